From an optimization exercise on the open Yosys and OpenROAD flow, aimed at a short achievable clock period and few clock cycles per item; shortcuts taken in it are not production practice.
Function was checked by simulation only, so behaviour that the tests miss may differ from the original.
Order is by start time. A run may have started before the one above it ended, and the first run may already hold edits.
The series may have gaps, and a smaller design here may also do less where the tests do not look.

`flow/constraint.sdc`:
```
create_clock -name core_clock -period 7.5 [get_ports {clk}]
set_input_delay 1.5000 -clock core_clock [delete_from_list [all_inputs] [get_ports {clk}]]
set_output_delay 1.5000 -clock core_clock [all_outputs]
set_load 0.01 [all_outputs]
```
`flow/design.v`:
```
package rv_pkg;
    typedef enum logic [6:0] {
        op_lui    = 7'b0110111,
        op_imm    = 7'b0010011,
        op_reg    = 7'b0110011,
        op_load   = 7'b0000011,
        op_store  = 7'b0100011,
        op_branch = 7'b1100011
    } opcode_e;
    typedef enum logic [3:0] {
        alu_add  = 4'b0000,
        alu_sll  = 4'b0001,
        alu_slt  = 4'b0010,
        alu_sltu = 4'b0011,
        alu_xor  = 4'b0100,
        alu_srl  = 4'b0101,
        alu_or   = 4'b0110,
        alu_and  = 4'b0111,
        alu_sub  = 4'b1000,
        alu_sra  = 4'b1101
    } alu_op_e;
    typedef enum logic [2:0] {
        br_eq  = 3'b000,
        br_ne  = 3'b001,
        br_lt  = 3'b100,
        br_ge  = 3'b101,
        br_ltu = 3'b110,
        br_geu = 3'b111
    } br_op_e;
    typedef enum logic [1:0] {
        wb_alu  = 2'd0,
        wb_load = 2'd1,
        wb_imm  = 2'd2
    } wb_sel_e;
    typedef struct packed {
        alu_op_e alu_op;
        logic    use_imm;
        logic    branch;
        br_op_e  br_op;
        logic    mem_read;
        logic    mem_write;
        wb_sel_e wb_sel;
        logic    reg_write;
        logic    uses_rs1;
        logic    uses_rs2;
    } ctrl_t;
endpackage
`timescale 1ns/1ps
module rv_decode (
    input  logic [32-1:0]  i_instr,
    output rv_pkg::ctrl_t        o_ctrl,
    output logic [5-1:0] o_rs1,
    output logic [5-1:0] o_rs2,
    output logic [5-1:0] o_rd,
    output logic [32-1:0]  o_imm
);
    rv_pkg::opcode_e     opcode;
    logic [2:0]          funct3;
    logic                f7_alt;
    logic [32-1:0] imm_i;
    logic [32-1:0] imm_s;
    logic [32-1:0] imm_b;
    logic [32-1:0] imm_u;
    assign opcode = rv_pkg::opcode_e'(i_instr[6:0]);
    assign funct3 = i_instr[14:12];
    assign f7_alt = i_instr[30];
    assign o_rs1 = i_instr[19:15];
    assign o_rs2 = i_instr[24:20];
    assign o_rd  = i_instr[11:7];
    assign imm_i = {{20{i_instr[31]}}, i_instr[31:20]};
    assign imm_s = {{20{i_instr[31]}}, i_instr[31:25], i_instr[11:7]};
    assign imm_b = {{19{i_instr[31]}}, i_instr[31], i_instr[7], i_instr[30:25],
                    i_instr[11:8], 1'b0};
    assign imm_u = {i_instr[31:12], 12'b0};
    always_comb begin
        o_ctrl = '0;
        o_imm  = imm_i;
        case (opcode)
            rv_pkg::op_lui: begin
                o_ctrl.wb_sel    = rv_pkg::wb_imm;
                o_ctrl.reg_write = 1'b1;
                o_imm            = imm_u;
            end
            rv_pkg::op_imm: begin
                o_ctrl.alu_op    = rv_pkg::alu_op_e'({(funct3 == 3'b101) && f7_alt, funct3});
                o_ctrl.use_imm   = 1'b1;
                o_ctrl.reg_write = 1'b1;
                o_ctrl.uses_rs1  = 1'b1;
            end
            rv_pkg::op_reg: begin
                o_ctrl.alu_op    = rv_pkg::alu_op_e'({(funct3 == 3'b000 || funct3 == 3'b101)
                                                      && f7_alt, funct3});
                o_ctrl.reg_write = 1'b1;
                o_ctrl.uses_rs1  = 1'b1;
                o_ctrl.uses_rs2  = 1'b1;
            end
            rv_pkg::op_load: begin
                if (funct3 == 3'b010) begin
                    o_ctrl.use_imm   = 1'b1;
                    o_ctrl.mem_read  = 1'b1;
                    o_ctrl.wb_sel    = rv_pkg::wb_load;
                    o_ctrl.reg_write = 1'b1;
                    o_ctrl.uses_rs1  = 1'b1;
                end
            end
            rv_pkg::op_store: begin
                if (funct3 == 3'b010) begin
                    o_ctrl.use_imm   = 1'b1;
                    o_ctrl.mem_write = 1'b1;
                    o_ctrl.uses_rs1  = 1'b1;
                    o_ctrl.uses_rs2  = 1'b1;
                end
                o_imm = imm_s;
            end
            rv_pkg::op_branch: begin
                if (funct3[2:1] != 2'b01) begin
                    o_ctrl.branch   = 1'b1;
                    o_ctrl.br_op    = rv_pkg::br_op_e'(funct3);
                    o_ctrl.uses_rs1 = 1'b1;
                    o_ctrl.uses_rs2 = 1'b1;
                end
                o_imm = imm_b;
            end
            default: ;
        endcase
    end
endmodule
`timescale 1ns/1ps
module rv_regfile (
    input  logic                 clk,
    input  logic                 i_arst_n,
    input  logic                 i_we,
    input  logic [5-1:0] i_waddr,
    input  logic [32-1:0]  i_wdata,
    input  logic [5-1:0] i_raddr_a,
    input  logic [5-1:0] i_raddr_b,
    output logic [32-1:0]  o_rdata_a,
    output logic [32-1:0]  o_rdata_b
);
    logic [32-1:0] regs [32];
    always_ff @(posedge clk or negedge i_arst_n) begin
        if (!i_arst_n) begin
            for (int i = 0; i < 32; i++) begin
                regs[i] <= '0;
            end
        end else if (i_we && i_waddr != '0) begin
            regs[i_waddr] <= i_wdata;
        end
    end
    assign o_rdata_a = (i_raddr_a == '0) ? '0 :
                       (i_we && i_raddr_a == i_waddr) ? i_wdata : regs[i_raddr_a];
    assign o_rdata_b = (i_raddr_b == '0) ? '0 :
                       (i_we && i_raddr_b == i_waddr) ? i_wdata : regs[i_raddr_b];
endmodule
`timescale 1ns/1ps
module rv_execute (
    input  rv_pkg::ctrl_t        i_ctrl,
    input  logic [32-1:0]  i_pc,
    input  logic [5-1:0] i_rs1,
    input  logic [5-1:0] i_rs2,
    input  logic [32-1:0]  i_rs1_val,
    input  logic [32-1:0]  i_rs2_val,
    input  logic [32-1:0]  i_imm,
    input  logic [5-1:0] i_fwd_mem_rd,
    input  logic                 i_fwd_mem_wr,
    input  logic                 i_fwd_mem_is_load,
    input  logic [32-1:0]  i_fwd_mem_value,
    input  logic [5-1:0] i_fwd_wb_rd,
    input  logic                 i_fwd_wb_wr,
    input  logic [32-1:0]  i_fwd_wb_value,
    output logic [32-1:0]  o_result,
    output logic [32-1:0]  o_store_data,
    output logic                 o_taken,
    output logic [32-1:0]  o_target
);
    logic [32-1:0] op_a;
    logic [32-1:0] op_b;
    logic [32-1:0] alu_b;
    logic                cmp_hit;
    always_comb begin
        op_a = i_rs1_val;
        if (i_rs1 != '0) begin
            if (i_fwd_mem_wr && !i_fwd_mem_is_load && i_fwd_mem_rd == i_rs1) begin
                op_a = i_fwd_mem_value;
            end else if (i_fwd_wb_wr && i_fwd_wb_rd == i_rs1) begin
                op_a = i_fwd_wb_value;
            end
        end
        op_b = i_rs2_val;
        if (i_rs2 != '0) begin
            if (i_fwd_mem_wr && !i_fwd_mem_is_load && i_fwd_mem_rd == i_rs2) begin
                op_b = i_fwd_mem_value;
            end else if (i_fwd_wb_wr && i_fwd_wb_rd == i_rs2) begin
                op_b = i_fwd_wb_value;
            end
        end
    end
    assign alu_b = i_ctrl.use_imm ? i_imm : op_b;
    always_comb begin
        o_result = '0;
        case (i_ctrl.alu_op)
            rv_pkg::alu_sub:  o_result = op_a - alu_b;
            rv_pkg::alu_sll:  o_result = op_a << alu_b[4:0];
            rv_pkg::alu_slt:  o_result[0] = $signed(op_a) < $signed(alu_b);
            rv_pkg::alu_sltu: o_result[0] = op_a < alu_b;
            rv_pkg::alu_xor:  o_result = op_a ^ alu_b;
            rv_pkg::alu_srl:  o_result = op_a >> alu_b[4:0];
            rv_pkg::alu_sra:  o_result = $signed(op_a) >>> alu_b[4:0];
            rv_pkg::alu_or:   o_result = op_a | alu_b;
            rv_pkg::alu_and:  o_result = op_a & alu_b;
            default:          o_result = op_a + alu_b;
        endcase
    end
    always_comb begin
        case (i_ctrl.br_op)
            rv_pkg::br_eq:  cmp_hit = op_a == op_b;
            rv_pkg::br_ne:  cmp_hit = op_a != op_b;
            rv_pkg::br_lt:  cmp_hit = $signed(op_a) < $signed(op_b);
            rv_pkg::br_ge:  cmp_hit = $signed(op_a) >= $signed(op_b);
            rv_pkg::br_ltu: cmp_hit = op_a < op_b;
            rv_pkg::br_geu: cmp_hit = op_a >= op_b;
            default:        cmp_hit = 1'b0;
        endcase
    end
    assign o_taken      = i_ctrl.branch && cmp_hit;
    assign o_target     = i_pc + i_imm;
    assign o_store_data = op_b;
endmodule
`timescale 1ns/1ps
module rv_hazard (
    input  logic                 clk,
    input  logic                 i_arst_n,
    input  logic [5-1:0] i_ex_rs1,
    input  logic [5-1:0] i_ex_rs2,
    input  rv_pkg::ctrl_t        i_ex_ctrl,
    input  logic                 i_taken,
    input  logic                 i_imem_resp,
    input  logic                 i_dmem_req,
    input  logic                 i_dmem_resp,
    input  logic [5-1:0] i_fwd_mem_rd,
    input  logic                 i_fwd_mem_is_load,
    output logic                 o_load_pc,
    output logic                 o_load_id,
    output logic                 o_load_ex,
    output logic                 o_load_mem,
    output logic                 o_load_wb,
    output logic                 o_flush_id,
    output logic                 o_flush_ex,
    output logic                 o_bubble_mem
);
    logic mem_wait;
    logic raw_load;
    logic load_use;
    logic bubbled_q;
    assign mem_wait = !i_imem_resp || (i_dmem_req && !i_dmem_resp);
    assign raw_load = i_fwd_mem_is_load && i_fwd_mem_rd != '0 &&
                      ((i_ex_ctrl.uses_rs1 && i_ex_rs1 == i_fwd_mem_rd) ||
                       (i_ex_ctrl.uses_rs2 && i_ex_rs2 == i_fwd_mem_rd));
    assign load_use = raw_load && !bubbled_q;
    always_ff @(posedge clk or negedge i_arst_n) begin
        if (!i_arst_n) begin
            bubbled_q <= 1'b0;
        end else if (!mem_wait) begin
            bubbled_q <= load_use;
        end
    end
    assign o_load_mem   = !mem_wait;
    assign o_load_wb    = !mem_wait;
    assign o_load_pc    = !mem_wait && !load_use;
    assign o_load_id    = o_load_pc;
    assign o_load_ex    = o_load_pc;
    assign o_bubble_mem = load_use;
    assign o_flush_id = i_taken && o_load_pc;
    assign o_flush_ex = o_flush_id;
endmodule
`timescale 1ns/1ps
module rv_pipeline (
    input  logic                clk,
    input  logic                i_arst_n,
    input  logic [32-1:0] i_imem_data,
    input  logic                i_imem_resp,
    input  logic [32-1:0] i_dmem_rdata,
    input  logic                i_dmem_resp,
    output logic [32-1:0] o_imem_addr,
    output logic                o_imem_rd,
    output logic [32-1:0] o_dmem_addr,
    output logic [32-1:0] o_dmem_wdata,
    output logic                o_dmem_rd,
    output logic                o_dmem_wr
);
    logic [32-1:0]  pc_q;
    logic [32-1:0]  id_instr, id_pc, id_imm, id_rs1_val, id_rs2_val;
    logic [5-1:0] id_rs1, id_rs2, id_rd;
    rv_pkg::ctrl_t        id_ctrl;
    logic [32-1:0]  ex_pc, ex_imm, ex_rs1_val, ex_rs2_val;
    logic [5-1:0] ex_rs1, ex_rs2, ex_rd;
    rv_pkg::ctrl_t        ex_ctrl;
    logic [32-1:0]  ex_result, ex_store_data, ex_target;
    logic                 ex_taken;
    logic [32-1:0]  mem_alu, mem_store, mem_imm, mem_value;
    logic [5-1:0] mem_rd;
    rv_pkg::ctrl_t        mem_ctrl;
    logic [32-1:0]  wb_result, wb_load, wb_value;
    logic [5-1:0] wb_rd;
    rv_pkg::ctrl_t        wb_ctrl;
    logic                 rf_we;
    logic                 load_pc, load_id, load_ex, load_mem, load_wb;
    logic                 flush_id, flush_ex, bubble_mem;
    assign o_imem_addr = pc_q;
    assign o_imem_rd   = 1'b1;
    always_ff @(posedge clk or negedge i_arst_n) begin
        if (!i_arst_n) begin
            pc_q     <= 32'h0000_0000;
            id_instr <= '0;
            ex_ctrl  <= '0;
            mem_ctrl <= '0;
            wb_ctrl  <= '0;
        end else begin
            if (load_pc) begin
                pc_q <= ex_taken ? ex_target : pc_q + 32'(4);
            end
            if (load_id) begin
                id_instr <= flush_id ? '0 : i_imem_data;
            end
            if (load_ex) begin
                ex_ctrl <= flush_ex ? '0 : id_ctrl;
            end
            if (load_mem) begin
                mem_ctrl <= bubble_mem ? '0 : ex_ctrl;
            end
            if (load_wb) begin
                wb_ctrl <= mem_ctrl;
            end
        end
    end
    always_ff @(posedge clk) begin
        if (load_id) begin
            id_pc <= pc_q;
        end
        if (load_ex) begin
            ex_pc      <= id_pc;
            ex_rs1     <= id_rs1;
            ex_rs2     <= id_rs2;
            ex_rd      <= id_rd;
            ex_imm     <= id_imm;
            ex_rs1_val <= id_rs1_val;
            ex_rs2_val <= id_rs2_val;
        end else if (rf_we) begin
            if (wb_rd == ex_rs1) begin
                ex_rs1_val <= wb_value;
            end
            if (wb_rd == ex_rs2) begin
                ex_rs2_val <= wb_value;
            end
        end
        if (load_mem) begin
            mem_rd    <= ex_rd;
            mem_alu   <= ex_result;
            mem_store <= ex_store_data;
            mem_imm   <= ex_imm;
        end
        if (load_wb) begin
            wb_rd     <= mem_rd;
            wb_result <= mem_value;
            wb_load   <= i_dmem_rdata;
        end
    end
    rv_decode u_decode (
        .i_instr (id_instr),
        .o_ctrl  (id_ctrl),
        .o_rs1   (id_rs1),
        .o_rs2   (id_rs2),
        .o_rd    (id_rd),
        .o_imm   (id_imm)
    );
    assign rf_we = wb_ctrl.reg_write && load_wb && wb_rd != '0;
    rv_regfile u_regfile (
        .clk       (clk),
        .i_arst_n  (i_arst_n),
        .i_we      (rf_we),
        .i_waddr   (wb_rd),
        .i_wdata   (wb_value),
        .i_raddr_a (id_rs1),
        .i_raddr_b (id_rs2),
        .o_rdata_a (id_rs1_val),
        .o_rdata_b (id_rs2_val)
    );
    rv_execute u_execute (
        .i_ctrl       (ex_ctrl),
        .i_pc         (ex_pc),
        .i_rs1        (ex_rs1),
        .i_rs2        (ex_rs2),
        .i_rs1_val    (ex_rs1_val),
        .i_rs2_val    (ex_rs2_val),
        .i_imm        (ex_imm),
        .i_fwd_mem_rd      (mem_rd),
        .i_fwd_mem_wr      (mem_ctrl.reg_write),
        .i_fwd_mem_is_load (mem_ctrl.mem_read),
        .i_fwd_mem_value   (mem_value),
        .i_fwd_wb_rd       (wb_rd),
        .i_fwd_wb_wr       (wb_ctrl.reg_write),
        .i_fwd_wb_value    (wb_value),
        .o_result     (ex_result),
        .o_store_data (ex_store_data),
        .o_taken      (ex_taken),
        .o_target     (ex_target)
    );
    rv_hazard u_hazard (
        .clk          (clk),
        .i_arst_n     (i_arst_n),
        .i_ex_rs1     (ex_rs1),
        .i_ex_rs2     (ex_rs2),
        .i_ex_ctrl    (ex_ctrl),
        .i_taken      (ex_taken),
        .i_imem_resp  (i_imem_resp),
        .i_dmem_req   (o_dmem_rd || o_dmem_wr),
        .i_dmem_resp  (i_dmem_resp),
        .i_fwd_mem_rd      (mem_rd),
        .i_fwd_mem_is_load (mem_ctrl.mem_read),
        .o_load_pc    (load_pc),
        .o_load_id    (load_id),
        .o_load_ex    (load_ex),
        .o_load_mem   (load_mem),
        .o_load_wb    (load_wb),
        .o_flush_id   (flush_id),
        .o_flush_ex   (flush_ex),
        .o_bubble_mem (bubble_mem)
    );
    assign mem_value    = (mem_ctrl.wb_sel == rv_pkg::wb_imm) ? mem_imm : mem_alu;
    assign o_dmem_addr  = {mem_alu[32-1:2], 2'b00};
    assign o_dmem_wdata = mem_store;
    assign o_dmem_rd    = mem_ctrl.mem_read;
    assign o_dmem_wr    = mem_ctrl.mem_write;
    assign wb_value = (wb_ctrl.wb_sel == rv_pkg::wb_load) ? wb_load : wb_result;
endmodule
```
`flow/config.mk`:
```
export PLATFORM = sky130hd
export DESIGN_NAME = rv_pipeline
export DESIGN_NICKNAME = rv_pipeline
export VERILOG_FILES = /design/flow/design.v
export SDC_FILE = /design/flow/constraint.sdc
export NUM_CORES = 4
export LEC_CHECK = 0
export CAP_MARGIN = 20
export CORE_MARGIN = 2
export CORE_UTILIZATION = 30
export PLACE_DENSITY = 0.45
export SLEW_MARGIN = 20
```
`flow/run.sh`:
```
#!/bin/bash
# synth_recipe.tcl (not shown) runs the flow's synth.tcl, then flattens the netlist and writes it again
# the make line also repeats each setting of config.mk as NAME=value (left out here)
make -C /OpenROAD-flow-scripts/flow DESIGN_CONFIG=/design/flow/config.mk WORK_HOME=/design/flow/orfs CLKGATE_MAP_FILE= SYNTH_SCRIPT=/design/flow/synth_recipe.tcl finish
```
==> run_results.csv, run 1 <==
group,metric,value,unit
cts,cts_buffers,167,
setup_path,cp_data_arrival_time,7.40,ns
synth,synth-seq-area-share,49.8,%
global_routing,grt_pass1_wl,566000,microns
placed_design,placed_cells,11133,
floorplanning,fp.dieH,504,microns
setup_path,cp.required,8.10,ns
detailed_routing,vias,71933,
placed_design,portBuffers,163,
final_layout,layout_common_cells,"1258 x a21oi_1, 1169 x nor2_1, 1078 x dfrtp_1",
floorplanning,coreArea,249000,sq um
timing,min_period,6.81,ns
final_layout,final_cells,11448,
cts,clk_latency,0.89,ns
final_layout,syn2layout_area_growth,17.5,%
placed_design,hpwl,265000,microns
cts,cts-root-buf,"clkbuf_16",
setup_path,path_cells,"or4_1 > nor2_2 > inv_2 > buf_4 > o21a_1 > o22ai_1 > o21ai_4 > buf_4 > ha_1 > o21bai_1 > a211oi_1 > o41ai_1 > buf_4 > nand4b_1 > a211oi_1 > o31ai_1 > nand2b_1 > a21o_1 > a211oi_1 > a2111oi_0 > nand3b_1",
detailed_routing,via_per_inst,6.28,
synth,syn_avg_cell_area,9.36,sq um
detailed_routing,drtPass1Iterations,9,
floorplanning,rows,183,
timing,slew_headroom,16.8,%
timing,worstMarginPinSlew,1.25,ns
setup_path,cpMaxStageDelayCell,"a211oi_1",
setup_path,slowest_delay,0.70,ns
setup_path,crit_type,"reg -> reg",
detailed_routing,wire_per_inst,36.1,microns
final_layout,fin_area,88200,sq um
synth,synth_edf_count,345,
cts,clk_path_buf_depth,3,
detailed_routing,detail-route-antenna-nets,0,
synth,syn_inst,8022,
synth,synth.distinct_cells,101,
setup_path,cp-start-kind,"register",
synth,synthFlopType,"dfrtp_1",
setup_path,critPathCaptureType,"register",
floorplanning,die-area,254000,sq um
synth,synth-seq-cells,1426,
global_routing,grt_pass1_vias,67211,
cts,tritoncts,"built",
placed_design,postPlaceCellArea,82300,sq um
timing,max_freq,147,MHz
cts,htree_levels,4,
outcome,status,"no timing/DRC/antenna violations",
global_routing,antenna_found_initial,24,
timing,whs,0.413,ns
timing,clock_skew,0.0547,ns
final_layout,layout.nets,8207,
floorplanning,start_util,30.2,%
timing,finalCritPeriodShare,90.7,%
detailed_routing,dr.first_iter.drc_count,11566,
global_routing,grt_usage,31.3,%
synth,yosysWarnings,6,
detailed_routing,drc,0,
synth,synthArstFlopShare,75.8,%
timing,slew_viol_final,0,
global_routing,grt_max_degree,151,
final_layout,layout-drive-gt1-share,10.4,%
floorplanning,die_w,504,microns
detailed_routing,wirelength,413000,microns
timing,tns,0,ns
setup_path,crit_fanout,29,
hold_path,holdCritPathClass,"reg -> reg",
cts,ctsResizeCount,0,
floorplanning,io-pin-count,167,
cts,cts_setup_buffers,0,
global_routing,gr-total-overflow,0,
cts,hold_buffers,0,
synth,synth_area,75100,sq um
timing,setup_viol,0,
timing,hold_viol,0,
final_layout,final_common_cell,"a21oi_1",
timing,rsz0062_at_grt,"no",
placed_design,gp_congestion,0.992,
run,cap_violations,0,
cts,clkTransAtPathRegs,0.06,ns
cts,cts_sinks,1426,
==> cell type report <==
class | instances | area (sq um)
inverters | 153 | 587
multi-input cells | 5727 | 35400
flip-flops and latches | 1426 | 37400
repair buffers | 500 | 4820
clock inverters | 57 | 785
diodes | 10 | 25.0
well taps | 3330 | 4170
fillers | 25214 | 160000
clock buffers | 245 | 5010
==> cells in the mapped netlist (63+ instances only) <==
cell      count  area share (%)
o21ai_0     258             1.7
clkbuf_1    600             3.0
a22oi_1     548             5.5
xnor2_1      63            0.73
nand2_1     428             2.1
nor3_1      118            0.79
nand4_1     181             1.5
a21oi_1    1259             8.4
a22o_1      184             2.1
mux2i_1     194             2.6
nand3_1     103            0.69
dfrtp_1    1081              36
edfxtp_1    345              14
ha_1        161             2.7
a222oi_1     64            0.85
nor2_1     1264             6.3
a221oi_1    192             2.2
inv_1       144            0.72
==> final timing paths <==
path / from / end / slack, ns / depth (start not counted)
max: ex_rs2[3]$_DFFE_PP_ / mem_alu[29]$_DFFE_PN_ / 0.69 / 21
min: id_pc[4]$_DFFE_PP_ / ex_pc[4]$_DFFE_PP_ / 0.41 / 0
max reg2reg: ex_rs2[3]$_DFFE_PP_ / mem_alu[29]$_DFFE_PN_ / 0.69 / 21
min reg2reg: id_pc[4]$_DFFE_PP_ / ex_pc[4]$_DFFE_PP_ / 0.41 / 0
max in group asynchronous: i_arst_n / u_regfile.regs[22][9]$_DFFE_PN0P_ / 5.12 / 3
min in group asynchronous: i_arst_n / u_regfile.regs[28][23]$_DFFE_PN0P_ / 0.61 / 1
==> through the flow <==
step,utilization [%],setup slack (ns)
6_report,35.5,0.695
5_1_grt,35.5,0.397
4_1_cts,35.4,0.886
3_5_place_dp,33.1,0.905
3_3_place_gp,33.1,0.912
2_1_floorplan,-,0.423
==> cells by family (layout without fill, tap and decap cells) <==
kind of cell    count (synthesis)  in the layout  synth area share [%]
flops                        1426           1426                  49.8
fa+ha+maj                     164            164                  2.76
other cells                     2             13                0.0100
mux                           240            240                  3.31
buf+inv                       870            955                  4.67
simple gates                 2294           2294                  13.2
xor+xnor                       82             82                 0.956
compound gates               2944           2944                  25.3
==> layer usage <==
| layer | wire [microns] | global-route usage, % | vias up |
|---|---|---|---|
| met5 | 35 | 0 | - |
| met4 | 27200 | 17.5 | 6 |
| met3 | 43700 | 7.75 | 1339 |
| met2 | 178000 | 47.0 | 5257 |
| met1 | 164000 | 41.0 | 35747 |
| li1 | - | - | 29584 |
==> critical path: cells and delay by family, from the launching register on <==
family	cells	cell delay [ns]
compound gates	11	3.39
flops	1	0.43
fa+ha+maj	1	0.40
simple gates	5	1.54
buf+inv	4	0.80
==> registers in the layout (all words and copies together) (netlist names) <==
register and flops:
mem_imm 32, ex_ctrl 16, mem_alu 32, wb_ctrl 3, ex_rs2 5, pc_q 32
mem_store 32, mem_ctrl 5, ex_rs1_val 32, ex_imm 32, ex_rs1 5, ex_rs2_val 32
wb_result 32, wb_load 32, mem_rd 5, ex_pc 32, ex_rd 5, id_pc 32
id_instr 32, wb_rd 5, u_regfile.regs 992, u_hazard.bubbled_q 1
Testbench counts, summed over its fixed seeds: cycles 49,283, instrs 35,698.
Power of run 1 is not shown: the default activity estimate is doubtful for this run.
==> run 2: changes to the inputs <==
--- a/flow/design.v
+++ b/flow/design.v
@@ -288,148 +288,316 @@
     output logic                o_dmem_rd,
     output logic                o_dmem_wr
 );
-    logic [32-1:0]  pc_q;
-    logic [32-1:0]  id_instr, id_pc, id_imm, id_rs1_val, id_rs2_val;
-    logic [5-1:0] id_rs1, id_rs2, id_rd;
-    rv_pkg::ctrl_t        id_ctrl;
-    logic [32-1:0]  ex_pc, ex_imm, ex_rs1_val, ex_rs2_val;
-    logic [5-1:0] ex_rs1, ex_rs2, ex_rd;
-    rv_pkg::ctrl_t        ex_ctrl;
-    logic [32-1:0]  ex_result, ex_store_data, ex_target;
-    logic                 ex_taken;
-    logic [32-1:0]  mem_alu, mem_store, mem_imm, mem_value;
-    logic [5-1:0] mem_rd;
-    rv_pkg::ctrl_t        mem_ctrl;
-    logic [32-1:0]  wb_result, wb_load, wb_value;
-    logic [5-1:0] wb_rd;
-    rv_pkg::ctrl_t        wb_ctrl;
-    logic                 rf_we;
-    logic                 load_pc, load_id, load_ex, load_mem, load_wb;
-    logic                 flush_id, flush_ex, bubble_mem;
+    localparam int QD   = 4;      
+    localparam int QW   = 2;
+    localparam int NB   = 32;     
+    localparam int BW   = 5;
+    localparam int TAGW = 10;     
+    logic freeze;
+    logic mem_rd_q, mem_wr_q;
+    assign freeze = (mem_rd_q || mem_wr_q) && !(i_dmem_resp && i_imem_resp);
+    logic        redirect;
+    logic [31:0] redirect_pc;
+    logic [31:0]     pc_q;
+    logic [31:2]     btb_tgt [NB];
+    logic [TAGW-1:0] btb_tag [NB];
+    logic [1:0]      btb_ctr [NB];
+    logic [BW-1:0]   f_idx;
+    logic            f_hit;
+    logic [31:0]     f_next;
+    assign f_idx  = pc_q[BW+1:2];
+    assign f_hit  = btb_ctr[f_idx][1] && (btb_tag[f_idx] == pc_q[BW+2 +: TAGW]);
+    assign f_next = f_hit ? {btb_tgt[f_idx], 2'b00} : pc_q + 32'd4;
+    logic [31:0] fq_instr [QD];
+    logic [31:0] fq_pc    [QD];
+    logic        fq_pred  [QD];
+    logic [31:2] fq_ptgt  [QD];
+    logic [QW-1:0] fq_wp, fq_rp;
+    logic [QW:0]   fq_cnt;
+    logic          fq_push, fq_pop;
+    assign fq_push = i_imem_resp && (fq_cnt != (QW+1)'(QD));
     assign o_imem_addr = pc_q;
     assign o_imem_rd   = 1'b1;
     always_ff @(posedge clk or negedge i_arst_n) begin
         if (!i_arst_n) begin
-            pc_q     <= 32'h0000_0000;
-            id_instr <= '0;
-            ex_ctrl  <= '0;
-            mem_ctrl <= '0;
-            wb_ctrl  <= '0;
+            pc_q   <= 32'h0000_0000;
+            fq_wp  <= '0;
+            fq_rp  <= '0;
+            fq_cnt <= '0;
+        end else if (redirect) begin
+            pc_q   <= redirect_pc;
+            fq_wp  <= '0;
+            fq_rp  <= '0;
+            fq_cnt <= '0;
         end else begin
-            if (load_pc) begin
-                pc_q <= ex_taken ? ex_target : pc_q + 32'(4);
+            if (fq_push) begin
+                pc_q  <= f_next;
+                fq_wp <= fq_wp + 1'b1;
             end
-            if (load_id) begin
-                id_instr <= flush_id ? '0 : i_imem_data;
-            end
-            if (load_ex) begin
-                ex_ctrl <= flush_ex ? '0 : id_ctrl;
-            end
-            if (load_mem) begin
-                mem_ctrl <= bubble_mem ? '0 : ex_ctrl;
-            end
-            if (load_wb) begin
-                wb_ctrl <= mem_ctrl;
+            if (fq_pop) begin
+                fq_rp <= fq_rp + 1'b1;
             end
+            fq_cnt <= fq_cnt + (QW+1)'(fq_push) - (QW+1)'(fq_pop);
         end
     end
     always_ff @(posedge clk) begin
-        if (load_id) begin
-            id_pc <= pc_q;
+        if (fq_push) begin
+            fq_instr[fq_wp] <= i_imem_data;
+            fq_pc[fq_wp]    <= pc_q;
+            fq_pred[fq_wp]  <= f_hit;
+            fq_ptgt[fq_wp]  <= btb_tgt[f_idx];
         end
-        if (load_ex) begin
-            ex_pc      <= id_pc;
-            ex_rs1     <= id_rs1;
-            ex_rs2     <= id_rs2;
-            ex_rd      <= id_rd;
-            ex_imm     <= id_imm;
-            ex_rs1_val <= id_rs1_val;
-            ex_rs2_val <= id_rs2_val;
-        end else if (rf_we) begin
-            if (wb_rd == ex_rs1) begin
-                ex_rs1_val <= wb_value;
-            end
-            if (wb_rd == ex_rs2) begin
-                ex_rs2_val <= wb_value;
+    end
+    logic        id_valid;
+    logic [31:0] id_instr, id_pc;
+    logic        id_pred;
+    logic [31:2] id_ptgt;
+    assign id_valid = (fq_cnt != '0);
+    assign id_instr = fq_instr[fq_rp];
+    assign id_pc    = fq_pc[fq_rp];
+    assign id_pred  = fq_pred[fq_rp];
+    assign id_ptgt  = fq_ptgt[fq_rp];
+    logic [6:0]  opc;
+    logic [2:0]  f3;
+    logic [4:0]  rs1, rs2, rd;
+    logic        d_lui, d_opi, d_op, d_ld, d_st, d_br;
+    logic        d_wr, d_use1, d_use2, d_useimm;
+    logic        d_sub, d_sra;
+    logic [31:0] d_imm, d_tgt;
+    assign opc = id_instr[6:0];
+    assign f3  = id_instr[14:12];
+    assign rs1 = id_instr[19:15];
+    assign rs2 = id_instr[24:20];
+    assign rd  = id_instr[11:7];
+    assign d_lui = (opc == 7'b0110111);
+    assign d_opi = (opc == 7'b0010011);
+    assign d_op  = (opc == 7'b0110011);
+    assign d_ld  = (opc == 7'b0000011) && (f3 == 3'b010);
+    assign d_st  = (opc == 7'b0100011) && (f3 == 3'b010);
+    assign d_br  = (opc == 7'b1100011) && (f3[2:1] != 2'b01);
+    assign d_wr    = (d_lui || d_opi || d_op || d_ld) && (rd != 5'd0);
+    assign d_use1  = d_opi || d_op || d_ld || d_st || d_br;
+    assign d_use2  = d_op || d_st || d_br;
+    assign d_useimm = !d_op;
+    assign d_sub   = d_op && id_instr[30] && (f3 == 3'b000);
+    assign d_sra   = id_instr[30];
+    always_comb begin
+        if (d_lui)     d_imm = {id_instr[31:12], 12'b0};
+        else if (d_st) d_imm = {{20{id_instr[31]}}, id_instr[31:25], id_instr[11:7]};
+        else           d_imm = {{20{id_instr[31]}}, id_instr[31:20]};
+    end
+    assign d_tgt = id_pc + {{19{id_instr[31]}}, id_instr[31], id_instr[7],
+                            id_instr[30:25], id_instr[11:8], 1'b0};
+    logic a_add, a_sll, a_slt, a_sltu, a_xor, a_srl, a_or, a_and;
+    assign a_add  = d_lui || d_ld || d_st || ((d_opi || d_op) && f3 == 3'b000);
+    assign a_sll  = (d_opi || d_op) && f3 == 3'b001;
+    assign a_slt  = (d_opi || d_op) && f3 == 3'b010;
+    assign a_sltu = (d_opi || d_op) && f3 == 3'b011;
+    assign a_xor  = (d_opi || d_op) && f3 == 3'b100;
+    assign a_srl  = (d_opi || d_op) && f3 == 3'b101;
+    assign a_or   = (d_opi || d_op) && f3 == 3'b110;
+    assign a_and  = (d_opi || d_op) && f3 == 3'b111;
+    logic [31:0] regs [1:31];
+    logic        wb_we;
+    logic [4:0]  wb_rd;
+    logic [31:0] wb_val;
+    always_ff @(posedge clk or negedge i_arst_n) begin
+        if (!i_arst_n) begin
+            for (int i = 1; i < 32; i++) regs[i] <= '0;
+        end else if (wb_we) begin
+            regs[wb_rd] <= wb_val;
+        end
+    end
+    logic [31:0] rf_a, rf_b;
+    always_comb begin
+        rf_a = (rs1 == 5'd0) ? 32'd0 : regs[rs1];
+        rf_b = (rs2 == 5'd0) ? 32'd0 : regs[rs2];
+        if (wb_we && wb_rd == rs1 && rs1 != 5'd0) rf_a = wb_val;
+        if (wb_we && wb_rd == rs2 && rs2 != 5'd0) rf_b = wb_val;
+        if (d_lui) rf_a = 32'd0;
+    end
+    logic       ex_valid, ex_wr, ex_ld;
+    logic [4:0] ex_rd;
+    logic       mem_valid_wr;
+    logic [4:0] mem_rd;
+    logic a_from_ex, b_from_ex, a_from_mem, b_from_mem;
+    assign a_from_ex  = d_use1 && ex_valid && ex_wr && ex_rd == rs1;
+    assign b_from_ex  = d_use2 && ex_valid && ex_wr && ex_rd == rs2;
+    assign a_from_mem = d_use1 && mem_valid_wr && mem_rd == rs1;
+    assign b_from_mem = d_use2 && mem_valid_wr && mem_rd == rs2;
+    logic lu_stall, id_adv;
+    assign lu_stall = ex_ld && (a_from_ex || b_from_ex);
+    assign id_adv   = id_valid && !freeze && !lu_stall && !redirect;
+    assign fq_pop   = id_adv;
+    logic [31:0] ex_a, ex_b, ex_imm, ex_tgt, ex_pc4;
+    logic        ex_sa_mem, ex_sa_wb, ex_sb_mem, ex_sb_wb;
+    logic        ex_useimm, ex_sub, ex_sra, ex_st, ex_br;
+    logic [2:0]  ex_f3;
+    logic        ex_add, ex_sll, ex_slt, ex_sltu, ex_xor, ex_srl, ex_or, ex_and;
+    logic        ex_mis_t, ex_mis_n, ex_fixed;
+    logic        ex_pred;
+    logic [BW-1:0]   ex_idx;
+    logic [TAGW-1:0] ex_tag;
+    logic [31:0] mem_res;
+    always_ff @(posedge clk or negedge i_arst_n) begin
+        if (!i_arst_n) begin
+            ex_valid <= 1'b0;
+            ex_fixed <= 1'b0;
+        end else if (!freeze) begin
+            ex_valid <= id_adv;
+            ex_fixed <= 1'b0;
+        end else if (redirect) begin
+            ex_fixed <= 1'b1;
+        end
+    end
+    always_ff @(posedge clk) begin
+        if (!freeze) begin
+            ex_wr     <= d_wr;
+            ex_ld     <= d_ld;
+            ex_st     <= d_st;
+            ex_br     <= d_br;
+            ex_rd     <= rd;
+            ex_a      <= rf_a;
+            ex_b      <= rf_b;
+            ex_sa_mem <= a_from_ex;
+            ex_sb_mem <= b_from_ex;
+            ex_sa_wb  <= !a_from_ex && a_from_mem;
+            ex_sb_wb  <= !b_from_ex && b_from_mem;
+            ex_imm    <= d_imm;
+            ex_useimm <= d_useimm;
+            ex_sub    <= d_sub;
+            ex_sra    <= d_sra;
+            ex_f3     <= f3;
+            ex_add    <= a_add;
+            ex_sll    <= a_sll;
+            ex_slt    <= a_slt;
+            ex_sltu   <= a_sltu;
+            ex_xor    <= a_xor;
+            ex_srl    <= a_srl;
+            ex_or     <= a_or;
+            ex_and    <= a_and;
+            ex_tgt    <= d_tgt;
+            ex_pc4    <= id_pc + 32'd4;
+            ex_pred   <= id_pred;
+            ex_mis_t  <= !(id_pred && id_ptgt == d_tgt[31:2]);
+            ex_mis_n  <= id_pred;
+            ex_idx    <= id_pc[BW+1:2];
+            ex_tag    <= id_pc[BW+2 +: TAGW];
+        end
+    end
+    logic [31:0] op_a, op_b, alu_b, ex_res;
+    always_comb begin
+        op_a = ex_sa_mem ? mem_res : ex_sa_wb ? wb_val : ex_a;
+        op_b = ex_sb_mem ? mem_res : ex_sb_wb ? wb_val : ex_b;
+    end
+    assign alu_b = ex_useimm ? ex_imm : op_b;
+    logic [31:0] sum, shl, shr;
+    logic        lt, ltu;
+    assign sum = op_a + (alu_b ^ {32{ex_sub}}) + {31'd0, ex_sub};
+    assign lt  = $signed(op_a) < $signed(alu_b);
+    assign ltu = op_a < alu_b;
+    assign shl = op_a << alu_b[4:0];
+    assign shr = $signed({ex_sra && op_a[31], op_a}) >>> alu_b[4:0];
+    always_comb begin
+        ex_res = ({32{ex_add}} & sum)
+               | ({32{ex_sll}} & shl)
+               | ({32{ex_srl}} & shr)
+               | ({32{ex_xor}} & (op_a ^ alu_b))
+               | ({32{ex_or}}  & (op_a | alu_b))
+               | ({32{ex_and}} & (op_a & alu_b));
+        ex_res[0] = ex_res[0] | (ex_slt & lt) | (ex_sltu & ltu);
+    end
+    logic b_eq, b_lt, b_ltu, taken, mispred;
+    assign b_eq  = (op_a == op_b);
+    assign b_lt  = $signed(op_a) < $signed(op_b);
+    assign b_ltu = op_a < op_b;
+    always_comb begin
+        case (ex_f3)
+            3'b000:  taken = b_eq;
+            3'b001:  taken = !b_eq;
+            3'b100:  taken = b_lt;
+            3'b101:  taken = !b_lt;
+            3'b110:  taken = b_ltu;
+            default: taken = !b_ltu;
+        endcase
+        taken = taken && ex_br;
+    end
+    assign mispred     = taken ? ex_mis_t : ex_mis_n;
+    assign redirect    = ex_valid && !ex_fixed && mispred;
+    assign redirect_pc = taken ? ex_tgt : ex_pc4;
+    logic            bu_v, bu_taken;
+    logic [BW-1:0]   bu_idx;
+    logic [TAGW-1:0] bu_tag;
+    logic [31:2]     bu_tgt;
+    logic            bu_hit;
+    always_ff @(posedge clk or negedge i_arst_n) begin
+        if (!i_arst_n) begin
+            bu_v <= 1'b0;
+        end else begin
+            bu_v <= ex_valid && ex_br && !freeze;
+        end
+    end
+    always_ff @(posedge clk) begin
+        bu_taken <= taken;
+        bu_idx   <= ex_idx;
+        bu_tag   <= ex_tag;
+        bu_tgt   <= ex_tgt[31:2];
+    end
+    assign bu_hit = (btb_ctr[bu_idx] != 2'd0) && (btb_tag[bu_idx] == bu_tag);
+    always_ff @(posedge clk or negedge i_arst_n) begin
+        if (!i_arst_n) begin
+            for (int i = 0; i < NB; i++) btb_ctr[i] <= 2'd0;
+        end else if (bu_v) begin
+            if (bu_taken) begin
+                btb_ctr[bu_idx] <= !bu_hit ? 2'd2 :
+                                   (btb_ctr[bu_idx] == 2'd3) ? 2'd3 : btb_ctr[bu_idx] + 2'd1;
+            end else if (bu_hit) begin
+                btb_ctr[bu_idx] <= (btb_ctr[bu_idx] == 2'd1) ? 2'd1 : btb_ctr[bu_idx] - 2'd1;
             end
         end
-        if (load_mem) begin
+    end
+    always_ff @(posedge clk) begin
+        if (bu_v && bu_taken) begin
+            btb_tag[bu_idx] <= bu_tag;
+            btb_tgt[bu_idx] <= bu_tgt;
+        end
+    end
+    logic [31:0] mem_wdata;
+    logic        mem_ld;
+    always_ff @(posedge clk or negedge i_arst_n) begin
+        if (!i_arst_n) begin
+            mem_rd_q     <= 1'b0;
+            mem_wr_q     <= 1'b0;
+            mem_valid_wr <= 1'b0;
+        end else if (!freeze) begin
+            mem_rd_q     <= ex_valid && ex_ld;
+            mem_wr_q     <= ex_valid && ex_st;
+            mem_valid_wr <= ex_valid && ex_wr;
+        end
+    end
+    always_ff @(posedge clk) begin
+        if (!freeze) begin
+            mem_res   <= ex_res;
+            mem_wdata <= op_b;
             mem_rd    <= ex_rd;
-            mem_alu   <= ex_result;
-            mem_store <= ex_store_data;
-            mem_imm   <= ex_imm;
-        end
-        if (load_wb) begin
-            wb_rd     <= mem_rd;
-            wb_result <= mem_value;
-            wb_load   <= i_dmem_rdata;
-        end
-    end
-    rv_decode u_decode (
-        .i_instr (id_instr),
-        .o_ctrl  (id_ctrl),
-        .o_rs1   (id_rs1),
-        .o_rs2   (id_rs2),
-        .o_rd    (id_rd),
-        .o_imm   (id_imm)
-    );
-    assign rf_we = wb_ctrl.reg_write && load_wb && wb_rd != '0;
-    rv_regfile u_regfile (
-        .clk       (clk),
-        .i_arst_n  (i_arst_n),
-        .i_we      (rf_we),
-        .i_waddr   (wb_rd),
-        .i_wdata   (wb_value),
-        .i_raddr_a (id_rs1),
-        .i_raddr_b (id_rs2),
-        .o_rdata_a (id_rs1_val),
-        .o_rdata_b (id_rs2_val)
-    );
-    rv_execute u_execute (
-        .i_ctrl       (ex_ctrl),
-        .i_pc         (ex_pc),
-        .i_rs1        (ex_rs1),
-        .i_rs2        (ex_rs2),
-        .i_rs1_val    (ex_rs1_val),
-        .i_rs2_val    (ex_rs2_val),
-        .i_imm        (ex_imm),
-        .i_fwd_mem_rd      (mem_rd),
-        .i_fwd_mem_wr      (mem_ctrl.reg_write),
-        .i_fwd_mem_is_load (mem_ctrl.mem_read),
-        .i_fwd_mem_value   (mem_value),
-        .i_fwd_wb_rd       (wb_rd),
-        .i_fwd_wb_wr       (wb_ctrl.reg_write),
-        .i_fwd_wb_value    (wb_value),
-        .o_result     (ex_result),
-        .o_store_data (ex_store_data),
-        .o_taken      (ex_taken),
-        .o_target     (ex_target)
-    );
-    rv_hazard u_hazard (
-        .clk          (clk),
-        .i_arst_n     (i_arst_n),
-        .i_ex_rs1     (ex_rs1),
-        .i_ex_rs2     (ex_rs2),
-        .i_ex_ctrl    (ex_ctrl),
-        .i_taken      (ex_taken),
-        .i_imem_resp  (i_imem_resp),
-        .i_dmem_req   (o_dmem_rd || o_dmem_wr),
-        .i_dmem_resp  (i_dmem_resp),
-        .i_fwd_mem_rd      (mem_rd),
-        .i_fwd_mem_is_load (mem_ctrl.mem_read),
-        .o_load_pc    (load_pc),
-        .o_load_id    (load_id),
-        .o_load_ex    (load_ex),
-        .o_load_mem   (load_mem),
-        .o_load_wb    (load_wb),
-        .o_flush_id   (flush_id),
-        .o_flush_ex   (flush_ex),
-        .o_bubble_mem (bubble_mem)
-    );
-    assign mem_value    = (mem_ctrl.wb_sel == rv_pkg::wb_imm) ? mem_imm : mem_alu;
-    assign o_dmem_addr  = {mem_alu[32-1:2], 2'b00};
-    assign o_dmem_wdata = mem_store;
-    assign o_dmem_rd    = mem_ctrl.mem_read;
-    assign o_dmem_wr    = mem_ctrl.mem_write;
-    assign wb_value = (wb_ctrl.wb_sel == rv_pkg::wb_load) ? wb_load : wb_result;
+            mem_ld    <= ex_ld;
+        end
+    end
+    assign o_dmem_addr  = {mem_res[31:2], 2'b00};
+    assign o_dmem_wdata = mem_wdata;
+    assign o_dmem_rd    = mem_rd_q;
+    assign o_dmem_wr    = mem_wr_q;
+    always_ff @(posedge clk or negedge i_arst_n) begin
+        if (!i_arst_n) begin
+            wb_we <= 1'b0;
+        end else if (!freeze) begin
+            wb_we <= mem_valid_wr;
+        end
+    end
+    always_ff @(posedge clk) begin
+        if (!freeze) begin
+            wb_rd  <= mem_rd;
+            wb_val <= mem_ld ? i_dmem_rdata : mem_res;
+        end
+    end
 endmodule
--- a/flow/config.mk
+++ b/flow/config.mk
@@ -5,8 +5,11 @@
 export SDC_FILE = /design/flow/constraint.sdc
 export NUM_CORES = 4
 export LEC_CHECK = 0
+export ABC_CLOCK_PERIOD_IN_PS = 3500
 export CAP_MARGIN = 20
 export CORE_MARGIN = 2
 export CORE_UTILIZATION = 30
+export GPL_TIMING_DRIVEN = 1
 export PLACE_DENSITY = 0.45
+export SETUP_SLACK_MARGIN = 3.5
 export SLEW_MARGIN = 20
==> run_results.csv, run 2 <==
group,metric,value,unit
cts,cts-root-buf,"clkbuf_16",
timing,finalCritPeriodShare,65.5,%
synth,synth.distinct_cells,101,
synth,synth_edf_count,1970,
outcome,status,"no timing/DRC/antenna violations",
cts,clk_latency,1.02,ns
cts,clk_path_buf_depth,4,
floorplanning,io-pin-count,167,
global_routing,grt_usage,25.9,%
synth,synth_area,146000,sq um
timing,min_period,4.92,ns
synth,synth.most_common_cell,"edfxtp_1",
synth,yosys.area.top_type,"edfxtp_1",
timing,slew_headroom,17.6,%
cts,hold_buffers,0,
placed_design,hpwl,386000,microns
final_layout,largest_register_ffs,992,
placed_design,gp_congestion,0.910,
global_routing,grt_pass1_vias,102776,
floorplanning,start_util,30.2,%
detailed_routing,vias,105274,
setup_path,cpMaxStageDelayCell,"edfxtp_1",
cts,htree_levels,5,
synth,synth_area_leaders,"edfxtp_1 41%, dfrtp_1 19%, mux2_2 8.7%",
timing,clock_skew,0.0964,ns
global_routing,gr-total-overflow,0,
final_layout,final_cells,17381,
setup_path,timing.rr.start,"ex_sb_wb$_DFFE_PN_",
setup_path,cp-start-kind,"register",
floorplanning,coreArea,483000,sq um
synth,yosys-top-cells-count,"1970 x edfxtp_1, 1121 x mux2_2, 1102 x dfrtp_1",
detailed_routing,highest_layer,"met5",
setup_path,slowest_delay,0.41,ns
synth,synthFlopType,"edfxtp_1",
floorplanning,fp.dieH,701,microns
floorplanning,die-area,491000,sq um
final_layout,top_regs,"regs x992, btb_tgt x960, btb_tag x320",
final_layout,layout_common_cells,"1970 x edfxtp_1, 1120 x mux2_2, 1089 x dfrtp_1",
timing,worstMarginPinSlew,1.24,ns
final_layout,layout-drive-gt1-share,34.3,%
detailed_routing,via_per_inst,6.06,
synth,synth-seq-area-share,60.1,%
timing,slew_viol_final,0,
detailed_routing,wire_per_inst,38.2,microns
hold_path,hold_depth,0,
hold_path,hold_end,"bu_tag[4]$_DFF_P_",
setup_path,worstRegToRegCells,25,
final_layout,syn2layout_area_growth,21.9,%
synth,syn_inst,10025,
synth,synthArstFlopShare,35.3,%
detailed_routing,dr_wl_met2,293000,microns
global_routing,antenna_found_initial,50,
synth,synth-seq-cells,3118,
placed_design,portBuffers,163,
floorplanning,die_w,701,microns
cts,cts_buffers,353,
detailed_routing,m1WireLength,264000,microns
run,cap_violations,0,
setup_path,crit_fanout,5,
global_routing,grt_max_degree,178,
setup_path,startpoint,"ex_sb_wb$_DFFE_PN_",
final_layout,regMostFlops,"regs",
placed_design,placed_cells,16206,
timing,hold_viol,0,
final_layout,final_common_cell,"edfxtp_1",
setup_path,cp_data_arrival_time,5.75,ns
cts,tritoncts,"built",
setup_path,crit_type,"reg -> reg",
detailed_routing,met3_length,62100,microns
synth,synth_top_area_share,40.6,%
setup_path,r2r_end,"fq_cnt[2]$_DFF_PN0_",
cts,clkTransAtPathRegs,0.06,ns
hold_path,worst_hold_startpoint,"ex_tag[4]$_DFFE_PN_",
floorplanning,rows,255,
synth,yosysWarnings,3,
hold_path,holdCritPathClass,"reg -> reg",
detailed_routing,wirelength,664000,microns
detailed_routing,detail-route-antenna-nets,0,
detailed_routing,drc,0,
global_routing,grt_pass1_wl,888000,microns
detailed_routing,drtPass1Iterations,10,
setup_path,r2r_slack,2.58,ns
synth,syn_avg_cell_area,14.5,sq um
setup_path,cp.required,8.33,ns
detailed_routing,dr.first_iter.drc_count,15055,
final_layout,layout.nets,10912,
timing,rsz0062_at_grt,"yes",
timing,max_freq,203,MHz
setup_path,critPathCaptureType,"register",
cts,cts_sinks,3118,
timing,setup_viol,0,
## run 2: cell count changes after synthesis, sizes merged, moves of 148 or more
cell    before   now
mux4         0   537
edfxtp     345  1970
a21oi     1259   363
buf        116   280
mux2        44  1121
a221oi     194   342
nor2      1268   400
a22oi      548   307
## run 2: area by class of cell
class | count | area (sq um)
antenna | 31 | 77.6
clock buffer | 482 | 9950
clock inverter | 165 | 1650
fill | 45817 | 305000
inverter | 161 | 673
multi-input combinational | 5940 | 58100
sequential | 3118 | 87700
tap | 6425 | 8040
timing repair buffer | 1058 | 11500
timing repair inverter | 1 | 16.3
## run 2: what timing repair did
item	4_1_cts	5_1_grt
pin swaps	92	162
setup buffers	297	158
resized for setup	473	358
cloned	15	24
endpoints found under the setup margin	545	385
hold endpoints to repair	0	0
## run 2: worst max-delay path: cells and delay by family (launching register included)
family          cells  cell delay, ns
compound gates      7            1.63
fa+ha+maj           4            0.96
buf+inv             6            0.59
xor+xnor            3            0.48
flops               1            0.41
mux                 2            0.40
simple gates        3            0.34
## run 2: logic make-up (layout without fill, tap and decap cells)
family | after synthesis | count (layout) | synth area share [%]
flip-flops | 3118 | 3118 | 60.1
AO/OA/AOI/OAI | 2009 | 2009 | 10.3
multiplexers | 1863 | 1864 | 18.4
AND/OR/NAND/NOR | 1662 | 1665 | 5.34
buffers and inverters | 972 | 1867 | 2.85
adder cells (fa/ha/maj) | 211 | 211 | 1.83
XOR/XNOR | 188 | 188 | 1.15
other | 2 | 34 | 0.00515
## run 2: how the worst max path moves through the flow
stage / to
finish: fq_cnt[2]$_DFF_PN0_
global route: fq_cnt[2]$_DFF_PN0_
CTS: fq_cnt[2]$_DFF_PN0_
detailed placement: pc_q[21]$_DFFE_PN0P_
global placement: fq_cnt[2]$_DFF_PN0_
floorplan: fq_cnt[2]$_DFF_PN0_
## run 2: per-stage QoR
| step | setup TNS (ns) | util (%) | cell area (sq um) | setup WS [ns] | hold slack (ns) |
|---|---|---|---|---|---|
| final | 0 | 36.8 | 178000 | 2.58 | 0.367 |
| after global placement | 0 | 32.5 | 157000 | 1.32 | 0.338 |
| after detailed placement | 0 | 32.5 | 157000 | 1.38 | 0.327 |
| after CTS | 0 | 36.0 | 174000 | 2.58 | 0.367 |
| after floorplan | -0.549 | - | 146000 | -0.337 | 0.323 |
| after global routing | 0 | 36.8 | 178000 | 2.42 | 0.380 |
## run 2: layer usage
layer / GRT usage [%] / vias up
met5: 0 / -
met4: 13.8 / 18
met3: 5.92 / 1912
met2: 39.8 / 6608
met1: 34.0 / 55750
li1: - / 40986
Testbench counts for the RTL of run 2, summed over its fixed seeds: cycles 42,803, instrs 35,698.
Power of run 2 is not shown: the default activity estimate is doubtful for this run.
==> run 3: changes to the inputs <==
==> flow/design.v (replaced) <==
package rv_pkg;
    typedef enum logic [6:0] {
        op_lui    = 7'b0110111,
        op_imm    = 7'b0010011,
        op_reg    = 7'b0110011,
        op_load   = 7'b0000011,
        op_store  = 7'b0100011,
        op_branch = 7'b1100011
    } opcode_e;
    typedef enum logic [3:0] {
        alu_add  = 4'b0000,
        alu_sll  = 4'b0001,
        alu_slt  = 4'b0010,
        alu_sltu = 4'b0011,
        alu_xor  = 4'b0100,
        alu_srl  = 4'b0101,
        alu_or   = 4'b0110,
        alu_and  = 4'b0111,
        alu_sub  = 4'b1000,
        alu_sra  = 4'b1101
    } alu_op_e;
    typedef enum logic [2:0] {
        br_eq  = 3'b000,
        br_ne  = 3'b001,
        br_lt  = 3'b100,
        br_ge  = 3'b101,
        br_ltu = 3'b110,
        br_geu = 3'b111
    } br_op_e;
    typedef enum logic [1:0] {
        wb_alu  = 2'd0,
        wb_load = 2'd1,
        wb_imm  = 2'd2
    } wb_sel_e;
    typedef struct packed {
        alu_op_e alu_op;
        logic    use_imm;
        logic    branch;
        br_op_e  br_op;
        logic    mem_read;
        logic    mem_write;
        wb_sel_e wb_sel;
        logic    reg_write;
        logic    uses_rs1;
        logic    uses_rs2;
    } ctrl_t;
endpackage
`timescale 1ns/1ps
module rv_decode (
    input  logic [32-1:0]  i_instr,
    output rv_pkg::ctrl_t        o_ctrl,
    output logic [5-1:0] o_rs1,
    output logic [5-1:0] o_rs2,
    output logic [5-1:0] o_rd,
    output logic [32-1:0]  o_imm
);
    rv_pkg::opcode_e     opcode;
    logic [2:0]          funct3;
    logic                f7_alt;
    logic [32-1:0] imm_i;
    logic [32-1:0] imm_s;
    logic [32-1:0] imm_b;
    logic [32-1:0] imm_u;
    assign opcode = rv_pkg::opcode_e'(i_instr[6:0]);
    assign funct3 = i_instr[14:12];
    assign f7_alt = i_instr[30];
    assign o_rs1 = i_instr[19:15];
    assign o_rs2 = i_instr[24:20];
    assign o_rd  = i_instr[11:7];
    assign imm_i = {{20{i_instr[31]}}, i_instr[31:20]};
    assign imm_s = {{20{i_instr[31]}}, i_instr[31:25], i_instr[11:7]};
    assign imm_b = {{19{i_instr[31]}}, i_instr[31], i_instr[7], i_instr[30:25],
                    i_instr[11:8], 1'b0};
    assign imm_u = {i_instr[31:12], 12'b0};
    always_comb begin
        o_ctrl = '0;
        o_imm  = imm_i;
        case (opcode)
            rv_pkg::op_lui: begin
                o_ctrl.wb_sel    = rv_pkg::wb_imm;
                o_ctrl.reg_write = 1'b1;
                o_imm            = imm_u;
            end
            rv_pkg::op_imm: begin
                o_ctrl.alu_op    = rv_pkg::alu_op_e'({(funct3 == 3'b101) && f7_alt, funct3});
                o_ctrl.use_imm   = 1'b1;
                o_ctrl.reg_write = 1'b1;
                o_ctrl.uses_rs1  = 1'b1;
            end
            rv_pkg::op_reg: begin
                o_ctrl.alu_op    = rv_pkg::alu_op_e'({(funct3 == 3'b000 || funct3 == 3'b101)
                                                      && f7_alt, funct3});
                o_ctrl.reg_write = 1'b1;
                o_ctrl.uses_rs1  = 1'b1;
                o_ctrl.uses_rs2  = 1'b1;
            end
            rv_pkg::op_load: begin
                if (funct3 == 3'b010) begin
                    o_ctrl.use_imm   = 1'b1;
                    o_ctrl.mem_read  = 1'b1;
                    o_ctrl.wb_sel    = rv_pkg::wb_load;
                    o_ctrl.reg_write = 1'b1;
                    o_ctrl.uses_rs1  = 1'b1;
                end
            end
            rv_pkg::op_store: begin
                if (funct3 == 3'b010) begin
                    o_ctrl.use_imm   = 1'b1;
                    o_ctrl.mem_write = 1'b1;
                    o_ctrl.uses_rs1  = 1'b1;
                    o_ctrl.uses_rs2  = 1'b1;
                end
                o_imm = imm_s;
            end
            rv_pkg::op_branch: begin
                if (funct3[2:1] != 2'b01) begin
                    o_ctrl.branch   = 1'b1;
                    o_ctrl.br_op    = rv_pkg::br_op_e'(funct3);
                    o_ctrl.uses_rs1 = 1'b1;
                    o_ctrl.uses_rs2 = 1'b1;
                end
                o_imm = imm_b;
            end
            default: ;
        endcase
    end
endmodule
`timescale 1ns/1ps
module rv_regfile (
    input  logic                 clk,
    input  logic                 i_arst_n,
    input  logic                 i_we,
    input  logic [5-1:0] i_waddr,
    input  logic [32-1:0]  i_wdata,
    input  logic [5-1:0] i_raddr_a,
    input  logic [5-1:0] i_raddr_b,
    output logic [32-1:0]  o_rdata_a,
    output logic [32-1:0]  o_rdata_b
);
    logic [32-1:0] regs [32];
    always_ff @(posedge clk or negedge i_arst_n) begin
        if (!i_arst_n) begin
            for (int i = 0; i < 32; i++) begin
                regs[i] <= '0;
            end
        end else if (i_we && i_waddr != '0) begin
            regs[i_waddr] <= i_wdata;
        end
    end
    assign o_rdata_a = (i_raddr_a == '0) ? '0 :
                       (i_we && i_raddr_a == i_waddr) ? i_wdata : regs[i_raddr_a];
    assign o_rdata_b = (i_raddr_b == '0) ? '0 :
                       (i_we && i_raddr_b == i_waddr) ? i_wdata : regs[i_raddr_b];
endmodule
`timescale 1ns/1ps
module rv_add32 (
    input  logic [31:0] i_a,
    input  logic [31:0] i_b,
    input  logic        i_cin,
    output logic [31:0] o_sum
);
    logic [5:0][31:0] g;
    logic [5:0][31:0] p;
    logic [31:0] x;
    assign x = i_a ^ i_b;
    assign g[0] = {i_a[31:1] & i_b[31:1], (i_a[0] & i_b[0]) | (x[0] & i_cin)};
    assign p[0] = x;
    for (genvar l = 0; l < 5; l++) begin : g_lvl
        for (genvar i = 0; i < 32; i++) begin : g_bit
            if (i >= (1 << l)) begin : g_comb
                assign g[l+1][i] = g[l][i] | (p[l][i] & g[l][i - (1 << l)]);
                assign p[l+1][i] = p[l][i] & p[l][i - (1 << l)];
            end else begin : g_pass
                assign g[l+1][i] = g[l][i];
                assign p[l+1][i] = p[l][i];
            end
        end
    end
    assign o_sum = x ^ {g[5][30:0], i_cin};
endmodule
module rv_cmp32 (
    input  logic [31:0] i_a,
    input  logic [31:0] i_b,
    output logic        o_eq,
    output logic        o_lt
);
    logic [5:0][31:0] lt;
    logic [5:0][31:0] eq;
    assign lt[0] = ~i_a & i_b;
    assign eq[0] = ~(i_a ^ i_b);
    for (genvar l = 0; l < 5; l++) begin : g_lvl
        for (genvar i = 0; i < 32; i++) begin : g_grp
            if (i % (2 << l) == 0) begin : g_comb
                assign lt[l+1][i] = lt[l][i + (1 << l)] |
                                    (eq[l][i + (1 << l)] & lt[l][i]);
                assign eq[l+1][i] = eq[l][i + (1 << l)] & eq[l][i];
            end else begin : g_none
                assign lt[l+1][i] = 1'b0;
                assign eq[l+1][i] = 1'b0;
            end
        end
    end
    assign o_eq = eq[5][0];
    assign o_lt = lt[5][0];
endmodule
`timescale 1ns/1ps
module rv_hazard (
    input  logic                 clk,
    input  logic                 i_arst_n,
    input  logic [5-1:0] i_ex_rs1,
    input  logic [5-1:0] i_ex_rs2,
    input  rv_pkg::ctrl_t        i_ex_ctrl,
    input  logic                 i_taken,
    input  logic                 i_imem_resp,
    input  logic                 i_dmem_req,
    input  logic                 i_dmem_resp,
    input  logic [5-1:0] i_fwd_mem_rd,
    input  logic                 i_fwd_mem_is_load,
    output logic                 o_load_pc,
    output logic                 o_load_id,
    output logic                 o_load_ex,
    output logic                 o_load_mem,
    output logic                 o_load_wb,
    output logic                 o_flush_id,
    output logic                 o_flush_ex,
    output logic                 o_bubble_mem
);
    logic mem_wait;
    logic raw_load;
    logic load_use;
    logic bubbled_q;
    assign mem_wait = !i_imem_resp || (i_dmem_req && !i_dmem_resp);
    assign raw_load = i_fwd_mem_is_load && i_fwd_mem_rd != '0 &&
                      ((i_ex_ctrl.uses_rs1 && i_ex_rs1 == i_fwd_mem_rd) ||
                       (i_ex_ctrl.uses_rs2 && i_ex_rs2 == i_fwd_mem_rd));
    assign load_use = raw_load && !bubbled_q;
    always_ff @(posedge clk or negedge i_arst_n) begin
        if (!i_arst_n) begin
            bubbled_q <= 1'b0;
        end else if (!mem_wait) begin
            bubbled_q <= load_use;
        end
    end
    assign o_load_mem   = !mem_wait;
    assign o_load_wb    = !mem_wait;
    assign o_load_pc    = !mem_wait && !load_use;
    assign o_load_id    = o_load_pc;
    assign o_load_ex    = o_load_pc;
    assign o_bubble_mem = load_use;
    assign o_flush_id = i_taken && o_load_pc;
    assign o_flush_ex = o_flush_id;
endmodule
`timescale 1ns/1ps
module rv_pipeline (
    input  logic                clk,
    input  logic                i_arst_n,
    input  logic [32-1:0] i_imem_data,
    input  logic                i_imem_resp,
    input  logic [32-1:0] i_dmem_rdata,
    input  logic                i_dmem_resp,
    output logic [32-1:0] o_imem_addr,
    output logic                o_imem_rd,
    output logic [32-1:0] o_dmem_addr,
    output logic [32-1:0] o_dmem_wdata,
    output logic                o_dmem_rd,
    output logic                o_dmem_wr
);
    localparam int QD   = 4;      
    localparam int QW   = 2;
    localparam int MD   = 4;      
    localparam int MW   = 2;
    localparam int NB   = 32;     
    localparam int BW   = 5;
    localparam int TAGW = 10;     
    logic        redirect;
    logic [31:0] pc_next;
    logic        red_q, red_tk_q;             
    logic [31:0] red_tgt_q, red_pc4_q;
    logic        redf_n, redf_tk_n;           
    logic [31:0] redf_tgt_n, redf_pc4_n;
    logic        stall;
    logic        mq_st   [MD];
    logic [4:0]  mq_rd   [MD];
    logic [MD-1:0] mq_v;
    logic        id_bt, hd_fix;
    logic [31:0] d_imm, d_tgt;
    logic [31:0]     pc_q;            
    logic [31:0]     pcf_n;           
    logic [31:0]     pcf_q;
    assign pcf_q = ~pcf_n;
    logic [31:2]     btb_tgt [NB];
    logic [TAGW-1:0] btb_tag [NB];
    logic [1:0]      btb_ctr [NB];    
    logic            btb_pt  [NB];    
    logic            btb_bwd [NB];    
    logic            btb_cf  [NB];    
    logic [4:0]      btb_lc  [NB];    
    logic [4:0]      btb_tr  [NB];    
    logic [BW-1:0]   f_idx;
    logic            f_hit, f_known, f_tag;
    logic [31:0]     f_next;
    assign f_idx  = pcf_q[BW+1:2];
    assign f_tag   = (btb_tag[f_idx] == pcf_q[BW+2 +: TAGW]);
    assign f_hit   = btb_pt[f_idx] && f_tag && redf_n;
    assign f_known = (btb_ctr[f_idx] != 2'd0) && f_tag && redf_n;
    logic [31:0] fa;
    assign fa = !redf_n ? (!redf_tk_n ? ~redf_tgt_n : ~redf_pc4_n) : pcf_q;
    logic [31:0] f_seq;
    rv_add32 u_fseq (.i_a(fa), .i_b(32'd4), .i_cin(1'b0), .o_sum(f_seq));
    assign f_next = f_hit ? {btb_tgt[f_idx], 2'b00} : f_seq;
    logic [31:0] fq_instr [QD];
    logic [31:0] fq_pc    [QD];
    logic        fq_pred  [QD];
    logic        fq_known [QD];
    logic [31:2] fq_ptgt  [QD];
    logic [QW:0] fq_cnt;
    logic        fq_push, fq_pop;
    assign fq_push = i_imem_resp && (fq_cnt != (QW+1)'(QD));
    assign o_imem_addr = red_q ? (red_tk_q ? red_tgt_q : red_pc4_q) : pc_q;
    assign o_imem_rd   = 1'b1;
    logic [31:0] pc_norm;
    assign pc_norm = id_bt ? d_tgt : fq_push ? f_next : fa;
    always_ff @(posedge clk or negedge i_arst_n) begin
        if (!i_arst_n) begin
            pc_q   <= 32'h0000_0000;
            pcf_n  <= ~32'h0000_0000;
        end else begin
            pc_q   <= pc_next;
            pcf_n  <= ~pc_next;
        end
    end
    always_ff @(posedge clk or negedge i_arst_n) begin
        if (!i_arst_n) begin
            hd_fix <= 1'b0;
            fq_cnt <= '0;
        end else if (redirect) begin
            hd_fix <= 1'b0;
            fq_cnt <= '0;
        end else if (id_bt) begin
            hd_fix <= !fq_pop;
            fq_cnt <= fq_pop ? '0 : (QW+1)'(1);
        end else begin
            if (fq_pop) begin
                hd_fix <= 1'b0;
            end
            fq_cnt <= fq_cnt + (QW+1)'(fq_push) - (QW+1)'(fq_pop);
        end
    end
    logic [QW:0] fq_slot;
    assign fq_slot = fq_pop ? fq_cnt - 1'b1 : fq_cnt;
    always_ff @(posedge clk) begin
        for (int k = 0; k < QD; k++) begin
            if (fq_push && fq_slot == (QW+1)'(k)) begin
                fq_instr[k] <= i_imem_data;
                fq_pc[k]    <= fa;
                fq_pred[k]  <= f_hit;
                fq_known[k] <= f_known;
                fq_ptgt[k]  <= btb_tgt[f_idx];
            end else if (fq_pop && k < QD - 1) begin
                fq_instr[k] <= fq_instr[(k + 1) % QD];
                fq_pc[k]    <= fq_pc[(k + 1) % QD];
                fq_pred[k]  <= fq_pred[(k + 1) % QD];
                fq_known[k] <= fq_known[(k + 1) % QD];
                fq_ptgt[k]  <= fq_ptgt[(k + 1) % QD];
            end
        end
    end
    logic        id_valid;
    logic [31:0] id_instr, id_pc;
    logic        id_pred, id_known;
    logic [31:2] id_ptgt;
    assign id_valid = (fq_cnt != '0);
    assign id_instr = fq_instr[0];
    assign id_pc    = fq_pc[0];
    assign id_pred  = fq_pred[0];
    assign id_known = fq_known[0];
    assign id_ptgt  = fq_ptgt[0];
    logic [6:0]  opc;
    logic [2:0]  f3;
    logic [4:0]  rs1, rs2, rd;
    logic        d_lui, d_opi, d_op, d_ld, d_st, d_br;
    logic        d_wr, d_wr_alu, d_use1, d_use2, d_useimm;
    logic        d_sub, d_sra;
    assign opc = id_instr[6:0];
    assign f3  = id_instr[14:12];
    assign rs1 = id_instr[19:15];
    assign rs2 = id_instr[24:20];
    assign rd  = id_instr[11:7];
    assign d_lui = (opc == 7'b0110111);
    assign d_opi = (opc == 7'b0010011);
    assign d_op  = (opc == 7'b0110011);
    assign d_ld  = (opc == 7'b0000011) && (f3 == 3'b010);
    assign d_st  = (opc == 7'b0100011) && (f3 == 3'b010);
    assign d_br  = (opc == 7'b1100011) && (f3[2:1] != 2'b01);
    assign d_wr     = (d_lui || d_opi || d_op || d_ld) && (rd != 5'd0);
    assign d_wr_alu = (d_lui || d_opi || d_op) && (rd != 5'd0);
    assign d_use1   = d_opi || d_op || d_ld || d_st || d_br;
    assign d_use2   = d_op || d_st || d_br;
    assign d_useimm = !(d_op || d_br);
    assign d_sub    = d_op && id_instr[30] && (f3 == 3'b000);
    assign d_sra    = id_instr[30];
    always_comb begin
        if (d_lui)     d_imm = {id_instr[31:12], 12'b0};
        else if (d_st) d_imm = {{20{id_instr[31]}}, id_instr[31:25], id_instr[11:7]};
        else           d_imm = {{20{id_instr[31]}}, id_instr[31:20]};
    end
    logic [31:0] d_immb, d_pc4;
    assign d_immb = {{19{id_instr[31]}}, id_instr[31], id_instr[7],
                     id_instr[30:25], id_instr[11:8], 1'b0};
    rv_add32 u_dtgt (.i_a(id_pc), .i_b(d_immb), .i_cin(1'b0), .o_sum(d_tgt));
    rv_add32 u_dpc4 (.i_a(id_pc), .i_b(32'd4),  .i_cin(1'b0), .o_sum(d_pc4));
    assign id_bt = id_valid && d_br && id_instr[31] && !id_pred && !id_known && !hd_fix;
    logic a_add, a_sll, a_slt, a_sltu, a_xor, a_srl, a_or, a_and;
    assign a_add  = d_lui || d_ld || d_st || ((d_opi || d_op) && f3 == 3'b000);
    assign a_sll  = (d_opi || d_op) && f3 == 3'b001;
    assign a_slt  = (d_opi || d_op) && f3 == 3'b010;
    assign a_sltu = (d_opi || d_op) && f3 == 3'b011;
    assign a_xor  = (d_opi || d_op) && f3 == 3'b100;
    assign a_srl  = (d_opi || d_op) && f3 == 3'b101;
    assign a_or   = (d_opi || d_op) && f3 == 3'b110;
    assign a_and  = (d_opi || d_op) && f3 == 3'b111;
    logic [31:0] regs [1:31];
    logic        wb_we;
    logic [4:0]  wb_rd;
    logic [31:0] wb_val;
    logic [31:0] wq_add, wq_sub, wq_shl, wq_shr, wq_log;
    logic        wt_add, wt_sub, wt_shl, wt_shr, wt_log;
    logic        lr_we;
    logic [4:0]  lr_rd;
    logic [31:0] lr_val;
    always_ff @(posedge clk or negedge i_arst_n) begin
        if (!i_arst_n) begin
            for (int i = 1; i < 32; i++) regs[i] <= '0;
        end else begin
            for (int i = 1; i < 32; i++) begin
                if (wb_we && wb_rd == 5'(i))      regs[i] <= wb_val;
                else if (lr_we && lr_rd == 5'(i)) regs[i] <= lr_val;
            end
        end
    end
    logic [31:0] rf_a, rf_b;
    always_comb begin
        rf_a = (rs1 == 5'd0) ? 32'd0 : regs[rs1];
        rf_b = (rs2 == 5'd0) ? 32'd0 : regs[rs2];
        if (lr_we && lr_rd == rs1) rf_a = lr_val;
        if (lr_we && lr_rd == rs2) rf_b = lr_val;
        if (wb_we && wb_rd == rs1) rf_a = wb_val;
        if (wb_we && wb_rd == rs2) rf_b = wb_val;
        if (d_lui) rf_a = 32'd0;
    end
    logic        mq_acc, mq_hd_ld;
    logic [4:0]  mq_hd_rd;
    logic        ld_ret;           
    assign ld_ret = mq_acc && mq_hd_ld;
    logic       ex_valid, ex_wr, ex_ld, ex_st;
    logic [4:0] ex_rd;
    logic       ex_ldw;
    assign ex_ldw = ex_valid && ex_ld && ex_rd != 5'd0;
    logic p1, p2, pw, r1_now, r2_now;
    logic [MD-1:0] q1, q2, qw;
    always_comb begin
        for (int k = 0; k < MD; k++) begin
            q1[k] = mq_v[k] && !mq_st[k] && mq_rd[k] == rs1;
            q2[k] = mq_v[k] && !mq_st[k] && mq_rd[k] == rs2;
            qw[k] = mq_v[k] && !mq_st[k] && mq_rd[k] == rd;
        end
    end
    assign p1     = d_use1 && rs1 != 5'd0 && ((|q1) || (ex_ldw && ex_rd == rs1));
    assign p2     = d_use2 && rs2 != 5'd0 && ((|q2) || (ex_ldw && ex_rd == rs2));
    assign pw     = d_wr && ((|qw) || (ex_ldw && ex_rd == rd));
    assign r1_now = ld_ret && mq_hd_rd == rs1;
    assign r2_now = ld_ret && mq_hd_rd == rs2;
    logic a_from_ex, b_from_ex;
    assign a_from_ex = d_use1 && ex_valid && ex_wr && ex_rd == rs1;
    assign b_from_ex = d_use2 && ex_valid && ex_wr && ex_rd == rs2;
    logic ld_stall, id_adv, m1, m2, ls0, ls1, acc_in;
    assign acc_in   = i_dmem_resp && i_imem_resp;
    assign m1       = mq_hd_ld && mq_hd_rd == rs1;
    assign m2       = mq_hd_ld && mq_hd_rd == rs2;
    assign ls0      = pw || (p1 && !m1) || (p2 && !m2);
    assign ls1      = p1 || p2;
    assign ld_stall = ls0 || (ls1 && !acc_in);
    assign fq_pop   = (id_valid && !stall && !ls0) && (!ls1 || acc_in);
    assign id_adv   = fq_pop && !redirect;
    logic [31:0] ex_a, ex_b, ex_bi, ex_tgt, ex_pc4;
    logic [4:0]  ex_sa_u, ex_sb_u, ex_si_u;
    logic        ex_sa_lr, ex_sa_rf;
    logic        ex_sb_lr, ex_sb_rf;
    logic        ex_si_lr, ex_si_rf;
    logic [4:0]  ex_sa_un, ex_sb_un, ex_si_un;
    logic        ex_sa_lrn, ex_sa_rfn;
    logic        ex_sb_lrn, ex_sb_rfn;
    logic        ex_si_lrn, ex_si_rfn;
    logic        ex_sub, ex_sra, ex_br;
    logic        ex_add, ex_sll, ex_slt, ex_sltu, ex_xor, ex_srl, ex_or, ex_and;
    logic        ex_beq, ex_bne, ex_blt, ex_bge, ex_bltu, ex_bgeu;
    logic        ex_pred, ex_fixed, ex_bwd;
    logic [31:2] ex_ptgt;
    logic [BW-1:0]   ex_idx;
    logic [TAGW-1:0] ex_tag;
    logic [31:0] op_a, op_b, op_i;
    always_ff @(posedge clk or negedge i_arst_n) begin
        if (!i_arst_n) begin
            ex_valid <= 1'b0;
            ex_fixed <= 1'b0;
        end else if (!stall) begin
            ex_valid <= id_adv;
            ex_fixed <= 1'b0;
        end else if (redirect) begin
            ex_fixed <= 1'b1;
        end
    end
    logic a_wb, a_lr, b_wb, b_lr;
    logic [4:0] ex_unit;
    assign ex_unit = {!ex_add && !ex_sll && !ex_srl, ex_srl, ex_sll, ex_add && ex_sub,
                      ex_add && !ex_sub};
    assign a_wb = a_from_ex;
    assign a_lr = p1;
    assign b_wb = b_from_ex;
    assign b_lr = p2;
    always_ff @(posedge clk) begin
        if (!stall) begin
            ex_wr     <= d_wr_alu;
            ex_ld     <= d_ld;
            ex_st     <= d_st;
            ex_br     <= d_br;
            ex_rd     <= rd;
            ex_a      <= rf_a;
            ex_b      <= rf_b;
            ex_bi     <= d_useimm ? d_imm : rf_b;
            ex_sa_u   <= {5{a_wb && !a_lr}} & ex_unit;
            ex_sa_lr  <= a_lr;
            ex_sa_rf  <= !a_wb && !a_lr;
            ex_sb_u   <= {5{b_wb && !b_lr}} & ex_unit;
            ex_sb_lr  <= b_lr;
            ex_sb_rf  <= !b_wb && !b_lr;
            ex_si_u   <= {5{!d_useimm && b_wb && !b_lr}} & ex_unit;
            ex_si_lr  <= !d_useimm && b_lr;
            ex_si_rf  <= d_useimm || (!b_wb && !b_lr);
            ex_sa_un  <= ~({5{a_wb && !a_lr}} & ex_unit);
            ex_sa_lrn <= !a_lr;
            ex_sa_rfn <= !(!a_wb && !a_lr);
            ex_sb_un  <= ~({5{b_wb && !b_lr}} & ex_unit);
            ex_sb_lrn <= !b_lr;
            ex_sb_rfn <= !(!b_wb && !b_lr);
            ex_si_un  <= ~({5{!d_useimm && b_wb && !b_lr}} & ex_unit);
            ex_si_lrn <= !(!d_useimm && b_lr);
            ex_si_rfn <= !(d_useimm || (!b_wb && !b_lr));
            ex_sub    <= d_sub;
            ex_sra    <= d_sra;
            ex_add    <= a_add;
            ex_sll    <= a_sll;
            ex_slt    <= a_slt;
            ex_sltu   <= a_sltu;
            ex_xor    <= a_xor;
            ex_srl    <= a_srl;
            ex_or     <= a_or;
            ex_and    <= a_and;
            ex_beq    <= d_br && f3 == 3'b000;
            ex_bne    <= d_br && f3 == 3'b001;
            ex_blt    <= d_br && f3 == 3'b100;
            ex_bge    <= d_br && f3 == 3'b101;
            ex_bltu   <= d_br && f3 == 3'b110;
            ex_bgeu   <= d_br && f3 == 3'b111;
            ex_tgt    <= d_tgt;
            ex_pc4    <= d_pc4;
            ex_pred   <= id_pred || id_bt || hd_fix;
            ex_bwd    <= id_instr[31];
            ex_ptgt   <= (id_bt || hd_fix) ? d_tgt[31:2] : id_ptgt;
            ex_idx    <= id_pc[BW+1:2];
            ex_tag    <= id_pc[BW+2 +: TAGW];
        end else begin
            ex_a     <= op_a;
            ex_b     <= op_b;
            ex_bi    <= op_i;
            ex_sa_u  <= '0;
            ex_sa_lr <= 1'b0;
            ex_sa_rf <= 1'b1;
            ex_sb_u  <= '0;
            ex_sb_lr <= 1'b0;
            ex_sb_rf <= 1'b1;
            ex_si_u  <= '0;
            ex_si_lr <= 1'b0;
            ex_si_rf <= 1'b1;
            ex_sa_un  <= '1;
            ex_sa_lrn <= 1'b1;
            ex_sa_rfn <= 1'b0;
            ex_sb_un  <= '1;
            ex_sb_lrn <= 1'b1;
            ex_sb_rfn <= 1'b0;
            ex_si_un  <= '1;
            ex_si_lrn <= 1'b1;
            ex_si_rfn <= 1'b0;
        end
    end
    assign op_a[15:0] = ({16{ex_sa_u[0]}} & wq_add[15:0]) | ({16{ex_sa_u[1]}} & wq_sub[15:0])
                     | ({16{ex_sa_u[2]}} & wq_shl[15:0]) | ({16{ex_sa_u[3]}} & wq_shr[15:0])
                     | ({16{ex_sa_u[4]}} & wq_log[15:0]) | ({16{ex_sa_lr}} & lr_val[15:0])
                     | ({16{ex_sa_rf}} & ex_a[15:0]);
    assign op_a[31:16] = ({16{~ex_sa_un[0]}} & wq_add[31:16]) | ({16{~ex_sa_un[1]}} & wq_sub[31:16])
                     | ({16{~ex_sa_un[2]}} & wq_shl[31:16]) | ({16{~ex_sa_un[3]}} & wq_shr[31:16])
                     | ({16{~ex_sa_un[4]}} & wq_log[31:16]) | ({16{~ex_sa_lrn}} & lr_val[31:16])
                     | ({16{~ex_sa_rfn}} & ex_a[31:16]);
    assign op_b[15:0] = ({16{ex_sb_u[0]}} & wq_add[15:0]) | ({16{ex_sb_u[1]}} & wq_sub[15:0])
                     | ({16{ex_sb_u[2]}} & wq_shl[15:0]) | ({16{ex_sb_u[3]}} & wq_shr[15:0])
                     | ({16{ex_sb_u[4]}} & wq_log[15:0]) | ({16{ex_sb_lr}} & lr_val[15:0])
                     | ({16{ex_sb_rf}} & ex_b[15:0]);
    assign op_b[31:16] = ({16{~ex_sb_un[0]}} & wq_add[31:16]) | ({16{~ex_sb_un[1]}} & wq_sub[31:16])
                     | ({16{~ex_sb_un[2]}} & wq_shl[31:16]) | ({16{~ex_sb_un[3]}} & wq_shr[31:16])
                     | ({16{~ex_sb_un[4]}} & wq_log[31:16]) | ({16{~ex_sb_lrn}} & lr_val[31:16])
                     | ({16{~ex_sb_rfn}} & ex_b[31:16]);
    assign op_i[15:0] = ({16{ex_si_u[0]}} & wq_add[15:0]) | ({16{ex_si_u[1]}} & wq_sub[15:0])
                     | ({16{ex_si_u[2]}} & wq_shl[15:0]) | ({16{ex_si_u[3]}} & wq_shr[15:0])
                     | ({16{ex_si_u[4]}} & wq_log[15:0]) | ({16{ex_si_lr}} & lr_val[15:0])
                     | ({16{ex_si_rf}} & ex_bi[15:0]);
    assign op_i[31:16] = ({16{~ex_si_un[0]}} & wq_add[31:16]) | ({16{~ex_si_un[1]}} & wq_sub[31:16])
                     | ({16{~ex_si_un[2]}} & wq_shl[31:16]) | ({16{~ex_si_un[3]}} & wq_shr[31:16])
                     | ({16{~ex_si_un[4]}} & wq_log[31:16]) | ({16{~ex_si_lrn}} & lr_val[31:16])
                     | ({16{~ex_si_rfn}} & ex_bi[31:16]);
    logic [31:0] sum_add, sum_sub, shl, shr;
    logic        lt, ltu;
    logic        eq_i_unused, eq_is_unused;
    rv_add32 u_add (.i_a(op_a), .i_b(op_i),  .i_cin(1'b0), .o_sum(sum_add));
    rv_add32 u_sub (.i_a(op_a), .i_b(~op_i), .i_cin(1'b1), .o_sum(sum_sub));
    rv_cmp32 u_ltu (.i_a(op_a), .i_b(op_i), .o_eq(eq_i_unused), .o_lt(ltu));
    rv_cmp32 u_lt  (.i_a({~op_a[31], op_a[30:0]}), .i_b({~op_i[31], op_i[30:0]}),
                    .o_eq(eq_is_unused), .o_lt(lt));
    assign shl = op_a << op_i[4:0];
    assign shr = $signed({ex_sra && op_a[31], op_a}) >>> op_i[4:0];
    logic [31:0] logic_res;
    always_comb begin
        logic_res = ({32{ex_xor}} & (op_a ^ op_i))
                  | ({32{ex_or}}  & (op_a | op_i))
                  | ({32{ex_and}} & (op_a & op_i));
        logic_res[0] = logic_res[0] | (ex_slt & lt) | (ex_sltu & ltu);
    end
    logic        b_eq, b_eqs_unused, b_lt, b_ltu, taken, mispred, tgt_ok;
    rv_cmp32 u_bltu (.i_a(op_a), .i_b(op_b), .o_eq(b_eq), .o_lt(b_ltu));
    rv_cmp32 u_blt  (.i_a({~op_a[31], op_a[30:0]}), .i_b({~op_b[31], op_b[30:0]}),
                     .o_eq(b_eqs_unused), .o_lt(b_lt));
    assign taken = (ex_beq & b_eq) | (ex_bne & !b_eq) | (ex_blt & b_lt) | (ex_bge & !b_lt)
                 | (ex_bltu & b_ltu) | (ex_bgeu & !b_ltu);
    logic        ex_live, red_t, red_n;
    assign ex_live  = ex_valid && !ex_fixed;
    assign tgt_ok   = ex_pred && (ex_ptgt == ex_tgt[31:2]);
    assign red_t    = ex_live && !tgt_ok;
    assign red_n    = ex_live && ex_pred;
    assign redirect = taken ? red_t : red_n;
    assign pc_next  = pc_norm;
    always_ff @(posedge clk or negedge i_arst_n) begin
        if (!i_arst_n) begin
            red_q  <= 1'b0;
            redf_n <= 1'b1;
        end else begin
            red_q  <= redirect;
            redf_n <= !redirect;
        end
    end
    always_ff @(posedge clk) begin
        red_tk_q   <= taken;
        red_tgt_q  <= ex_tgt;
        red_pc4_q  <= ex_pc4;
        redf_tk_n  <= !taken;
        redf_tgt_n <= ~ex_tgt;
        redf_pc4_n <= ~ex_pc4;
    end
    logic            bu_v, bu_taken, bu_bwd;
    logic [BW-1:0]   bu_idx;
    logic [TAGW-1:0] bu_tag;
    logic [31:2]     bu_tgt;
    logic            bu_hit;
    always_ff @(posedge clk or negedge i_arst_n) begin
        if (!i_arst_n) begin
            bu_v <= 1'b0;
        end else begin
            bu_v <= ex_valid && ex_br && !stall;
        end
    end
    logic [1:0] bu_ctr;
    logic [4:0] bu_lc, bu_tr;
    logic       bu_cf;
    always_ff @(posedge clk) begin
        bu_taken <= taken;
        bu_bwd   <= ex_bwd;
        bu_idx   <= ex_idx;
        bu_tag   <= ex_tag;
        bu_tgt   <= ex_tgt[31:2];
        bu_hit   <= (btb_ctr[ex_idx] != 2'd0) && (btb_tag[ex_idx] == ex_tag);
        bu_ctr   <= btb_ctr[ex_idx];
        bu_lc    <= btb_lc[ex_idx];
        bu_tr    <= btb_tr[ex_idx];
        bu_cf    <= btb_cf[ex_idx];
    end
    logic [1:0] u_ctr;
    logic [4:0] u_lc, u_tr;
    logic       u_cf, u_wr;
    always_comb begin
        u_ctr = bu_ctr;
        u_lc  = bu_lc;
        u_tr  = bu_tr;
        u_cf  = bu_cf;
        u_wr  = 1'b0;
        if (bu_hit) begin
            u_wr = 1'b1;
            if (bu_taken) begin
                u_ctr = (u_ctr == 2'd3) ? 2'd3 : u_ctr + 2'd1;
                u_lc  = (u_lc == 5'd31) ? 5'd31 : u_lc + 5'd1;
            end else begin
                u_ctr = (u_ctr == 2'd1) ? 2'd1 : u_ctr - 2'd1;
                u_cf  = (u_tr == u_lc) && (u_lc != 5'd31);
                u_tr  = u_lc;
                u_lc  = 5'd0;
            end
        end else if (bu_taken || bu_bwd) begin
            u_wr  = 1'b1;
            u_ctr = bu_taken ? 2'd2 : 2'd1;
            u_lc  = bu_taken ? 5'd1 : 5'd0;
            u_tr  = 5'd0;
            u_cf  = 1'b0;
        end
    end
    always_ff @(posedge clk or negedge i_arst_n) begin
        if (!i_arst_n) begin
            for (int i = 0; i < NB; i++) begin
                btb_ctr[i] <= 2'd0;
                btb_pt[i]  <= 1'b0;
                btb_cf[i]  <= 1'b0;
            end
        end else if (bu_v && u_wr) begin
            btb_ctr[bu_idx] <= u_ctr;
            btb_cf[bu_idx]  <= u_cf;
            btb_pt[bu_idx]  <= (bu_bwd && u_cf) ? (u_lc != u_tr) : u_ctr[1];
        end
    end
    always_ff @(posedge clk) begin
        if (bu_v && u_wr) begin
            btb_tag[bu_idx] <= bu_tag;
            btb_tgt[bu_idx] <= bu_tgt;
            btb_bwd[bu_idx] <= bu_bwd;
            btb_lc[bu_idx]  <= u_lc;
            btb_tr[bu_idx]  <= u_tr;
        end
    end
    always_ff @(posedge clk or negedge i_arst_n) begin
        if (!i_arst_n) begin
            wb_we <= 1'b0;
        end else begin
            wb_we <= ex_valid && ex_wr && !stall;
        end
    end
    always_ff @(posedge clk) begin
        wb_rd  <= ex_rd;
        wq_add <= sum_add;
        wq_sub <= sum_sub;
        wq_shl <= shl;
        wq_shr <= shr;
        wq_log <= logic_res;
        wt_add <= ex_add && !ex_sub;
        wt_sub <= ex_add && ex_sub;
        wt_shl <= ex_sll;
        wt_shr <= ex_srl;
        wt_log <= !ex_add && !ex_sll && !ex_srl;
    end
    assign wb_val = ({32{wt_add}} & wq_add) | ({32{wt_sub}} & wq_sub) | ({32{wt_shl}} & wq_shl)
                  | ({32{wt_shr}} & wq_shr) | ({32{wt_log}} & wq_log);
    logic [31:2] mq_addr [MD];
    logic [31:0] mq_data [MD];
    logic [MW:0] mq_cnt;
    logic        mq_push, mq_rq_rd, mq_rq_wr;
    assign stall   = ex_valid && (ex_ld || ex_st) && (mq_cnt == (MW+1)'(MD));
    assign mq_push = ex_valid && (ex_ld || ex_st) && !stall;
    assign mq_acc  = (mq_rq_rd || mq_rq_wr) && i_dmem_resp && i_imem_resp;
    assign mq_hd_ld = mq_rq_rd;
    assign mq_hd_rd = mq_rd[0];
    logic [MW:0] mq_slot;
    assign mq_slot = mq_acc ? mq_cnt - 1'b1 : mq_cnt;
    logic [MW:0] mq_cnt_n;
    assign mq_cnt_n = mq_cnt - (MW+1)'(mq_acc) + (MW+1)'(mq_push);
    logic        hd_st_n;
    always_comb begin
        if (mq_push && mq_slot == '0) hd_st_n = ex_st;
        else if (mq_acc)              hd_st_n = mq_st[1];
        else                          hd_st_n = mq_st[0];
    end
    always_ff @(posedge clk or negedge i_arst_n) begin
        if (!i_arst_n) begin
            mq_cnt   <= '0;
            mq_v     <= '0;
            mq_rq_rd <= 1'b0;
            mq_rq_wr <= 1'b0;
        end else begin
            mq_cnt   <= mq_cnt_n;
            for (int k = 0; k < MD; k++) mq_v[k] <= (mq_cnt_n > (MW+1)'(k));
            mq_rq_rd <= (mq_cnt_n != '0) && !hd_st_n;
            mq_rq_wr <= (mq_cnt_n != '0) &&  hd_st_n;
        end
    end
    always_ff @(posedge clk) begin
        for (int k = 0; k < MD; k++) begin
            if (mq_push && mq_slot == (MW+1)'(k)) begin
                mq_addr[k] <= sum_add[31:2];
                mq_data[k] <= op_b;
                mq_st[k]   <= ex_st;
                mq_rd[k]   <= ex_rd;
            end else if (mq_acc && k < MD - 1) begin
                mq_addr[k] <= mq_addr[(k + 1) % MD];
                mq_data[k] <= mq_data[(k + 1) % MD];
                mq_st[k]   <= mq_st[(k + 1) % MD];
                mq_rd[k]   <= mq_rd[(k + 1) % MD];
            end
        end
    end
    assign o_dmem_addr  = {mq_addr[0], 2'b00};
    assign o_dmem_wdata = mq_data[0];
    assign o_dmem_rd    = mq_rq_rd;
    assign o_dmem_wr    = mq_rq_wr;
    always_ff @(posedge clk or negedge i_arst_n) begin
        if (!i_arst_n) begin
            lr_we <= 1'b0;
        end else begin
            lr_we <= ld_ret && mq_hd_rd != 5'd0;
        end
    end
    always_ff @(posedge clk) begin
        if (ld_ret) begin
            lr_rd  <= mq_hd_rd;
            lr_val <= i_dmem_rdata;
        end
    end
endmodule
--- a/flow/config.mk
+++ b/flow/config.mk
@@ -8,8 +8,8 @@
 export ABC_CLOCK_PERIOD_IN_PS = 3500
 export CAP_MARGIN = 20
 export CORE_MARGIN = 2
-export CORE_UTILIZATION = 30
+export CORE_UTILIZATION = 35
 export GPL_TIMING_DRIVEN = 1
-export PLACE_DENSITY = 0.45
+export PLACE_DENSITY = 0.5
 export SETUP_SLACK_MARGIN = 3.5
 export SLEW_MARGIN = 20
==> run_results.csv, run 3 <==
group,metric,value,unit
synth,synth_edf_count,2427,
cts,clkTransAtPathRegs,0.07,ns
setup_path,crit_type,"reg -> reg",
final_layout,largest_register_ffs,992,
floorplanning,start_util,35.1,%
synth,yosys.area.top_type,"edfxtp_1",
final_layout,layout.nets,16449,
hold_path,hold_depth,0,
timing,slew_viol_final,0,
global_routing,antenna_found_initial,60,
setup_path,cp.required,8.40,ns
global_routing,met1_usage,38.9,%
hold_path,holdCritPathClass,"reg -> reg",
global_routing,grt_pass1_wl,1180000,microns
detailed_routing,wirelength,877000,microns
detailed_routing,drtPass1Iterations,13,
final_layout,layout_common_cells,"2427 x edfxtp_1, 1352 x nand2_1, 1170 x dfrtp_1",
synth,yosysWarnings,46,
outcome,status,"no timing/DRC/antenna violations",
synth,synthArstFlopShare,29.4,%
placed_design,gp_congestion,0.980,
synth,synth.most_common_cell,"edfxtp_1",
run,cap_violations,0,
final_layout,layout-drive-gt1-share,21.9,%
setup_path,crit_fanout,26,
detailed_routing,dr.first_iter.drc_count,24167,
setup_path,timing.rr.start,"fq_instr[0][16]$_DFFE_PP_",
setup_path,r2r_slack,3.22,ns
timing,finalCritPeriodShare,57.0,%
global_routing,grt_pass1_vias,139071,
global_routing,grt_max_degree,157,
cts,tritoncts,"built",
final_layout,ff_latch_area,113000,sq um
cts,clk_latency,1.09,ns
global_routing,gr-total-overflow,0,
final_layout,final_common_cell,"edfxtp_1",
timing,min_period,4.28,ns
placed_design,portBuffers,163,
floorplanning,fp.dieH,746,microns
timing,clock_skew,0.0752,ns
final_layout,regMostFlops,"regs",
cts,hold_buffers,0,
synth,synth.distinct_cells,98,
synth,synth-seq-cells,4102,
detailed_routing,wire_per_inst,36.8,microns
final_layout,top_regs,"regs x992, btb_tgt x960, btb_tag x320",
detailed_routing,vias,149356,
hold_path,hold_end,"red_pc4_q[15]$_DFF_P_",
synth,synth-seq-area-share,58.3,%
detailed_routing,via_per_inst,6.26,
synth,synth_area,193000,sq um
floorplanning,die_w,746,microns
cts,clk_path_buf_depth,4,
global_routing,grt_use_met3,8.81,%
timing,max_freq,234,MHz
hold_path,worst_hold_startpoint,"ex_pc4[15]$_DFFE_PN_",
setup_path,cp-start-kind,"register",
global_routing,met2_usage,44.7,%
setup_path,cp_data_arrival_time,5.18,ns
timing,rsz0062_at_grt,"yes",
floorplanning,rows,272,
cts,cts-root-buf,"clkbuf_16",
timing,tns,0,ns
synth,synth_top_area_share,37.8,%
timing,slew_headroom,9.32,%
cts,htree_levels,5,
floorplanning,coreArea,549000,sq um
final_layout,fill_cells,50886,
floorplanning,die-area,557000,sq um
final_layout,multi_input_area,78700,sq um
timing,hold_viol,0,
detailed_routing,drc,0,
setup_path,r2r_end,"ex_a[20]$_DFF_P_",
synth,synthFlopType,"edfxtp_1",
floorplanning,io-pin-count,167,
placed_design,hpwl,515000,microns
final_layout,syn2layout_area_growth,19.0,%
global_routing,grt_usage,30.0,%
global_routing,top_usage_layer,"met2",
synth,syn_avg_cell_area,12.2,sq um
cts,cts_sinks,4102,
cts,cts_buffers,428,
synth,syn_inst,15823,
setup_path,worstRegToRegCells,11,
synth,synth_area_leaders,"edfxtp_1 38%, dfrtp_1 15%, mux4_2 6.5%",
synth,yosys-top-cells-count,"2427 x edfxtp_1, 1411 x nand2_1, 1257 x nor2_1",
setup_path,critPathCaptureType,"register",
detailed_routing,detail-route-antenna-nets,0,
timing,setup_viol,0,
timing,worstMarginPinSlew,1.35,ns
run 3: area by class of cell:
type | instances | area share [%]
clock inverter | 215 | 1.03
timing repair buffer | 1234 | 5.65
sequential | 4102 | 49.1
multi-input combinational | 10019 | 34.3
clock buffer | 586 | 5.22
tap | 7261 | 3.96
antenna | 46 | 0.0502
inverter | 380 | 0.691
timing repair inverter | 6 | 0.0164
run 3: worst max-delay path by stage:
stage,cells past startpoint,slack [ns],from,to
after CTS,6,3.31,red_tk_q$_DFF_P_,o_imem_addr[7]
after global routing,16,3.28,lr_val[0]$_DFFE_PP_,mq_addr[1][30]$_DFFE_PP_
after detailed placement,10,1.80,pcf_n[2]$_DFF_PN1_,pc_q[26]$_DFF_PN0_
after floorplan,8,2.47,i_imem_resp,mq_addr[2][10]$_DFFE_PP_
after global placement,10,1.80,pcf_n[2]$_DFF_PN1_,pcf_n[25]$_DFF_PN1_
final,11,3.22,fq_instr[0][16]$_DFFE_PP_,ex_a[20]$_DFF_P_
run 3: logic make-up (layout without fill, tap and decap cells):
group / after synthesis / in the layout / synth area share [%]
compound gates: 3822 / 3823 / 12.6
xor+xnor: 268 / 268 / 1.22
fa+ha+maj: 210 / 210 / 1.38
buf+inv: 1711 / 2421 / 3.46
flops: 4102 / 4102 / 58.3
mux: 2107 / 2107 / 14.9
other cells: 2 / 49 / 0.00389
simple gates: 3601 / 3608 / 8.14
run 3: per-stage QoR:
step	instance area (sq um)	hold slack, ns	worst slack, ns	instances	utilization (%)
after floorplan	193000	0.323	2.47	15824	-
after global placement	204000	0.353	1.80	22433	37.3
after detailed placement	205000	0.353	1.80	22443	37.3
after CTS	226000	0.367	3.31	23602	41.1
after global routing	229000	0.382	3.28	23814	41.8
final	230000	0.366	3.22	23849	41.8
run 3: timing repair:
item / CTS / global route
gates resized for setup: 764 / 411
endpoints found under the hold margin: 0 / 0
pin swaps: 165 / 180
gates cloned: 43 / 17
setup buffers: 315 / 177
endpoints found under the setup margin: 1815 / 1069
run 3: layer usage:
metal,part of all wire [%],vias up
met1,38,75609
li1,-,60526
met5,0.037,-
met3,11,2905
met2,43,10278
met4,7.5,38
run 3: critical path: stages, from the launching register on:
cell	delay [ns]
edfxtp_1	0.32
buf_4	0.47
nand3b_1	0.45
nor2_4	0.23
buf_12	0.27
a22oi_1	0.25
and4_1	0.22
nand4_1	0.08
nor3_1	1.03
o21ai_0	0.33
o2111ai_1	0.26
o21ai_0	0.13
Testbench counts for the RTL of run 3, summed over its fixed seeds: cycles 40,998, instrs 35,698.
Power of run 3 is not shown: the default activity estimate is doubtful for this run.
==> run 4: changes to the inputs <==
--- a/flow/design.v
+++ b/flow/design.v
@@ -274,10 +274,11 @@
     localparam int TAGW = 10;     
     logic        redirect;
     logic [31:0] pc_next;
-    logic        red_q, red_tk_q;             
+    logic        os_pc, os_t, os_n;           
     logic [31:0] red_tgt_q, red_pc4_q;
-    logic        redf_n, redf_tk_n;           
+    logic        fsn_pc, fsn_t, fsn_n;        
     logic [31:0] redf_tgt_n, redf_pc4_n;
+    logic [31:0] redf_tgt4_n, redf_pc8_n;     
     logic        stall;
     logic        mq_st   [MD];
     logic [4:0]  mq_rd   [MD];
@@ -301,12 +302,15 @@
     logic [31:0]     f_next;
     assign f_idx  = pcf_q[BW+1:2];
     assign f_tag   = (btb_tag[f_idx] == pcf_q[BW+2 +: TAGW]);
-    assign f_hit   = btb_pt[f_idx] && f_tag && redf_n;
-    assign f_known = (btb_ctr[f_idx] != 2'd0) && f_tag && redf_n;
+    assign f_hit   = btb_pt[f_idx] && f_tag && !fsn_pc;
+    assign f_known = (btb_ctr[f_idx] != 2'd0) && f_tag && !fsn_pc;
     logic [31:0] fa;
-    assign fa = !redf_n ? (!redf_tk_n ? ~redf_tgt_n : ~redf_pc4_n) : pcf_q;
-    logic [31:0] f_seq;
-    rv_add32 u_fseq (.i_a(fa), .i_b(32'd4), .i_cin(1'b0), .o_sum(f_seq));
+    assign fa = ({32{!fsn_pc}} & pcf_q) | ({32{!fsn_t}} & ~redf_tgt_n)
+              | ({32{!fsn_n}} & ~redf_pc4_n);
+    logic [31:0] f_seq, f_inc;
+    rv_add32 u_fseq (.i_a(pcf_q), .i_b(32'd4), .i_cin(1'b0), .o_sum(f_inc));
+    assign f_seq = ({32{!fsn_pc}} & f_inc) | ({32{!fsn_t}} & ~redf_tgt4_n)
+                 | ({32{!fsn_n}} & ~redf_pc8_n);
     assign f_next = f_hit ? {btb_tgt[f_idx], 2'b00} : f_seq;
     logic [31:0] fq_instr [QD];
     logic [31:0] fq_pc    [QD];
@@ -316,7 +320,8 @@
     logic [QW:0] fq_cnt;
     logic        fq_push, fq_pop;
     assign fq_push = i_imem_resp && (fq_cnt != (QW+1)'(QD));
-    assign o_imem_addr = red_q ? (red_tk_q ? red_tgt_q : red_pc4_q) : pc_q;
+    assign o_imem_addr = ({32{os_pc}} & pc_q) | ({32{os_t}} & red_tgt_q)
+                       | ({32{os_n}} & red_pc4_q);
     assign o_imem_rd   = 1'b1;
     logic [31:0] pc_norm;
     assign pc_norm = id_bt ? d_tgt : fq_push ? f_next : fa;
@@ -646,23 +651,34 @@
     assign red_t    = ex_live && !tgt_ok;
     assign red_n    = ex_live && ex_pred;
     assign redirect = taken ? red_t : red_n;
+    logic [31:0] ex_tgt4, ex_pc8;
+    rv_add32 u_tgt4 (.i_a(ex_tgt), .i_b(32'd4), .i_cin(1'b0), .o_sum(ex_tgt4));
+    rv_add32 u_pc8  (.i_a(ex_pc4), .i_b(32'd4), .i_cin(1'b0), .o_sum(ex_pc8));
     assign pc_next  = pc_norm;
     always_ff @(posedge clk or negedge i_arst_n) begin
         if (!i_arst_n) begin
-            red_q  <= 1'b0;
-            redf_n <= 1'b1;
+            os_pc  <= 1'b1;
+            os_t   <= 1'b0;
+            os_n   <= 1'b0;
+            fsn_pc <= 1'b0;
+            fsn_t  <= 1'b1;
+            fsn_n  <= 1'b1;
         end else begin
-            red_q  <= redirect;
-            redf_n <= !redirect;
+            os_pc  <= !redirect;
+            os_t   <= redirect && taken;
+            os_n   <= redirect && !taken;
+            fsn_pc <= redirect;
+            fsn_t  <= !(redirect && taken);
+            fsn_n  <= !(redirect && !taken);
         end
     end
     always_ff @(posedge clk) begin
-        red_tk_q   <= taken;
-        red_tgt_q  <= ex_tgt;
-        red_pc4_q  <= ex_pc4;
-        redf_tk_n  <= !taken;
-        redf_tgt_n <= ~ex_tgt;
-        redf_pc4_n <= ~ex_pc4;
+        red_tgt_q   <= ex_tgt;
+        red_pc4_q   <= ex_pc4;
+        redf_tgt_n  <= ~ex_tgt;
+        redf_pc4_n  <= ~ex_pc4;
+        redf_tgt4_n <= ~ex_tgt4;
+        redf_pc8_n  <= ~ex_pc8;
     end
     logic            bu_v, bu_taken, bu_bwd;
     logic [BW-1:0]   bu_idx;
==> run_results.csv, run 4 <==
group,metric,value,unit
synth,synthArstFlopShare,29.0,%
setup_path,startpoint,"pcf_n[2]$_DFF_PN1_",
placed_design,portBuffers,163,
synth,yosysWarnings,46,
global_routing,grt_pass1_vias,143163,
floorplanning,die_w,750,microns
floorplanning,start_util,35.1,%
floorplanning,rows,274,
synth,synth-seq-cells,4163,
setup_path,timing.rr.start,"pcf_n[2]$_DFF_PN1_",
synth,synth_edf_count,2427,
timing,tns,0,ns
floorplanning,die-area,563000,sq um
setup_path,path_cells,"buf_12 > bufbuf_16 > mux4_2 > a211oi_4 > o21ai_2 > a221oi_2 > nand4_1 > buf_6 > buf_6 > or4b_4 > buf_12 > o211ai_2 > o21ai_2 > a221oi_4",
synth,synth.distinct_cells,96,
final_layout,regMostFlops,"regs",
final_layout,layout-drive-gt1-share,21.0,%
final_layout,layout.nets,16778,
global_routing,grt_pass1_wl,1210000,microns
timing,worstMarginPinSlew,1.29,ns
setup_path,critPathCaptureType,"register",
detailed_routing,wire_per_inst,36.9,microns
final_layout,multi_input_area,78400,sq um
setup_path,cp_data_arrival_time,5.27,ns
detailed_routing,dr.first_iter.drc_count,26590,
timing,slew_viol_final,0,
synth,synthFlopType,"edfxtp_1",
detailed_routing,vias,153598,
setup_path,slowest_delay,0.63,ns
detailed_routing,drtPass1Iterations,14,
setup_path,crit_type,"reg -> reg",
synth,synth-seq-area-share,58.3,%
final_layout,top_regs,"regs x992, btb_tgt x960, btb_tag x320",
timing,setup_viol,0,
timing,finalCritPeriodShare,57.9,%
detailed_routing,via_per_inst,6.30,
global_routing,grt_max_degree,158,
cts,cts-root-buf,"clkbuf_16",
detailed_routing,detail-route-antenna-nets,0,
floorplanning,fp.dieH,750,microns
timing,max_freq,230,MHz
synth,synth_top_area_share,37.4,%
synth,synth_area,195000,sq um
timing,slew_headroom,13.4,%
timing,hold_viol,0,
cts,cts_buffers,437,
floorplanning,coreArea,556000,sq um
hold_path,worst_hold_startpoint,"ex_pc4[20]$_DFFE_PN_",
cts,tritoncts,"built",
synth,yosys.area.top_type,"edfxtp_1",
cts,clkTransAtPathRegs,0.06,ns
synth,synth_area_leaders,"edfxtp_1 37%, dfrtp_1 15%, mux4_2 6.4%",
final_layout,ff_latch_area,114000,sq um
setup_path,crit_fanout,6,
hold_path,holdCritPathClass,"reg -> reg",
detailed_routing,drc,0,
synth,syn_avg_cell_area,12.0,sq um
cts,clk_path_buf_depth,4,
placed_design,hpwl,532000,microns
cts,hold_buffers,0,
global_routing,antenna_found_initial,74,
synth,syn_inst,16179,
global_routing,gr-total-overflow,0,
final_layout,final_common_cell,"edfxtp_1",
detailed_routing,wirelength,901000,microns
global_routing,grt_usage,30.7,%
cts,clk_latency,1.10,ns
final_layout,layout_common_cells,"2427 x edfxtp_1, 1287 x a21oi_1, 1258 x nor2_1",
synth,synth.most_common_cell,"edfxtp_1",
run,cap_violations,0,
outcome,status,"no timing/DRC/antenna violations",
timing,rsz0062_at_grt,"yes",
cts,cts_sinks,4163,
setup_path,cp-start-kind,"register",
floorplanning,io-pin-count,167,
timing,min_period,4.34,ns
timing,clock_skew,0.0701,ns
setup_path,cp.required,8.43,ns
final_layout,largest_register_ffs,992,
setup_path,cpMaxStageDelayCell,"dfstp_4",
final_layout,fill_cells,51832,
placed_design,gp_congestion,1.00,
final_layout,syn2layout_area_growth,18.4,%
cts,htree_levels,5,
synth,yosys-top-cells-count,"2427 x edfxtp_1, 1385 x nor2_1, 1324 x a21oi_1",
-- run 4: cell types whose count changed after synthesis, sizes merged, moves of 70 or more --
cell	before	now
a21oi	1211	1324
buf	267	197
clkbuf	1064	1173
nand2	1412	1266
o21ai	818	1029
nor2	1258	1385
mux2i	1060	809
inv	374	452
-- run 4: worst paths after layout --
path	endpoint	slack (ns)	cells after the start
setup / recovery	pc_q[18]$_DFF_PN0_	3.16	14
hold / removal	red_pc4_q[20]$_DFF_P_	0.37	0
setup reg to reg	pc_q[18]$_DFF_PN0_	3.16	14
hold reg to reg	red_pc4_q[20]$_DFF_P_	0.37	0
max in group asynchronous	btb_pt[12]$_DFFE_PN0P_	5.21	3
min in group asynchronous	regs[14][9]$_DFFE_PN0P_	0.45	1
-- run 4: stage by stage --
stage               worst slack, ns  utilization (%)  cells  hold WS, ns  area, sq um
floorplan                      2.63                -  16180        0.323       195000
global placement              0.467             37.2  22957        0.365       207000
detailed placement             1.49             37.2  22966        0.360       207000
CTS                            3.09             41.0  24148        0.370       228000
global route                   3.12             41.5  24336        0.395       231000
finish                         3.16             41.5  24374        0.373       231000
-- run 4: layer usage --
layer	part of all wire, %	routed length (microns)	track usage, %	vias up
li1	-	-	-	61683
met1	38	344000	39.9	77632
met2	43	383000	45.2	11128
met3	12	106000	9.73	3115
met4	7.5	67100	17.7	40
met5	0.050	453	0.408	-
-- run 4: cell families after synthesis --
family          share of synthesized area (%)
compound gates                           13.7
flops                                    58.3
simple gates                             8.00
buf+inv                                  3.67
mux                                      13.4
xor+xnor                                 1.55
fa+ha+maj                                1.41
other cells                           0.00385
-- run 4: repair_timing --
action,4_1_cts,5_1_grt
gates resized for setup,700,353
setup buffers,305,159
setup endpoints to repair,1272,887
endpoints found under the hold margin,0,0
pin swaps,169,183
cloned,55,16
-- run 4: final cells by class --
cell class | instances | area share (%)
sequential | 4163 | 49.4
multi-input combinational | 10204 | 34.0
timing repair buffer | 1216 | 5.39
clock buffer | 610 | 5.33
tap | 7452 | 4.04
clock inverter | 212 | 1.01
inverter | 460 | 0.822
antenna | 46 | 0.0499
timing repair inverter | 11 | 0.0239
-- run 4: critical path, delay by kind of cell, from the launching register on --
| kind | cells | cell delay (ns) |
|---|---|---|
| AOI/OAI and AO/OA | 6 | 1.30 |
| buffers and inverters | 5 | 0.94 |
| DFF | 1 | 0.63 |
| muxes | 1 | 0.54 |
| and+or+nand+nor | 2 | 0.77 |
Testbench counts for the RTL of run 4, summed over its fixed seeds: cycles 40,998, instrs 35,698.
Power of run 4 is not shown: the default activity estimate is doubtful for this run.

[static timing again, ports no longer ideal]
The flow's constraints put no driver on any port. The routed layouts listed below were extracted and timed again, unchanged, in two steps. Step 1, drivers: a clkbuf_16 drives clk and a buf_2 each remaining input, both assumed. Step 2 also shifts input and output timing later by t, the mid clock arrival at the registers, as if the neighbouring blocks saw the same clock. a / b / c = no drivers / after step 1 / after step 2; a / b = the first two.
run | shift t [ns] | slack for setup (ns) | slew at the worst register clock pin (ns) | cell pins on the clock port's net
run 1 | 0.948 | 0.695 / 0.695 / 0.695 | 0.07 / 0.07 | 1
run 2 | 1.106 | 2.585 / 2.585 / 2.448 | 0.07 / 0.07 | 1
run 3 | 1.174 | 3.225 / 3.207 / 2.528 | 0.08 / 0.08 | 1
run 4 | 1.195 | 3.158 / 3.040 / 2.354 | 0.07 / 0.07 | 1
After both steps every run listed still meets setup and hold. For run 4, which loses most, drivers alone change the setup slack by -0.118 ns; drivers and shift together by -0.804 ns.
